What follows belongs to an exercise in optimizing a design on an open flow for small area, a short achievable clock period and few clock cycles; a production flow would make more cautious choices. Where RTL was checked, it was by simulation tests only, not by an equivalence proof against the original. Runs are listed by start time; runs that overlapped did not see each other's results, and the first one shown may already differ from the original design. The series may have gaps, and a smaller design here may also do less where the tests do not look. The RTL of runs 3 and 5 was laid out without a check of its function. Power and IR drop assume default switching activity.

==> design.v <==
module receiver_expand #(
    parameter int D = 4
) (
    input  logic           clk,
    input  logic           rst,
    input  logic           start,
    input  logic [D-1:0]   alpha,
    input  logic           cw_valid,
    input  logic [127:0]   cw_data,
    output logic           cw_ready,
    output logic           prg_req,
    output logic [127:0]   prg_seed,
    input  logic           prg_ack,
    input  logic [127:0]   prg_left,
    input  logic [127:0]   prg_right,
    output logic           out_valid,
    input  logic           out_ready,
    output logic [D-1:0]   out_index,
    output logic [127:0]   out_data,
    output logic           out_punct,
    output logic           busy,
    output logic           done
);
    localparam int             N    = 1 << D;
    localparam int             LW   = $clog2(D + 1);
    localparam logic [D-1:0]   ONE  = D'(1);
    localparam logic [D-1:0]   LAST = D'(N - 1);
    typedef enum logic [2:0] {
        IDLE, GET_CW, EXPAND, PRG_WAIT, NEXT_LVL, OUTPUT, DONE
    } state_t;
    state_t          state, state_nxt;
    logic [LW-1:0]   level, level_nxt;
    logic [D-1:0]    idx, idx_nxt;
    logic [D-1:0]    out_idx, out_idx_nxt;
    logic [D-1:0]    alpha_q, alpha_nxt;
    logic [D-1:0]    path_cur, path_par;
    logic [127:0]    cw_q;
    logic            cw_ld;
    logic [127:0]    node [N];
    logic            wr_en;
    logic [D-1:0]    wr_lo_addr, wr_hi_addr;
    logic [127:0]    wr_lo_data, wr_hi_data;
    assign path_cur = alpha_q >> (D - int'(level));
    assign path_par = alpha_q >> (D - int'(level) + 1);
    always_ff @(posedge clk or negedge rst) begin
        if (!rst) begin
            state   <= IDLE;
            level   <= '0;
            idx     <= '0;
            out_idx <= '0;
            alpha_q <= '0;
        end else begin
            state   <= state_nxt;
            level   <= level_nxt;
            idx     <= idx_nxt;
            out_idx <= out_idx_nxt;
            alpha_q <= alpha_nxt;
        end
    end
    always_comb begin
        state_nxt   = state;
        level_nxt   = level;
        idx_nxt     = idx;
        out_idx_nxt = out_idx;
        alpha_nxt   = alpha_q;
        cw_ld       = 1'b0;
        wr_en       = 1'b0;
        wr_lo_addr  = '0;
        wr_hi_addr  = '0;
        wr_lo_data  = '0;
        wr_hi_data  = '0;
        case (state)
            IDLE: begin
                if (start) begin
                    alpha_nxt = alpha;
                    level_nxt = LW'(1);
                    state_nxt = GET_CW;
                end
            end
            GET_CW: begin
                if (cw_valid) begin
                    cw_ld     = 1'b1;
                    idx_nxt   = (ONE << (level - LW'(1))) - ONE;
                    state_nxt = EXPAND;
                end
            end
            EXPAND: begin
                if (idx == path_par) begin
                    wr_en      = 1'b1;
                    wr_lo_addr = path_cur ^ ONE;
                    wr_lo_data = cw_q;
                    wr_hi_addr = path_cur;
                    wr_hi_data = '0;
                    if (idx == '0) state_nxt = NEXT_LVL;
                    else           idx_nxt   = idx - ONE;
                end else begin
                    state_nxt = PRG_WAIT;
                end
            end
            PRG_WAIT: begin
                if (prg_ack) begin
                    wr_en      = 1'b1;
                    wr_lo_addr = idx << 1;
                    wr_lo_data = prg_left;
                    wr_hi_addr = (idx << 1) | ONE;
                    wr_hi_data = prg_right;
                    if (idx == '0) begin
                        state_nxt = NEXT_LVL;
                    end else begin
                        idx_nxt   = idx - ONE;
                        state_nxt = EXPAND;
                    end
                end
            end
            NEXT_LVL: begin
                if (level == LW'(D)) begin
                    out_idx_nxt = '0;
                    state_nxt   = OUTPUT;
                end else begin
                    level_nxt = level + LW'(1);
                    state_nxt = GET_CW;
                end
            end
            OUTPUT: begin
                if (out_ready) begin
                    if (out_idx == LAST) state_nxt   = DONE;
                    else                 out_idx_nxt = out_idx + ONE;
                end
            end
            DONE:    state_nxt = IDLE;
            default: state_nxt = IDLE;
        endcase
    end
    always_ff @(posedge clk) begin
        if (cw_ld) cw_q <= cw_data;
    end
    always_ff @(posedge clk) begin
        if (wr_en) begin
            node[wr_lo_addr] <= wr_lo_data;
            node[wr_hi_addr] <= wr_hi_data;
        end
    end
    assign cw_ready  = (state == GET_CW);
    assign prg_req   = (state == PRG_WAIT);
    assign prg_seed  = (state == PRG_WAIT) ? node[idx] : '0;
    assign out_valid = (state == OUTPUT);
    assign out_index = out_idx;
    assign out_data  = (state == OUTPUT) ? node[out_idx] : '0;
    assign out_punct = (state == OUTPUT) && (out_idx == alpha_q);
    assign busy      = (state != IDLE);
    assign done      = (state == DONE);
endmodule
==> run.sh <==
#!/bin/bash
# synth_recipe.tcl (not shown) runs the flow's synth.tcl, then flattens the netlist and writes it again
# the make line also repeats each setting of config.mk as NAME=value (left out here)
make -C /OpenROAD-flow-scripts/flow DESIGN_CONFIG=/design/flow/config.mk WORK_HOME=/design/flow/orfs CLKGATE_MAP_FILE= SYNTH_SCRIPT=/design/flow/synth_recipe.tcl finish
==> config.mk <==
export PLATFORM = sky130hd
export DESIGN_NAME = receiver_expand
export DESIGN_NICKNAME = receiver_expand
export VERILOG_FILES = /design/flow/design.v
export SDC_FILE = /design/flow/constraint.sdc
export NUM_CORES = 4
export LEC_CHECK = 0
export CAP_MARGIN = 20
export CORE_MARGIN = 2
export CORE_UTILIZATION = 40
export SLEW_MARGIN = 20
==> constraint.sdc <==
create_clock -name core_clock -period 6.0 [get_ports {clk}]
set_input_delay 1.2000 -clock core_clock [delete_from_list [all_inputs] [get_ports {clk}]]
set_output_delay 1.2000 -clock core_clock [all_outputs]
set_load 0.01 [all_outputs]
==> flow_results.org, run 1 <==
** Power and ir drop
- The worst-case IR drop observed on VDD is between 400 and 500 uV.
- The analysis attributes to cell leakage a power of roughly 50 nW.
- Power density of the placed cells :: ~450 nW/um2

** Setup path
- For the worst flop-to-flop path, the logic depth is 11.
- The critical path is of the reg -> out type.
- Gate family responsible for the most delay along the worst path :: buffers and inverters
- Critical path required time :: approximately 4800 ps
- Critical path capture point type :: output port
- Highest cell delay on the worst timing path :: between 1000 and 1500 ps
- Worst setup slack for register-to-register paths :: 440 ps
- Walking the worst path, the cells encountered are buf_4 > mux4_2 > mux4_2 > and2_1 > clkdlybuf4s50_1.
- CP arrival :: approximately 4500 ps
- CP Max Fanout :: 34
- Crit Reg-Reg Endpoint :: node[9][82]
- CP most frequent cell :: sky130_fd_sc_hd__mux4_2
- Startpoint of the worst register-to-register path :: level[0]
- Number of buffer and inverter instances along the worst setup path :: 2
- The worst setup path is launched from a register.
- Slowest-stage cell, CP :: sky130_fd_sc_hd__dfrtp_4

** Synth
- Among all flip-flop cells after synthesis, the most frequent one is sky130_fd_sc_hd__edfxtp_1.
- Synthesized area :: about 120000 um2
- Total of warnings raised by yosys :: 1
- After synthesis, flip-flops and latches occupy 56.25% of the total area.
- The cell count after synthesis came out at between 7000 and 8000.
- A synthesized cell averages around 17 um2.
- Share of flip-flops with an asynchronous set or reset after synthesis :: 0.8204%
- sky130_fd_sc_hd__edfxtp_1 takes more of the synthesized area than any other cell.
- Count of unique library cells instantiated by Yosys :: 60
- Syn_nets :: about 7400
- Main area contributors after synthesis :: sky130_fd_sc_hd__edfxtp_1 56%, sky130_fd_sc_hd__mux4_2 25%, sky130_fd_sc_hd__mux2i_1 8.8%
- Yosys mapped a number of flops with a built-in enable equal to ~2200.
- Register bit count reported by yosys :: ~2200
- The share of synthesized area in the top cell type comes to between 50% and 60%.

** Routing
- The final route contains between 70000 and 80000 vias.
- Once detail routing completed, the nets flagged for antenna violations numbered 0.
- Wires add up to 416900 um.
- WL per Instance :: about 36 um
- In the routed design, unresolved DRC markers number 0.
- Count of TritonRoute iterations in the first routing pass :: 6
- After detailed routing, the number of vias per cell comes to 6.412.
- Iteration-0 DRC count of the detailed router :: 9899

** Hold path
- The worst hold path terminates at alpha_q[1].
- Tightest Hold Check Type :: reg -> reg
- The worst hold path begins at alpha_q[1].
- Along the worst hold path, the cell count comes to 1.

** Timing
- The total count of max-transition violations in the final report came to 0.
- Final hold violation count :: 0
- Setup violations remaining at the end of the flow were counted as 0.
- Tcrit/Tclk final :: between 90 and 100%
- Highest achievable clock rate :: approximately 170 MHz
- In the final timing run, aggregate negative setup slack is 0 ps.
- Slew at the pin with the worst max-slew slack :: approximately 1100 ps
- Setup slack closes at between 200 and 300 ps.
- Setup repair after global routing missed its margin :: no
- Worst max-slew margin expressed relative to the limit :: 29.34%
- Hold is met by between 600 and 700 ps.
- The worst path needs ~5700 ps of the cycle, external delays included.
- The clock arrives with approximately 44 ps of skew.

** Placement
- Port bufs :: between 600 and 700
- Detailed placement ended at an HPWL of 241200 um.
- After detailed placement, the total cell area comes to ~130000 um2.
- Gp weighted congestion :: about 0.82
- OpenSTA, run right after detailed placement, puts the worst setup slack at around 600 ps.
- After detailed placement, the design holds a cell count of 11220.

** Global route
- GRT Residual Overflow :: 0
- Wire length of the first global-routing pass :: around 600000 um
- GRT Overall Usage :: between 20% and 30%
- Entering global routing, the biggest net connects 95 pins.
- The initial antenna violation count is 22.
- The via count of the first global-routing pass came to roughly 77000.

** Clock network
- After clock tree synthesis, the setup repair step added 0 buffers.
- Clock-pin slew was measured on the worst setup and hold paths at about 60 ps.
- Number of levels in the clock H-tree :: 5
- Clock tree buffer depth :: 4
- Post-CTS Hold Buffers :: 0
- The clock reaches the later pin of the worst-skew pair after a little over 900 ps.
- TritonCTS built the clock tree.
- The root buffer cell chosen for the clock tree is sky130_fd_sc_hd__clkbuf_16.
- Clock tree sinks :: approximately 2200
- The number of gates resized after CTS was 0.
- Cts bufs inserted :: between 200 and 300

** Final layout
- The count of cells in the finished layout, fillers not included, comes to between 10000 and 15000.
- The post-route netlist has a little over a quarter of its cells at a drive strength greater than 1.
- Total number of nets in the final design :: approximately 8000
- Final instance area :: between 100000 and 150000 um2
- The layout has between 20000 and 25000 filler cells.
- From synthesis to final layout, the design area changed by 18.37%.

** Floorplanning
- 660 I/O pins were placed.
- The die is around 540 um wide.
- The core region is approximately 290000 um2.
- The die covers 296800 um2.
- The floorplan has approximately 200 rows.
- Measured along the y axis, the die boundary spans roughly 540 um.
- For this configuration, the core starts out at a cell density of 40.22%.

** Run status
- Status :: no timing/DRC/antenna violations

** Run
- Across the run, the number of max-cap violations was 0.
-- metrics by stage --
| stage | power, W | util [%] |
|---|---|---|
| floorplan | 0.03605 | - |
| global placement | 0.04526 | 44.59 |
| detailed placement | 0.04562 | 44.64 |
| CTS | 0.06194 | 47.59 |
| global route | 0.06388 | 47.60 |
| finish | 0.06176 | 47.61 |
-- worst reg2reg max path: cells and delay by family (launching register included) --
kind	cells	cell delay, ps
compound gates	3	1260
fa+ha+maj	1	700
buf+inv	2	670
flops	1	810
mux	1	290
simple gates	4	1660
-- power breakdown --
part	internal, W	switching, W
Sequential	0.0200	0.00112
Clock	0.00949	0.00680
Combinational	0.0110	0.0134
-- synth_stat cells (13+ instances only) --
library cell               instances
sky130_fd_sc_hd__a22oi_1         131
sky130_fd_sc_hd__buf_4            32
sky130_fd_sc_hd__buf_1            83
sky130_fd_sc_hd__and2_1          263
sky130_fd_sc_hd__edfxtp_1       2176
sky130_fd_sc_hd__clkbuf_1        366
sky130_fd_sc_hd__a21oi_1          13
sky130_fd_sc_hd__nor2_1         1067
sky130_fd_sc_hd__nand2_1         157
sky130_fd_sc_hd__buf_2           171
sky130_fd_sc_hd__mux2i_1        1029
sky130_fd_sc_hd__dfrtp_1          18
sky130_fd_sc_hd__o21ai_0          13
sky130_fd_sc_hd__buf_6            81
sky130_fd_sc_hd__mux4_2         1281
-- routing by layer --
| metal | track usage, % | vias up | wire (um) |
|---|---|---|---|
| met4 | 8.851 | 4 | 13880 |
| met2 | 44.58 | 4743 | 197900 |
| met1 | 38.52 | 40130 | 162200 |
| li1 | - | 29350 | - |
| met3 | 5.081 | 761 | 42960 |
| met5 | 0 | - | 25 |
-- how the worst max path moves through the flow --
stage | from | to | slack (ps) | depth (start not counted)
final | idx[0] | prg_seed[29] | 270 | 5
after global routing | idx[0] | prg_seed[29] | 140 | 5
after CTS | idx[0] | prg_seed[29] | 170 | 5
after detailed placement | level[0] | node[9][89] | 590 | 11
after global placement | level[0] | node[9][100] | 650 | 11
after floorplan | level[0] | node[14][0] | -1150 | 17
-- sequential cells by signal (all words and copies together) (netlist names) --
signal,flops
state,3
alpha_q,4
cw_q,128
node,2048
level,3
idx,4
out_idx,4
-- final cells by class --
class                      instances  area, um2  area share [%]
sequential                      2194      65820           47.54
multi-input combinational       4067      47710           34.46
timing repair buffer            1052      11400           8.231
clock buffer                     328       7048           5.090
tap                             3900       4880           3.524
clock inverter                   137       1540           1.112
inverter                           8      35.03         0.02530
antenna                           10      25.02         0.01807
-- layout by cell type, fill, tap and decap left out, drive strengths merged, types with 18 or more instances in the layout --
master / instances
clkdlybuf4s50: 659
inv: 26
clkbuf: 329
bufinv: 25
mux4: 1281
mux2i: 1029
nor2: 1067
nand2: 157
clkinv: 90
dfrtp: 18
edfxtp: 2176
and2: 263
a22oi: 131
buf: 392
-- cell families (layout without fill, tap and decap cells) --
| kind of cell | after synthesis | in the layout | synth area share (%) |
|---|---|---|---|
| xor gates and xnor gates | 7 | 7 | 0.05242 |
| and+or+nand+nor | 1539 | 1539 | 5.639 |
| buffers and inverters | 741 | 1525 | 3.183 |
| DFF | 2194 | 2194 | 56.25 |
| AOI/OAI and AO/OA | 197 | 197 | 1.260 |
| other | 0 | 10 | 0 |
| muxes | 2315 | 2315 | 33.52 |
| adders and majority gates | 9 | 9 | 0.09627 |
Testbench counts, summed over its fixed seeds: cycles 9,984.
==> inputs of run 2 (changes only) <==
==> design.v (replaced) <==
module receiver_expand #(
    parameter int D = 4
) (
    input  logic           clk,
    input  logic           rst,
    input  logic           start,
    input  logic [D-1:0]   alpha,
    input  logic           cw_valid,
    input  logic [127:0]   cw_data,
    output logic           cw_ready,
    output logic           prg_req,
    output logic [127:0]   prg_seed,
    input  logic           prg_ack,
    input  logic [127:0]   prg_left,
    input  logic [127:0]   prg_right,
    output logic           out_valid,
    input  logic           out_ready,
    output logic [D-1:0]   out_index,
    output logic [127:0]   out_data,
    output logic           out_punct,
    output logic           busy,
    output logic           done
);
    localparam int N  = 1 << D;
    localparam int LV = $clog2(D);           
    localparam int CW = $clog2(D + 1);
    localparam logic [LV-1:0] LEAF = LV'(D - 1);
    localparam logic [LV-1:0] LAST = LV'(D - 2);
    logic             act, fin;
    logic [D-1:0]     alpha_q;
    logic [CW-1:0]    ncw;           
    logic [D:0]       nl;            
    logic [D-1:0]     oidx;          
    logic             ov, opunct;    
    logic [1:0]       dep;           
    logic [LV-1:0]    lx, l1, l2;    
    logic             kx, k1, k2;    
    logic [127:0]     X, S1, S2, OUT;
    logic pre, topact, s1act;
    logic p_z, p_move, p_bexp, p_exp3, p_c4, p_expi, p_acc;
    logic a_k;
    assign pre    = (nl <= {1'b0, alpha_q});
    assign topact = (dep != 2'd0) && (pre ? !kx : (ncw == CW'(D)));
    assign s1act  = dep[1] && (pre ? !k1 : (ncw == CW'(D)));
    assign p_z    = act && !fin && (nl == {1'b0, alpha_q});
    assign p_move = act && !p_z && topact && (lx == LEAF) && !nl[D];
    assign p_bexp = p_move && s1act && (l1 != LEAF);
    assign p_exp3 = act && !p_z && topact && (lx == LAST) && !nl[D];
    assign p_c4   = act && (ncw == CW'(D - 1)) && !ov &&
                    (nl == {1'b0, alpha_q ^ D'(1)});
    assign p_expi = act && topact && (lx < LAST) && (dep != 2'd3);
    assign p_acc  = act && (ncw < CW'(D)) && (dep != 2'd3) &&
                    (pre ? !topact : 1'b1) && !p_c4;
    assign a_k = alpha_q[D - 1 - int'(ncw)];
    assign prg_req  = p_exp3 | p_expi | p_bexp;
    assign prg_seed = p_bexp ? S1 : X;
    assign cw_ready = p_acc | p_c4;
    logic ofree, f_z, f_move, f_bexp, f_exp3, f_c4, f_expi, f_acc, f_ld;
    assign ofree  = !ov || out_ready;
    assign f_z    = p_z && ofree;
    assign f_move = p_move && ofree && (!p_bexp || prg_ack);
    assign f_bexp = f_move && p_bexp;
    assign f_exp3 = p_exp3 && ofree && prg_ack;
    assign f_c4   = p_c4 && cw_valid;
    assign f_expi = p_expi && prg_ack;
    assign f_acc  = p_acc && cw_valid;
    assign f_ld   = f_z | f_move | f_exp3 | f_c4;
    always_ff @(posedge clk or negedge rst) begin
        if (!rst) begin
            act     <= 1'b0;
            fin     <= 1'b0;
            alpha_q <= '0;
            ncw     <= '0;
            nl      <= '0;
            oidx    <= '0;
            ov      <= 1'b0;
            opunct  <= 1'b0;
            dep     <= '0;
            lx      <= '0;
            l1      <= '0;
            l2      <= '0;
            kx      <= 1'b0;
            k1      <= 1'b0;
            k2      <= 1'b0;
        end else if (!act) begin
            if (start) begin
                act     <= 1'b1;
                alpha_q <= alpha;
                ncw     <= '0;
                nl      <= '0;
                dep     <= '0;
            end
        end else if (fin) begin
            act <= 1'b0;
            fin <= 1'b0;
        end else begin
            if (f_ld) begin
                nl     <= nl + 1'b1;
                oidx   <= nl[D-1:0];
                ov     <= 1'b1;
                opunct <= f_z;
            end else if (out_ready) begin
                ov     <= 1'b0;
                if (ov && nl[D]) fin <= 1'b1;
            end
            if (f_acc || f_c4) ncw <= ncw + 1'b1;
            if (f_acc) begin
                lx <= LV'(ncw); kx <= !a_k;
                l1 <= lx;       k1 <= kx;
                l2 <= l1;       k2 <= k1;
                dep <= dep + 1'b1;
            end else if (f_expi) begin
                lx <= lx + 1'b1; kx <= 1'b0;
                l1 <= lx + 1'b1; k1 <= 1'b0;
                l2 <= l1;        k2 <= k1;
                dep <= dep + 1'b1;
            end else if (f_exp3) begin
                lx <= LEAF;
            end else if (f_bexp) begin
                lx <= l1 + 1'b1; kx <= 1'b0;
                l1 <= l1 + 1'b1; k1 <= 1'b0;
            end else if (f_move) begin
                lx <= l1; kx <= k1;
                l1 <= l2; k1 <= k2;
                dep <= dep - 1'b1;
            end
        end
    end
    always_ff @(posedge clk) begin
        if (f_acc)       X <= cw_data;
        else if (f_expi) X <= prg_left;
        else if (f_bexp) X <= prg_left;
        else if (f_exp3) X <= prg_right;
        else if (f_move) X <= S1;
        if (f_acc)       S1 <= X;
        else if (f_expi) S1 <= prg_right;
        else if (f_bexp) S1 <= prg_right;
        else if (f_move) S1 <= S2;
        if (f_acc || f_expi) S2 <= S1;
        if (f_z)         OUT <= '0;
        else if (f_exp3) OUT <= prg_left;
        else if (f_move) OUT <= X;
        else if (f_c4)   OUT <= cw_data;
    end
    assign out_valid = ov;
    assign out_index = oidx;
    assign out_data  = OUT;
    assign out_punct = opunct;
    assign busy      = act;
    assign done      = fin;
endmodule
==> run 2 against run 1 <==
  * Cell count shrank 63%
  * Synthesized area is 76% lower
  * Core utilization is 6.1 points higher
  * Sequential power decreased by about 60%
  * Routed wire length shrank 73%
  * First-iteration DRC count shrank 75%
  * Die area is 75% lower
  * Count of clock-buffer cells in the layout down 226
  * Sequential cell count fell by 1651
  * Critical path type unchanged
  * Largest cell class unchanged
==> flow_results.org, run 2 <==
** Setup path
- The critical path ends at prg_seed[72].
- Among cell families on the critical path, the largest total delay comes from simple AND/OR/NAND/NOR gates.
- STA classifies the critical path startpoint as a register.
- The critical path starts at nl[3].
- Traced cell by cell, the critical path runs through ha_1 > nand4_1 > nor2_1 > or3_1 > a21oi_4 > buf_12 > mux2_2 > clkdlybuf4s50_1.
- Worst reg2reg path depth :: 9
- For the worst setup path, the data arrival time is approximately 4300 ps.
- Crit Reg-Reg Endpoint :: X[11]
- Critical path capture point type :: output port
- CP Max Fanout :: 81
- Number of buffer and inverter instances along the worst setup path :: 2
- For this run, the slowest stage of the critical path takes about 650 ps.
- Crit path depth :: 8
- Critical path required time :: between 4000 and 5000 ps
- Startpoint of the worst register-to-register path :: nl[3]
- Slowest-stage cell, CP :: sky130_fd_sc_hd__or3_1
- WS Path Type :: reg -> out
- Worst setup slack for register-to-register paths :: between 1500 and 2000 ps

** Placement
- Gp weighted congestion :: 0.9115
- Port bufs :: around 660
- Detailed placement finished with a half-perimeter wire length of approximately 72000 um.

** Clock network
- Counting the buffers created by CTS gives 61.
- Once the clock tree was built, the resizer swapped 0 gates to a different size.
- Clock latency on the worst-skew pair, taken at its later pin, is 630 ps.
- Post-CTS setup-driven buffer insertion count :: 0
- Post-CTS Hold Buffers :: 0
- The H-tree generated during clock tree synthesis spans 2 levels.
- Root buffer cell :: sky130_fd_sc_hd__clkbuf_16
- Clock tree sinks :: about 540
- The longest clock path from root to sink contains 3 buffers.
- Register clock-pin slew on the reported worst setup and hold paths :: 60 ps
- TritonCTS built the clock tree.

** Timing
- Setup total negative slack on the finished layout was measured at 0 ps.
- Tcrit/Tclk final :: a little over 90%
- Total count of max-transition violations in the final report :: 0
- Highest achievable clock rate :: ~180 MHz
- Final critical delay including setup and external delays :: 5526 ps
- Measured against its own limit, the worst slew margin works out to a little over a fifth.
- The clock arrives with around 25 ps of skew.
- Slew at the pin with the worst max-slew slack :: ~1200 ps
- Setup repair after global routing missed its margin :: no
- Final hold violation count :: 0
- Setup violations remaining at the end of the flow were counted as 0.

** Power and ir drop
- For this design the ratio of total power to cell area is between 600 and 700 nW/um2.
- For this design the static power due to leakage is between 15 and 20 nW.
- The completed layout was analyzed and its total power is around 0.023 W.
- IR analysis of the VDD net gives a maximum drop of just under 800 uV.

** Synth
- Post-Syn Instances :: 2783
- In the post-synthesis netlist, the cell with the most instances is sky130_fd_sc_hd__nand2_1.
- The number of nets handed over by synthesis was around 3200.
- Number of synthesized flops with an enable pin :: about 380
- Share of flip-flops with an asynchronous set or reset after synthesis :: between 5 and 6%
- Sorting the synthesized cells by how often they occur yields 412 x sky130_fd_sc_hd__nand2_1, 384 x sky130_fd_sc_hd__edfxtp_1, 266 x sky130_fd_sc_hd__nor2_1.
- Summing every instance area after synthesis gives 28280 um2.
- Area fraction of the dominant cell type after synthesis :: between 40% and 50%
- After synthesis, flip-flops and latches occupy approximately 53% of the total area.
- Average footprint of a synthesized cell :: a little over 10 um2
- By area the synthesized netlist is led by sky130_fd_sc_hd__edfxtp_1 41%, sky130_fd_sc_hd__dfxtp_1 9.1%, sky130_fd_sc_hd__nand2_1 5.5%.
- The synthesized netlist contains 68 unique library cells.
- Register bit count reported by yosys :: roughly 540
- For this run, the number of Yosys warnings is 1.
- Top FF cell, synth :: sky130_fd_sc_hd__edfxtp_1
- Yosys top cell by area :: sky130_fd_sc_hd__edfxtp_1

** Final layout
- Synthesis-to-layout area growth :: 32.87%
- The post-route netlist has 8.572% of its cells at a drive strength greater than 1.
- Most used cells in the layout excluding fill and tap cells :: 659 x sky130_fd_sc_hd__clkdlybuf4s50_1, 410 x sky130_fd_sc_hd__nand2_1, 384 x sky130_fd_sc_hd__edfxtp_1
- Leaving out fill and tap cells, the most frequent cell in the layout is sky130_fd_sc_hd__clkdlybuf4s50_1.
- Cells fill 53.66% of the core in the end.
- Combined area of the multi-input logic cells :: roughly 12000 um2
- The final layout contains roughly 3700 nets.
- The filler cells instantiated in the layout total between 6000 and 7000.
- Area taken by flip-flops and latches :: about 15000 um2

** Routing
- Remaining routing DRC violations :: 0
- Via count :: around 26000
- WL per Instance :: ~26 um
- Count of TritonRoute iterations in the first routing pass :: 6
- After detailed routing, the total wire length is approximately 110000 um.
- The detail route stage leaves a number of antenna-violating nets equal to 0.
- Using the TritonRoute via totals, the vias-per-cell ratio works out to roughly 6.
- Iteration-0 DRC count of the detailed router :: 2447

** Floorplanning
- Die width :: around 270 um
- The floorplan step defined a core boundary enclosing 70030 um2.
- Die footprint :: between 70000 and 80000 um2
- 660 I/O pins were placed.
- The floorplan has just under 100 rows.
- The initial utilization of the core area, before any placement, comes to between 40% and 50%.
- Height of the die :: about 270 um

** Run status
- The run finished with no timing, DRC or antenna violations.

** Global route
- Global routing consumed, over all layers together, between 30 and 40% of the routing resources.
- GRT Residual Overflow :: 0
- The first global-routing pass estimated 169100 um of wire.
- Maximum number of pins on one net before global-route repair :: roughly 170
- Initial antenna violation count :: 34
- The via count of the first global-routing pass is around 25000.

** Run
- Maximum Capacitance Violations :: 0

** Hold path
- The worst hold path belongs to the class reg -> reg.
run 2: changes by cell type after synthesis, moves of 128 or more:
cell and delta:
sky130_fd_sc_hd__nor2_1 -801, sky130_fd_sc_hd__clkbuf_1 -225, sky130_fd_sc_hd__dfxtp_1 +128, sky130_fd_sc_hd__a21o_1 +131, sky130_fd_sc_hd__a211oi_1 +131, sky130_fd_sc_hd__a22oi_1 -130, sky130_fd_sc_hd__and2_1 -262, sky130_fd_sc_hd__nand2_1 +255
sky130_fd_sc_hd__edfxtp_1 -1792, sky130_fd_sc_hd__mux2_2 +129, sky130_fd_sc_hd__mux4_2 -1280, sky130_fd_sc_hd__mux2i_1 -895
run 2: worst register-to-register path: stages (launching register included):
cell and delay [ps]:
sky130_fd_sc_hd__dfrtp_1 420, sky130_fd_sc_hd__ha_1 380, sky130_fd_sc_hd__and4b_4 260, sky130_fd_sc_hd__a2111oi_4 460
sky130_fd_sc_hd__or3_1 540, sky130_fd_sc_hd__a21bo_4 660, sky130_fd_sc_hd__buf_12 540, sky130_fd_sc_hd__mux2i_1 670
sky130_fd_sc_hd__a21oi_1 130, sky130_fd_sc_hd__a21o_1 190
run 2: report_power, final:
part           internal [W]  switching, W
clock network       0.00219       0.00160
registers           0.00712       0.00123
logic               0.00436       0.00670
run 2: routing by layer:
layer	global-route usage, %	wire length [um]	vias to the layer above
met5	0	161	-
met4	9.518	3318	26
met3	8.330	11580	208
met2	46.96	52240	1327
met1	40.29	46670	12710
li1	-	-	11390
run 2: logic make-up after synthesis:
| family | count (synthesis) | share of synthesized area [%] |
|---|---|---|
| adders and majority gates | 13 | 0.5751 |
| AOI/OAI and AO/OA | 830 | 19.34 |
| and+or+nand+nor | 855 | 12.99 |
| xor gates and xnor gates | 1 | 0.03097 |
| buffers and inverters | 268 | 4.167 |
| DFF | 543 | 52.57 |
| muxes | 273 | 10.32 |
run 2: per-stage QoR:
stage / instances / instance area, um2 / setup WS [ps] / hold WS (ps)
final: 4310 / 37580 / 474.3 / 452.0
after global routing: 4300 / 37550 / 370.7 / 476.2
after CTS: 4288 / 37520 / 531.9 / 451.9
after detailed placement: 4173 / 35540 / 1168 / 438.6
after global placement: 4173 / 35540 / 1243 / 432.9
after floorplan: 2783 / 28290 / 294.1 / 443.2
run 2: worst min path at each step:
| stage | end | cells after the start | startpoint |
|---|---|---|---|
| 4_1_cts | OUT[49] | 2 | OUT[49] |
| 3_3_place_gp | OUT[13] | 2 | OUT[13] |
| 2_1_floorplan | S2[127] | 0 | S1[127] |
| 6_report | OUT[49] | 2 | OUT[49] |
| 5_1_grt | OUT[60] | 2 | OUT[60] |
| 3_5_place_dp | OUT[66] | 2 | OUT[66] |
run 2: area by class of cell:
class	count	area share, %
clock buffer	102	4.871
timing repair buffer	701	18.91
clock inverter	13	0.3962
sequential	543	39.57
inverter	17	0.1831
antenna	22	0.1465
multi-input combinational	1972	32.80
tap	940	3.130
Testbench counts for the RTL of run 2, summed over its fixed seeds: cycles 4,706.
==> inputs of run 3 (changes only) <==
==> design.v (replaced) <==
module receiver_expand #(
    parameter int D = 4
) (
    input  logic           clk,
    input  logic           rst,
    input  logic           start,
    input  logic [D-1:0]   alpha,
    input  logic           cw_valid,
    input  logic [127:0]   cw_data,
    output logic           cw_ready,
    output logic           prg_req,
    output logic [127:0]   prg_seed,
    input  logic           prg_ack,
    input  logic [127:0]   prg_left,
    input  logic [127:0]   prg_right,
    output logic           out_valid,
    input  logic           out_ready,
    output logic [D-1:0]   out_index,
    output logic [127:0]   out_data,
    output logic           out_punct,
    output logic           busy,
    output logic           done
);
    localparam int LV = $clog2(D);           
    localparam int CW = $clog2(D + 1);
    localparam logic [LV-1:0] LEAF = LV'(D - 1);
    localparam logic [LV-1:0] LAST = LV'(D - 2);
    logic             act, fin;
    logic [D-1:0]     alpha_q;
    logic [D-1:0]     asr;           
    logic [CW-1:0]    ncw;           
    logic [D:0]       nl;            
    logic             pre;           
    logic             zq;            
    logic             cq;            
    logic [D-1:0]     oidx;          
    logic             ov, opunct;    
    logic [1:0]       dep;           
    logic [LV-1:0]    lx, l1, l2;    
    logic             kx, k1, k2;    
    logic [127:0]     X, S1, S2, OUT;
    logic ncw4, topact, s1act, ax, a1, a2, okacc;
    logic [1:0] pos;
    logic p_z, p_move, p_bexp, p_exp3, p_c4, p_expi, p_acc;
    assign ncw4   = (ncw == CW'(D));
    assign ax     = (dep != 2'd0) && !(kx && pre);
    assign a1     = dep[1]        && !(k1 && pre);
    assign a2     = (dep == 2'd3) && !(k2 && pre);
    assign topact = ax && (pre || ncw4);
    assign s1act  = a1 && (pre || ncw4);
    assign okacc  = !pre || ((!ax || lx[LV-1]) && (!a1 || l1[LV-1]) &&
                             (!a2 || l2[LV-1]));
    assign pos    = (pre && ax) ? (a1 ? 2'd2 : 2'd1) : 2'd0;
    assign p_z    = act && !fin && zq;
    assign p_move = act && !zq && topact && (lx == LEAF) && !nl[D];
    assign p_bexp = p_move && s1act && (l1 != LEAF);
    assign p_exp3 = act && !zq && topact && (lx == LAST) && !nl[D];
    assign p_c4   = act && (ncw == CW'(D - 1)) && !ov && (dep == 2'd3) && cq;
    assign p_expi = act && topact && !lx[LV-1] && (dep != 2'd3);
    assign p_acc  = act && !fin && !ncw4 && (dep != 2'd3) && okacc;
    assign prg_req  = p_exp3 | p_expi | p_bexp;
    assign prg_seed = p_bexp ? S1 : X;
    assign cw_ready = p_acc | p_c4;
    logic ofree, f_z, f_move, f_bexp, f_pop, f_exp3, f_c4, f_expi, f_acc, f_ld;
    assign ofree  = !ov || out_ready;
    assign f_z    = p_z && ofree;
    assign f_move = p_move && ofree && (!p_bexp || prg_ack);
    assign f_bexp = f_move && p_bexp;
    assign f_pop  = f_move && !p_bexp;
    assign f_exp3 = p_exp3 && ofree && prg_ack;
    assign f_c4   = p_c4 && cw_valid;
    assign f_expi = p_expi && prg_ack;
    assign f_acc  = p_acc && cw_valid;
    assign f_ld   = f_z | f_move | f_exp3 | f_c4;
    logic [1:0] ip;
    logic i0, i1, i2;
    assign ip = pos - {1'b0, f_pop};
    assign i0 = f_acc && (ip == 2'd0);
    assign i1 = f_acc && (ip == 2'd1);
    assign i2 = f_acc && (ip == 2'd2);
    logic xc, xl, xr, xs, xh;
    logic s1c, s1x, s1r, s1s, s1h;
    logic s2c, s2s, s2h;
    logic ol, ox, oc, oh;
    assign xc  = i0;
    assign xl  = f_expi || f_bexp;
    assign xr  = f_exp3;
    assign xs  = f_pop && !i0;
    assign xh  = !(xc || xl || xr || xs);
    assign s1c = i1;
    assign s1x = i0 && !f_pop;
    assign s1r = f_expi || f_bexp;
    assign s1s = f_pop && !i1 && !i0;
    assign s1h = !(s1c || s1x || s1r || s1s);
    assign s2c = i2;
    assign s2s = f_expi || ((i0 || i1) && !f_pop);
    assign s2h = !(s2c || s2s);
    assign ol  = f_exp3;
    assign ox  = f_move;
    assign oc  = f_c4;
    assign oh  = !f_ld;
    always_ff @(posedge clk) begin
        X   <= ({128{xc}} & cw_data) | ({128{xl}} & prg_left) |
               ({128{xr}} & prg_right) | ({128{xs}} & S1) | ({128{xh}} & X);
        S1  <= ({128{s1c}} & cw_data) | ({128{s1x}} & X) |
               ({128{s1r}} & prg_right) | ({128{s1s}} & S2) | ({128{s1h}} & S1);
        S2  <= ({128{s2c}} & cw_data) | ({128{s2s}} & S1) | ({128{s2h}} & S2);
        OUT <= ({128{ol}} & prg_left) | ({128{ox}} & X) |
               ({128{oc}} & cw_data) | ({128{oh}} & OUT);
    end
    logic [LV-1:0] m0, m1, m2, lx_n, l1_n, l2_n, lnew;
    logic          j0, j1, j2, kx_n, k1_n, k2_n;
    logic [1:0]    sdep;
    assign lnew = LV'(ncw);
    always_comb begin
        m0 = lx; m1 = l1; m2 = l2;
        j0 = kx; j1 = k1; j2 = k2;
        sdep = dep;
        if (f_expi) begin
            m0 = lx + 1'b1; j0 = 1'b0;
            m1 = lx + 1'b1; j1 = 1'b0;
            m2 = l1;        j2 = k1;
            sdep = dep + 1'b1;
        end else if (f_exp3) begin
            m0 = LEAF;
        end else if (f_bexp) begin
            m0 = l1 + 1'b1; j0 = 1'b0;
            m1 = l1 + 1'b1; j1 = 1'b0;
        end else if (f_pop) begin
            m0 = l1; j0 = k1;
            m1 = l2; j1 = k2;
            sdep = dep - 1'b1;
        end
        lx_n = m0; l1_n = m1; l2_n = m2;
        kx_n = j0; k1_n = j1; k2_n = j2;
        if (i0) begin
            lx_n = lnew; kx_n = !asr[D-1];
            l1_n = m0;   k1_n = j0;
            l2_n = m1;   k2_n = j1;
        end else if (i1) begin
            l1_n = lnew; k1_n = !asr[D-1];
            l2_n = m1;   k2_n = j1;
        end else if (i2) begin
            l2_n = lnew; k2_n = !asr[D-1];
        end
    end
    logic [D:0] nl_inc;
    assign nl_inc = nl + 1'b1;
    always_ff @(posedge clk or negedge rst) begin
        if (!rst) begin
            act     <= 1'b0;
            fin     <= 1'b0;
            alpha_q <= '0;
            asr     <= '0;
            ncw     <= '0;
            nl      <= '0;
            pre     <= 1'b0;
            zq      <= 1'b0;
            cq      <= 1'b0;
            oidx    <= '0;
            ov      <= 1'b0;
            opunct  <= 1'b0;
            dep     <= '0;
            lx      <= '0;
            l1      <= '0;
            l2      <= '0;
            kx      <= 1'b0;
            k1      <= 1'b0;
            k2      <= 1'b0;
        end else if (!act) begin
            if (start) begin
                act     <= 1'b1;
                alpha_q <= alpha;
                asr     <= alpha;
                ncw     <= '0;
                nl      <= '0;
                pre     <= 1'b1;
                zq      <= (alpha == '0);
                cq      <= (alpha == D'(1));
                dep     <= '0;
            end
        end else if (fin) begin
            act <= 1'b0;
            fin <= 1'b0;
        end else begin
            if (f_ld) begin
                nl     <= nl_inc;
                zq     <= (nl_inc == {1'b0, alpha_q});
                cq     <= (nl_inc == {1'b0, alpha_q ^ D'(1)});
                oidx   <= nl[D-1:0];
                ov     <= 1'b1;
                opunct <= f_z;
            end else if (out_ready) begin
                ov     <= 1'b0;
                if (ov && nl[D]) fin <= 1'b1;
            end
            if (f_z) pre <= 1'b0;
            if (f_acc || f_c4) begin
                ncw <= ncw + 1'b1;
                asr <= asr << 1;
            end
            dep <= sdep + {1'b0, f_acc};
            lx  <= lx_n; l1 <= l1_n; l2 <= l2_n;
            kx  <= kx_n; k1 <= k1_n; k2 <= k2_n;
        end
    end
    assign out_valid = ov;
    assign out_index = oidx;
    assign out_data  = OUT;
    assign out_punct = opunct;
    assign busy      = act;
    assign done      = fin;
endmodule
--- a/config.mk
+++ b/config.mk
@@ -7,5 +7,7 @@
 export LEC_CHECK = 0
+export ABC_CLOCK_PERIOD_IN_PS = 2500
 export CAP_MARGIN = 20
 export CORE_MARGIN = 2
-export CORE_UTILIZATION = 40
+export CORE_UTILIZATION = 55
+export SETUP_SLACK_MARGIN = 3.3
 export SLEW_MARGIN = 20
==> run 3 against run 2 <==
  * The flow now stops in global routing (5_1_grt)
  * Synthesized area down 4.8%
  * Synthesized cell count up 9.3%
==> flow_results.org, run 3 <==
** Run status
- Status :: aborted with a tool error
- Halt point of the flow :: global routing (5_1_grt)
- Error msg :: [ERROR GRT-0232] Routing congestion too high. Check the congestion heatmap in the GUI.

** Synth
- The synthesized design devotes to its leading area cell type a little under two fifths of total area.
- The number of nets handed over by synthesis was roughly 3400.
- Yosys mapped the design onto 72 distinct sky130hd cell types.
- Main area contributors after synthesis :: sky130_fd_sc_hd__dfxtp_1 38%, sky130_fd_sc_hd__a222oi_1 9.5%, sky130_fd_sc_hd__nand2_1 7.8%
- The portion of synthesized area spent on multiplexers is between 5 and 6%.
- Register bit count reported by yosys :: between 500 and 600
- Most frequently used cell type in the post-synthesis netlist :: sky130_fd_sc_hd__nand2_1
- Post-Syn Instances :: 3043
- Summing the areas of all compound-gate instances in the mapped netlist gives about 28% of the synthesized area.
- By area, the combinational part of the netlist is dominated by compound AO/OA/AOI/OAI gates.
- Number of synthesized flops with an enable pin :: 0
- Total of warnings raised by yosys :: 1
- Simple logic cell fraction of the synthesized area :: 18.26%
- List of most frequent post-synthesis cells :: 559 x sky130_fd_sc_hd__nand2_1, 512 x sky130_fd_sc_hd__dfxtp_1, 262 x sky130_fd_sc_hd__and3_1
- Sequential share of the synthesized area :: approximately two fifths
- For this run, the leading register cell type out of synthesis is sky130_fd_sc_hd__dfxtp_1.
- Area share of xor/xnor cells in the synthesized design :: less than 1%
- Dividing the synthesized area by the synthesized cell count gives slightly below 9 um2.
- Yosys top cell by area :: sky130_fd_sc_hd__dfxtp_1
- Of the total synthesized cell area, the portion taken by full adders, half adders and majority gates is less than 1%.
- Share of flip-flops with an asynchronous set or reset after synthesis :: under 10%
- The synthesized netlist occupies a cell area of 26930 um2.

** Global route
- GRT Overall Usage :: between 80% and 90%
- GRT Residual Overflow :: 284
- Maximum number of pins on one net before global-route repair :: 111

** Floorplanning
- In this run the count of I/O pins placed on the die edge is 660.
- Measured along the y axis, the die boundary spans ~230 um.
- Die width :: 225.3 um
- Once the floorplan was initialized, standard cells occupied 55.36% of the core.
- Row generation in the floorplan step produced 81 rows.

** Clock network
- Number of levels in the clock H-tree :: 2
- Clock tree sinks :: between 500 and 600
- The cell sitting at the root of the clock tree is a sky130_fd_sc_hd__clkbuf_16.
- Cts bufs inserted :: 57
- No sink is reached through more buffers than the 3 on the longest clock path.

** Placement
- Port bufs :: 659
- Gp weighted congestion :: a little over 0.9
- Once detailed placement completed, the half-perimeter wirelength came to between 60000 and 70000 um.

** Timing
- Worst-path end type :: output port
- After global-route timing repair, the worst endpoint was prg_seed[113].
[run 3: layer usage]
layer	overflow	GRT usage (%)
met4	112	88.66
met5	5	60.31
met1	18	88.23
met3	17	82.35
met2	132	96.73
[run 3: kinds of logic after synthesis]
family,count (synthesis)
DFF,550
xor gates and xnor gates,6
and+or+nand+nor,1062
AOI/OAI and AO/OA,936
muxes,144
adders and majority gates,11
buffers and inverters,334
[run 3: worst max-delay path by stage]
stage	cells past startpoint	start	slack (ps)	end
2_1_floorplan	17	out_ready	1880	S1[20]
3_5_place_dp	9	out_ready	1150	OUT[20]
3_3_place_gp	9	out_ready	1300	OUT[14]
4_1_cts	10	ncw[1]	1870	prg_seed[94]
[run 3: power groups by stage]
| stage | sequential (W) | clock, W | combinational, W |
|---|---|---|---|
| after CTS | 0.00701 | 0.00381 | 0.0190 |
| after detailed placement | 0.00702 | 0 | 0.0129 |
| after global placement | 0.00693 | 0 | 0.0125 |
| after floorplan | 0.00678 | 0 | 0.00865 |
[run 3: stage by stage]
step	setup WS, ps	total power, W	cell area [um2]	std cells	utilization (%)
3_5_place_dp	1146	0.01991	33650	4050	69.18
3_3_place_gp	1299	0.01944	33650	4050	69.18
4_1_cts	1871	0.02980	40620	4412	83.49
2_1_floorplan	1883	0.01543	27600	3043	-
[run 3: repair_timing]
action                                  in CTS
pin swaps                                  165
cloned                                     107
hold buffers                                 0
endpoints found under the setup margin     801
setup buffers                              150
resized for setup                          918
==> inputs of run 4 (changes only) <==
--- a/design.v
+++ b/design.v
@@ -40,22 +40,33 @@
     logic             kx, k1, k2;    
+    logic             p_z, p_move, p_bexp, p_exp3, p_c4, p_expi, p_acc;
+    logic [1:0]       p_pos;         
     logic [127:0]     X, S1, S2, OUT;
-    logic ncw4, topact, s1act, ax, a1, a2, okacc;
-    logic [1:0] pos;
-    logic p_z, p_move, p_bexp, p_exp3, p_c4, p_expi, p_acc;
-    assign ncw4   = (ncw == CW'(D));
-    assign ax     = (dep != 2'd0) && !(kx && pre);
-    assign a1     = dep[1]        && !(k1 && pre);
-    assign a2     = (dep == 2'd3) && !(k2 && pre);
-    assign topact = ax && (pre || ncw4);
-    assign s1act  = a1 && (pre || ncw4);
-    assign okacc  = !pre || ((!ax || lx[LV-1]) && (!a1 || l1[LV-1]) &&
-                             (!a2 || l2[LV-1]));
-    assign pos    = (pre && ax) ? (a1 ? 2'd2 : 2'd1) : 2'd0;
-    assign p_z    = act && !fin && zq;
-    assign p_move = act && !zq && topact && (lx == LEAF) && !nl[D];
-    assign p_bexp = p_move && s1act && (l1 != LEAF);
-    assign p_exp3 = act && !zq && topact && (lx == LAST) && !nl[D];
-    assign p_c4   = act && (ncw == CW'(D - 1)) && !ov && (dep == 2'd3) && cq;
-    assign p_expi = act && topact && !lx[LV-1] && (dep != 2'd3);
-    assign p_acc  = act && !fin && !ncw4 && (dep != 2'd3) && okacc;
+    function automatic logic [8:0] plan(
+        input logic act_i, input logic fin_i, input logic zq_i, input logic cq_i,
+        input logic nl4_i, input logic pre_i, input logic [CW-1:0] ncw_i,
+        input logic ov_i, input logic [1:0] dep_i,
+        input logic [LV-1:0] lx_i, input logic [LV-1:0] l1_i, input logic [LV-1:0] l2_i,
+        input logic kx_i, input logic k1_i, input logic k2_i);
+        logic run, ncw4, ax, a1, a2, topact, s1act, okacc;
+        logic z, move, bexp, exp3, c4, expi, acc;
+        logic [1:0] pos;
+        run    = act_i && !fin_i;
+        ncw4   = (ncw_i == CW'(D));
+        ax     = (dep_i != 2'd0) && !(kx_i && pre_i);
+        a1     = dep_i[1]        && !(k1_i && pre_i);
+        a2     = (dep_i == 2'd3) && !(k2_i && pre_i);
+        topact = ax && (pre_i || ncw4);
+        s1act  = a1 && (pre_i || ncw4);
+        okacc  = !pre_i || ((!ax || lx_i[LV-1]) && (!a1 || l1_i[LV-1]) &&
+                            (!a2 || l2_i[LV-1]));
+        z    = run && zq_i;
+        move = run && !zq_i && topact && (lx_i == LEAF) && !nl4_i;
+        bexp = move && s1act && (l1_i != LEAF);
+        exp3 = run && !zq_i && topact && (lx_i == LAST) && !nl4_i;
+        c4   = run && (ncw_i == CW'(D - 1)) && !ov_i && (dep_i == 2'd3) && cq_i;
+        expi = run && topact && !lx_i[LV-1] && (dep_i != 2'd3);
+        acc  = run && !ncw4 && (dep_i != 2'd3) && okacc;
+        pos  = (pre_i && ax) ? (a1 ? 2'd2 : 2'd1) : 2'd0;
+        plan = {z, move, bexp, exp3, c4, expi, acc, pos};
+    endfunction
     assign prg_req  = p_exp3 | p_expi | p_bexp;
@@ -76,3 +87,3 @@
     logic i0, i1, i2;
-    assign ip = pos - {1'b0, f_pop};
+    assign ip = p_pos - {1'b0, f_pop};
     assign i0 = f_acc && (ip == 2'd0);
@@ -110,6 +121,11 @@
     end
-    logic [LV-1:0] m0, m1, m2, lx_n, l1_n, l2_n, lnew;
-    logic          j0, j1, j2, kx_n, k1_n, k2_n;
-    logic [1:0]    sdep;
-    assign lnew = LV'(ncw);
+    logic             act_n, fin_n, pre_n, zq_n, cq_n, ov_n, opunct_n;
+    logic [D-1:0]     alpha_n, asr_n, oidx_n;
+    logic [CW-1:0]    ncw_n;
+    logic [D:0]       nl_n, nl_inc;
+    logic [1:0]       dep_n, sdep;
+    logic [LV-1:0]    lx_n, l1_n, l2_n, m0, m1, m2, lnew;
+    logic             kx_n, k1_n, k2_n, j0, j1, j2;
+    assign nl_inc = nl + 1'b1;
+    assign lnew   = LV'(ncw);
     always_comb begin
@@ -145,5 +161,55 @@
         end
+        dep_n = sdep + {1'b0, f_acc};
+        act_n    = act;
+        fin_n    = fin;
+        alpha_n  = alpha_q;
+        asr_n    = asr;
+        ncw_n    = ncw;
+        nl_n     = nl;
+        pre_n    = pre;
+        zq_n     = zq;
+        cq_n     = cq;
+        oidx_n   = oidx;
+        ov_n     = ov;
+        opunct_n = opunct;
+        if (!act) begin
+            lx_n = lx; l1_n = l1; l2_n = l2;
+            kx_n = kx; k1_n = k1; k2_n = k2;
+            dep_n = dep;
+            if (start) begin
+                act_n   = 1'b1;
+                alpha_n = alpha;
+                asr_n   = alpha;
+                ncw_n   = '0;
+                nl_n    = '0;
+                pre_n   = 1'b1;
+                zq_n    = (alpha == '0);
+                cq_n    = (alpha == D'(1));
+                dep_n   = '0;
+            end
+        end else if (fin) begin
+            act_n = 1'b0;
+            fin_n = 1'b0;
+        end else begin
+            if (f_ld) begin
+                nl_n     = nl_inc;
+                zq_n     = (nl_inc == {1'b0, alpha_q});
+                cq_n     = (nl_inc == {1'b0, alpha_q ^ D'(1)});
+                oidx_n   = nl[D-1:0];
+                ov_n     = 1'b1;
+                opunct_n = f_z;
+            end else if (out_ready) begin
+                ov_n = 1'b0;
+                if (ov && nl[D]) fin_n = 1'b1;
+            end
+            if (f_z) pre_n = 1'b0;
+            if (f_acc || f_c4) begin
+                ncw_n = ncw + 1'b1;
+                asr_n = asr << 1;
+            end
+        end
     end
-    logic [D:0] nl_inc;
-    assign nl_inc = nl + 1'b1;
+    logic [8:0] pl_n;
+    assign pl_n = plan(act_n, fin_n, zq_n, cq_n, nl_n[D], pre_n, ncw_n, ov_n, dep_n,
+                       lx_n, l1_n, l2_n, kx_n, k1_n, k2_n);
     always_ff @(posedge clk or negedge rst) begin
@@ -169,37 +235,38 @@
             k2      <= 1'b0;
-        end else if (!act) begin
-            if (start) begin
-                act     <= 1'b1;
-                alpha_q <= alpha;
-                asr     <= alpha;
-                ncw     <= '0;
-                nl      <= '0;
-                pre     <= 1'b1;
-                zq      <= (alpha == '0);
-                cq      <= (alpha == D'(1));
-                dep     <= '0;
-            end
-        end else if (fin) begin
-            act <= 1'b0;
-            fin <= 1'b0;
+            p_z     <= 1'b0;
+            p_move  <= 1'b0;
+            p_bexp  <= 1'b0;
+            p_exp3  <= 1'b0;
+            p_c4    <= 1'b0;
+            p_expi  <= 1'b0;
+            p_acc   <= 1'b0;
+            p_pos   <= '0;
         end else begin
-            if (f_ld) begin
-                nl     <= nl_inc;
-                zq     <= (nl_inc == {1'b0, alpha_q});
-                cq     <= (nl_inc == {1'b0, alpha_q ^ D'(1)});
-                oidx   <= nl[D-1:0];
-                ov     <= 1'b1;
-                opunct <= f_z;
-            end else if (out_ready) begin
-                ov     <= 1'b0;
-                if (ov && nl[D]) fin <= 1'b1;
-            end
-            if (f_z) pre <= 1'b0;
-            if (f_acc || f_c4) begin
-                ncw <= ncw + 1'b1;
-                asr <= asr << 1;
-            end
-            dep <= sdep + {1'b0, f_acc};
-            lx  <= lx_n; l1 <= l1_n; l2 <= l2_n;
-            kx  <= kx_n; k1 <= k1_n; k2 <= k2_n;
+            act     <= act_n;
+            fin     <= fin_n;
+            alpha_q <= alpha_n;
+            asr     <= asr_n;
+            ncw     <= ncw_n;
+            nl      <= nl_n;
+            pre     <= pre_n;
+            zq      <= zq_n;
+            cq      <= cq_n;
+            oidx    <= oidx_n;
+            ov      <= ov_n;
+            opunct  <= opunct_n;
+            dep     <= dep_n;
+            lx      <= lx_n;
+            l1      <= l1_n;
+            l2      <= l2_n;
+            kx      <= kx_n;
+            k1      <= k1_n;
+            k2      <= k2_n;
+            p_z     <= pl_n[8];
+            p_move  <= pl_n[7];
+            p_bexp  <= pl_n[6];
+            p_exp3  <= pl_n[5];
+            p_c4    <= pl_n[4];
+            p_expi  <= pl_n[3];
+            p_acc   <= pl_n[2];
+            p_pos   <= pl_n[1:0];
         end
--- a/config.mk
+++ b/config.mk
@@ -7,7 +7,6 @@
 export LEC_CHECK = 0
-export ABC_CLOCK_PERIOD_IN_PS = 2500
 export CAP_MARGIN = 20
 export CORE_MARGIN = 2
-export CORE_UTILIZATION = 55
-export SETUP_SLACK_MARGIN = 3.3
+export CORE_UTILIZATION = 40
+export SETUP_SLACK_MARGIN = 3.0
 export SLEW_MARGIN = 20
==> run 4 against run 3 <==
  * The run now finishes clean
  * Synthesized cell count fell by 5.0%
  * Synthesized area fell by 5.2%
==> flow_results.org, run 4 <==
** Run status
- The run finished with no timing, DRC or antenna violations.

** Synth
- Top FF cell, synth :: sky130_fd_sc_hd__dfxtp_1
- Summing every instance area after synthesis gives between 20000 and 30000 um2.
- After synthesis the netlist holds a flip-flop and latch count of between 500 and 600.
- For this run, the register share of the synthesized area comes to between 40% and 50%.
- Average footprint of a synthesized cell :: 8.832 um2
- Synthesis handed over a netlist of 2891 instances.
- Main area contributors after synthesis :: sky130_fd_sc_hd__dfxtp_1 40%, sky130_fd_sc_hd__a222oi_1 15%, sky130_fd_sc_hd__nand2_1 14%
- Yosys mapped a number of flops with a built-in enable equal to 0.
- Share of flip-flops with an asynchronous set or reset after synthesis :: ~8.4%
- List of most frequent post-synthesis cells :: 950 x sky130_fd_sc_hd__nand2_1, 512 x sky130_fd_sc_hd__dfxtp_1, 384 x sky130_fd_sc_hd__a222oi_1
- Syn_nets :: about 3300
- Count of unique library cells instantiated by Yosys :: 80
- Yosys top cell by area :: sky130_fd_sc_hd__dfxtp_1
- Most frequently used cell type in the post-synthesis netlist :: sky130_fd_sc_hd__nand2_1
- After synthesis, the largest area contributor takes up between 40% and 50% of total cell area.
- Total of warnings raised by yosys :: 1

** Floorplanning
- 660 I/O pins were placed.
- Row Count :: between 90 and 100
- Die width :: 256.6 um
- For this configuration, the core starts out at a cell density of around two fifths.
- Die footprint :: between 60000 and 70000 um2
- Height of the die :: 256.6 um
- The total area inside the core boundary comes to around 63000 um2.

** Setup path
- Worst setup slack for register-to-register paths :: around 3000 ps
- CP arrival :: between 2000 and 2500 ps
- By startpoint and endpoint, the worst setup path is classified as reg -> out.
- Critical path capture point type :: output port
- STA puts the critical path data required time at about 4800 ps.
- For the worst flop-to-flop path, the logic depth is 9.
- Kind of start point of the critical path :: register
- Startpoint of the worst register-to-register path :: act
- Crit Reg-Reg Endpoint :: p_bexp
- CP Max Fanout :: 5

** Timing
- Slew at the pin with the worst max-slew slack :: between 1000 and 1500 ps
- Final hold violation count :: 0
- Total count of max-transition violations in the final report :: 0
- Tcrit/Tclk final :: a little under three fifths
- Highest achievable clock rate :: 301.9 MHz
- Worst max-slew margin expressed relative to the limit :: 31.67%
- After routing, the total negative slack on setup checks comes to 0 ps.
- Final critical delay including setup and external delays :: approximately 3300 ps
- Setup repair after global routing could not meet its margin everywhere.
- Setup violations remaining at the end of the flow were counted as 0.
- Final clock skew :: 19.56 ps

** Global route
- Number of global-route vias before repair :: between 20000 and 30000
- GRT Residual Overflow :: 0
- Maximum number of pins on one net before global-route repair :: about 130
- In the global route stage, overall resource usage came out at 37.31%.
- The initial antenna violation count was 27.
- The first global-routing pass estimated ~190000 um of wire.

** Clock network
- Insertion delay of the later-clocked pin in the worst-skew pair :: 640 ps
- In this run the number of H-tree levels came out at 2.
- After clock tree synthesis, the clock-pin slew on the worst setup and hold paths is ~60 ps.
- Clock tree buffer depth :: 3
- Clock tree synthesis selected as its root buffer the cell sky130_fd_sc_hd__clkbuf_16.
- TritonCTS clock tree :: built
- Clock tree sinks :: ~560
- In this run, CTS created clock tree buffers numbering about 60.

** Power and ir drop
- Of the total power, registers draw 32.5%.
- Power density of the placed cells :: around 580 nW/um2
- Net switching power :: just under 0.009 W
- Combinational logic burns between 40% and 50% of the power.
- The clock network is responsible for 17.7% of the overall power.
- Power comes to 0.02094 W.
- Cell leakage power :: 15.40 nW
- Cell-internal power :: 0.01201 W
- Fraction of power spent switching nets :: between 40% and 50%
- Across the VDD grid, the largest voltage drop is between 300 and 400 uV.

** Final layout
- Most used cells in the layout excluding fill and tap cells :: 947 x sky130_fd_sc_hd__nand2_1, 525 x sky130_fd_sc_hd__clkdlybuf4s50_1, 511 x sky130_fd_sc_hd__dfxtp_1
- In the final layout, the share of cells above drive strength 1 is between 15 and 20%.
- Measured on the finished design, the core utilization comes to about 58%.
- At the end of the flow, the number of nets in the layout was 3872.
- The library cell used most frequently in the layout, excluding fill and tap cells, is sky130_fd_sc_hd__nand2_1.
- From synthesis to final layout, the design area changed by 42.28%.

** Hold path
- Start point of the worst min-delay path :: OUT[7]
- Cell depth of the worst min-delay path :: 2
- The worst hold path terminates at OUT[7].
- Tightest Hold Check Type :: reg -> reg

** Routing
- Remaining routing DRC violations :: 0
- Dividing the detail-routed wire length by the instance count gives between 20 and 30 um.
- Iteration-0 DRC count of the detailed router :: roughly 5400
- In this run the remaining antenna-violating nets after routing total 0.
- Via count :: ~29000
- The first TritonRoute pass finished after 13 iterations.
- After detailed routing, the number of vias per cell comes to 6.561.
- Final WL :: ~130000 um

** Placement
- HPWL reported at the end of detailed placement :: around 72000 um
- Gp weighted congestion :: between 0.8 and 0.9
- Port bufs :: ~660

** Run
- Max-cap violations in this run came to 0.
-- run 4: cells by family (layout without fill, tap and decap cells) --
family | count (synthesis) | after routing | share of synthesized area, %
XOR/XNOR | 14 | 14 | 0.4802
other | 0 | 21 | 0
adder cells (fa/ha/maj) | 3 | 3 | 0.1470
flip-flops | 559 | 559 | 44.75
AO/OA/AOI/OAI | 721 | 721 | 25.00
buffers and inverters | 283 | 899 | 4.739
multiplexers | 137 | 137 | 6.018
AND/OR/NAND/NOR | 1174 | 1187 | 18.86
-- run 4: layer usage --
| metal | up-vias | share of wire, % | GRT usage (%) |
|---|---|---|---|
| met2 | 2326 | 46 | 59.18 |
| met1 | 13790 | 36 | 46.68 |
| met5 | - | 0.051 | 0 |
| met4 | 10 | 5.2 | 19.62 |
| met3 | 370 | 12 | 9.470 |
| li1 | 12290 | - | - |
-- run 4: worst max-delay path by stage --
stage / endpoint / startpoint / slack (ps) / depth (start not counted)
2_1_floorplan: p_acc / out_ready / 2940 / 12
3_3_place_gp: OUT[69] / prg_ack / 1020 / 8
3_5_place_dp: OUT[70] / prg_ack / 1010 / 8
4_1_cts: prg_seed[105] / p_bexp / 2690 / 6
5_1_grt: prg_seed[105] / p_bexp / 2660 / 6
6_report: prg_seed[105] / p_bexp / 2690 / 6
-- run 4: cell type report --
type	instances	area, um2
fill	5550	26750
multi-input combinational	2062	13410
sequential	559	11430
timing repair buffer	778	8387
clock buffer	98	1879
tap	846	1059
clock inverter	10	57.56
antenna	21	52.55
inverter	13	48.80
-- run 4: through the flow --
| stage | setup slack [ps] | cells | hold slack (ps) | instance area [um2] |
|---|---|---|---|---|
| floorplan | 2938 | 2891 | 422.7 | 25540 |
| global placement | 1023 | 4158 | 429.2 | 32430 |
| detailed placement | 1012 | 4159 | 432.8 | 32460 |
| CTS | 2685 | 4352 | 442.6 | 35890 |
| global route | 2663 | 4384 | 451.3 | 36320 |
| finish | 2688 | 4387 | 438.8 | 36330 |
-- run 4: timing repair --
item                                    4_1_cts  5_1_grt
setup buffers                                52       10
hold buffers                                  0        0
endpoints found under the setup margin      670      414
gates resized for setup                     734       61
pin swaps                                    21       11
cloned                                       33        4
-- run 4: critical path: stages, from the launching register on --
cell,delay [ps]
sky130_fd_sc_hd__dfrtp_4,500
sky130_fd_sc_hd__buf_12,160
sky130_fd_sc_hd__buf_12,140
sky130_fd_sc_hd__buf_16,140
sky130_fd_sc_hd__buf_6,120
sky130_fd_sc_hd__mux2_4,290
sky130_fd_sc_hd__buf_6,130
-- run 4: power groups by stage --
stage / combinational, W / sequential [W] / clock, W
2_1_floorplan: 0.00532 / 0.00653 / 0
3_3_place_gp: 0.00893 / 0.00671 / 0
3_5_place_dp: 0.00910 / 0.00678 / 0
4_1_cts: 0.0100 / 0.00674 / 0.00373
5_1_grt: 0.0110 / 0.00699 / 0.00388
6_report: 0.0104 / 0.00681 / 0.00370
Testbench counts for the RTL of run 4, summed over its fixed seeds: cycles 4,402.
==> inputs of run 5 (changes only) <==
--- a/design.v
+++ b/design.v
@@ -35,2 +35,5 @@
     logic             cq;            
+    logic             zq1;           
+    logic             n15;           
+    logic             ncw3, ncw4;    
     logic [D-1:0]     oidx;          
@@ -45,3 +48,3 @@
         input logic act_i, input logic fin_i, input logic zq_i, input logic cq_i,
-        input logic nl4_i, input logic pre_i, input logic [CW-1:0] ncw_i,
+        input logic nl4_i, input logic pre_i, input logic ncw3_i, input logic ncw4_i,
         input logic ov_i, input logic [1:0] dep_i,
@@ -49,3 +52,3 @@
         input logic kx_i, input logic k1_i, input logic k2_i);
-        logic run, ncw4, ax, a1, a2, topact, s1act, okacc;
+        logic run, ax, a1, a2, topact, s1act, okacc;
         logic z, move, bexp, exp3, c4, expi, acc;
@@ -53,3 +56,2 @@
         run    = act_i && !fin_i;
-        ncw4   = (ncw_i == CW'(D));
         ax     = (dep_i != 2'd0) && !(kx_i && pre_i);
@@ -57,4 +59,4 @@
         a2     = (dep_i == 2'd3) && !(k2_i && pre_i);
-        topact = ax && (pre_i || ncw4);
-        s1act  = a1 && (pre_i || ncw4);
+        topact = ax && (pre_i || ncw4_i);
+        s1act  = a1 && (pre_i || ncw4_i);
         okacc  = !pre_i || ((!ax || lx_i[LV-1]) && (!a1 || l1_i[LV-1]) &&
@@ -65,5 +67,6 @@
         exp3 = run && !zq_i && topact && (lx_i == LAST) && !nl4_i;
-        c4   = run && (ncw_i == CW'(D - 1)) && !ov_i && (dep_i == 2'd3) && cq_i;
-        expi = run && topact && !lx_i[LV-1] && (dep_i != 2'd3);
-        acc  = run && !ncw4 && (dep_i != 2'd3) && okacc;
+        c4   = run && ncw3_i && !ov_i && (dep_i == 2'd3) && cq_i;
+        expi = run && (topact || (pre_i && ncw4_i && dep_i != 2'd0)) &&
+               !lx_i[LV-1] && (dep_i != 2'd3);
+        acc  = run && !ncw4_i && (dep_i != 2'd3) && okacc;
         pos  = (pre_i && ax) ? (a1 ? 2'd2 : 2'd1) : 2'd0;
@@ -72,3 +75,3 @@
     assign prg_req  = p_exp3 | p_expi | p_bexp;
-    assign prg_seed = p_bexp ? S1 : X;
+    assign prg_seed = X;
     assign cw_ready = p_acc | p_c4;
@@ -87,3 +90,3 @@
     logic i0, i1, i2;
-    assign ip = p_pos - {1'b0, f_pop};
+    assign ip = f_pop ? {1'b0, p_pos[1]} : p_pos;
     assign i0 = f_acc && (ip == 2'd0);
@@ -91,36 +94,61 @@
     assign i2 = f_acc && (ip == 2'd2);
-    logic xc, xl, xr, xs, xh;
-    logic s1c, s1x, s1r, s1s, s1h;
-    logic s2c, s2s, s2h;
-    logic ol, ox, oc, oh;
-    assign xc  = i0;
-    assign xl  = f_expi || f_bexp;
-    assign xr  = f_exp3;
-    assign xs  = f_pop && !i0;
-    assign xh  = !(xc || xl || xr || xs);
-    assign s1c = i1;
-    assign s1x = i0 && !f_pop;
-    assign s1r = f_expi || f_bexp;
-    assign s1s = f_pop && !i1 && !i0;
-    assign s1h = !(s1c || s1x || s1r || s1s);
-    assign s2c = i2;
-    assign s2s = f_expi || ((i0 || i1) && !f_pop);
-    assign s2h = !(s2c || s2s);
-    assign ol  = f_exp3;
-    assign ox  = f_move;
-    assign oc  = f_c4;
-    assign oh  = !f_ld;
+    function automatic logic [7:0] swap_rules(
+        input logic pre_i, input logic [1:0] dep_i,
+        input logic [LV-1:0] lx_i, input logic [LV-1:0] l1_i, input logic [LV-1:0] l2_i,
+        input logic kx_i, input logic k1_i, input logic k2_i,
+        input logic ncw3_i, input logic ncw4_i, input logic left_i,
+        input logic zq_i, input logic zq1_i, input logic n15_i, input logic nl4_i);
+        logic ax, a1, a2, s1act, cint, nok;
+        ax    = (dep_i != 2'd0) && !(kx_i && pre_i);
+        a1    = dep_i[1]        && !(k1_i && pre_i);
+        a2    = (dep_i == 2'd3) && !(k2_i && pre_i);
+        s1act = a1 && (pre_i || ncw4_i);
+        cint  = !ncw3_i;                     
+        nok   = !zq1_i && !n15_i;
+        swap_rules = {
+            s1act && (l1_i != LEAF) && nok,
+            left_i && cint && nok,
+            (l1_i == LEAF) && a1 && (l2_i != LEAF) && a2 && (pre_i || ncw4_i) && nok,
+            !cint && left_i && (l1_i != LEAF) && a1 && nok,
+            (l1_i == LEAF) && a1 && cint && left_i && nok,
+            !pre_i && !cint && ax && (lx_i != LEAF) && !zq_i && !nl4_i,
+            (lx_i == LEAF) && ax && pre_i && cint && left_i && !zq_i && !nl4_i,
+            ncw4_i && dep_i[1] && (lx_i == LEAF) && (l1_i != LEAF) && !n15_i};
+    endfunction
+    logic rB, rC, rE, rF, rG, rK0, rK1, rZ, sw_n;
+    logic k_pop, k_bexp, s_f, c_f;
+    assign k_pop  = p_move && !p_bexp;
+    assign k_bexp = p_move && p_bexp;
+    assign s_f    = (p_expi && prg_ack) || (p_exp3 && ofree && prg_ack) ||
+                    (p_move && ofree && (prg_ack || !p_bexp));
+    assign c_f    = f_acc;
+    logic [5:0] sx, ss1, ss2;
+    rx_route u_route (
+        .p_expi(p_expi), .p_exp3(p_exp3), .k_bexp(k_bexp), .k_pop(k_pop),
+        .p_bexp(p_bexp), .p_pos(p_pos),
+        .rB(rB), .rC(rC), .rE(rE), .rF(rF), .rG(rG), .rK0(rK0), .rK1(rK1), .rZ(rZ),
+        .s_f(s_f), .c_f(c_f), .f_z(f_z),
+        .sx(sx), .ss1(ss1), .ss2(ss2), .sw_n(sw_n));
+    logic ol, ox, o1, oc, oh;
+    assign ol = f_exp3;
+    assign ox = f_move && !p_bexp;
+    assign o1 = f_move && p_bexp;
+    assign oc = f_c4;
+    assign oh = !f_ld;
     always_ff @(posedge clk) begin
-        X   <= ({128{xc}} & cw_data) | ({128{xl}} & prg_left) |
-               ({128{xr}} & prg_right) | ({128{xs}} & S1) | ({128{xh}} & X);
-        S1  <= ({128{s1c}} & cw_data) | ({128{s1x}} & X) |
-               ({128{s1r}} & prg_right) | ({128{s1s}} & S2) | ({128{s1h}} & S1);
-        S2  <= ({128{s2c}} & cw_data) | ({128{s2s}} & S1) | ({128{s2h}} & S2);
-        OUT <= ({128{ol}} & prg_left) | ({128{ox}} & X) |
+        X   <= ({128{sx[0]}} & X) | ({128{sx[1]}} & S1) | ({128{sx[2]}} & S2) |
+               ({128{sx[3]}} & prg_left) | ({128{sx[4]}} & prg_right) |
+               ({128{sx[5]}} & cw_data);
+        S1  <= ({128{ss1[0]}} & X) | ({128{ss1[1]}} & S1) | ({128{ss1[2]}} & S2) |
+               ({128{ss1[4]}} & prg_right) | ({128{ss1[5]}} & cw_data);
+        S2  <= ({128{ss2[1]}} & S1) | ({128{ss2[2]}} & S2) | ({128{ss2[5]}} & cw_data);
+        OUT <= ({128{ol}} & prg_left) | ({128{ox}} & X) | ({128{o1}} & S1) |
                ({128{oc}} & cw_data) | ({128{oh}} & OUT);
     end
-    logic             act_n, fin_n, pre_n, zq_n, cq_n, ov_n, opunct_n;
+    logic [D:0] nl_inc;
+    assign nl_inc = nl + 1'b1;
+    logic             act_n, fin_n, pre_n, zq_n, cq_n, zq1_n, n15_n, ncw3_n, ncw4_n, ov_n, opunct_n;
     logic [D-1:0]     alpha_n, asr_n, oidx_n;
     logic [CW-1:0]    ncw_n;
-    logic [D:0]       nl_n, nl_inc;
+    logic [D:0]       nl_n;
     logic [1:0]       dep_n, sdep;
@@ -128,3 +156,2 @@
     logic             kx_n, k1_n, k2_n, j0, j1, j2;
-    assign nl_inc = nl + 1'b1;
     assign lnew   = LV'(ncw);
@@ -135,4 +162,4 @@
         if (f_expi) begin
-            m0 = lx + 1'b1; j0 = 1'b0;
-            m1 = lx + 1'b1; j1 = 1'b0;
+            m0 = lx + 1'b1; j0 = kx;
+            m1 = lx + 1'b1; j1 = kx;
             m2 = l1;        j2 = k1;
@@ -171,2 +198,6 @@
         cq_n     = cq;
+        zq1_n    = zq1;
+        n15_n    = n15;
+        ncw3_n   = ncw3;
+        ncw4_n   = ncw4;
         oidx_n   = oidx;
@@ -187,2 +218,6 @@
                 cq_n    = (alpha == D'(1));
+                zq1_n   = (alpha == D'(1));
+                n15_n   = 1'b0;
+                ncw3_n  = 1'b0;
+                ncw4_n  = 1'b0;
                 dep_n   = '0;
@@ -195,4 +230,6 @@
                 nl_n     = nl_inc;
-                zq_n     = (nl_inc == {1'b0, alpha_q});
+                zq_n     = zq1;
                 cq_n     = (nl_inc == {1'b0, alpha_q ^ D'(1)});
+                zq1_n    = (nl + (D+1)'(2) == {1'b0, alpha_q});
+                n15_n    = (nl_inc == (D+1)'((1 << D) - 1));
                 oidx_n   = nl[D-1:0];
@@ -207,2 +244,4 @@
                 ncw_n = ncw + 1'b1;
+                ncw3_n = (ncw == CW'(D - 2));
+                ncw4_n = ncw3;
                 asr_n = asr << 1;
@@ -212,3 +251,6 @@
     logic [8:0] pl_n;
-    assign pl_n = plan(act_n, fin_n, zq_n, cq_n, nl_n[D], pre_n, ncw_n, ov_n, dep_n,
+    logic [7:0] rules_n;
+    assign rules_n = swap_rules(pre_n, dep_n, lx_n, l1_n, l2_n, kx_n, k1_n, k2_n,
+                                ncw3_n, ncw4_n, asr_n[D-1], zq_n, zq1_n, n15_n, nl_n[D]);
+    assign pl_n = plan(act_n, fin_n, zq_n, cq_n, nl_n[D], pre_n, ncw3_n, ncw4_n, ov_n, dep_n,
                        lx_n, l1_n, l2_n, kx_n, k1_n, k2_n);
@@ -218,19 +260,3 @@
             fin     <= 1'b0;
-            alpha_q <= '0;
-            asr     <= '0;
-            ncw     <= '0;
-            nl      <= '0;
-            pre     <= 1'b0;
-            zq      <= 1'b0;
-            cq      <= 1'b0;
-            oidx    <= '0;
             ov      <= 1'b0;
-            opunct  <= 1'b0;
-            dep     <= '0;
-            lx      <= '0;
-            l1      <= '0;
-            l2      <= '0;
-            kx      <= 1'b0;
-            k1      <= 1'b0;
-            k2      <= 1'b0;
             p_z     <= 1'b0;
@@ -242,3 +268,2 @@
             p_acc   <= 1'b0;
-            p_pos   <= '0;
         end else begin
@@ -246,22 +271,6 @@
             fin     <= fin_n;
-            alpha_q <= alpha_n;
-            asr     <= asr_n;
-            ncw     <= ncw_n;
-            nl      <= nl_n;
-            pre     <= pre_n;
-            zq      <= zq_n;
-            cq      <= cq_n;
-            oidx    <= oidx_n;
             ov      <= ov_n;
-            opunct  <= opunct_n;
-            dep     <= dep_n;
-            lx      <= lx_n;
-            l1      <= l1_n;
-            l2      <= l2_n;
-            kx      <= kx_n;
-            k1      <= k1_n;
-            k2      <= k2_n;
             p_z     <= pl_n[8];
             p_move  <= pl_n[7];
-            p_bexp  <= pl_n[6];
+            p_bexp  <= sw_n;
             p_exp3  <= pl_n[5];
@@ -270,5 +279,28 @@
             p_acc   <= pl_n[2];
-            p_pos   <= pl_n[1:0];
         end
     end
+    always_ff @(posedge clk) begin
+        alpha_q <= alpha_n;
+        asr     <= asr_n;
+        ncw     <= ncw_n;
+        nl      <= nl_n;
+        pre     <= pre_n;
+        zq      <= zq_n;
+        cq      <= cq_n;
+        zq1     <= zq1_n;
+        n15     <= n15_n;
+        ncw3    <= ncw3_n;
+        ncw4    <= ncw4_n;
+        oidx    <= oidx_n;
+        opunct  <= opunct_n;
+        dep     <= dep_n;
+        lx      <= lx_n;
+        l1      <= l1_n;
+        l2      <= l2_n;
+        kx      <= kx_n;
+        k1      <= k1_n;
+        k2      <= k2_n;
+        p_pos   <= pl_n[1:0];
+        {rB, rC, rE, rF, rG, rK0, rK1, rZ} <= rules_n;
+    end
     assign out_valid = ov;
@@ -280 +312,64 @@
 endmodule
+module rx_route (
+    input  logic       p_expi, p_exp3, k_bexp, k_pop, p_bexp,
+    input  logic [1:0] p_pos,
+    input  logic       rB, rC, rE, rF, rG, rK0, rK1, rZ,
+    input  logic       s_f, c_f, f_z,
+    output logic [5:0] sx, ss1, ss2,
+    output logic       sw_n
+);
+    localparam logic [5:0] SE0 = 6'b000001, SE1 = 6'b000010, SE2 = 6'b000100,
+                           SL  = 6'b001000, SR  = 6'b010000, SC  = 6'b100000;
+    function automatic logic [5:0] phys(input logic [5:0] v, input logic swp);
+        phys = {v[5:2], swp ? v[0] : v[1], swp ? v[1] : v[0]};
+    endfunction
+    function automatic logic [17:0] place(input logic [5:0] n0, input logic [5:0] n1,
+                                          input logic [5:0] n2, input logic swn,
+                                          input logic swc);
+        place = {phys(n2, swc), phys(swn ? n0 : n1, swc), phys(swn ? n1 : n0, swc)};
+    endfunction
+    logic [5:0]  t0, t1, t2;             
+    logic [1:0]  ips;                    
+    logic        sws, swsc, swc0;        
+    logic [5:0]  u0, u1, u2, w0, w1, w2;
+    logic [17:0] v_h, v_z, v_s, v_c, v_sc, v_sel;
+    always_comb begin
+        if (p_expi)      begin t0 = SL;  t1 = SR;  t2 = SE1; end
+        else if (p_exp3) begin t0 = SR;  t1 = SE1; t2 = SE2; end
+        else if (k_bexp) begin t0 = SL;  t1 = SR;  t2 = SE2; end
+        else             begin t0 = SE1; t1 = SE2; t2 = SE2; end    
+        ips = k_pop ? {1'b0, p_pos[1]} : p_pos;
+        u0 = t0; u1 = t1; u2 = t2;
+        case (ips)
+            2'd0:    begin u0 = SC; u1 = t0; u2 = t1; end
+            2'd1:    begin u1 = SC; u2 = t1; end
+            default: begin u2 = SC; end
+        endcase
+        w0 = SE0; w1 = SE1; w2 = SE2;
+        case (p_pos)
+            2'd0:    begin w0 = SC; w1 = SE0; w2 = SE1; end
+            2'd1:    begin w1 = SC; w2 = SE1; end
+            default: begin w2 = SC; end
+        endcase
+        if (p_exp3)      sws = rB;
+        else if (k_pop)  sws = rE;
+        else             sws = 1'b0;
+        if (p_exp3)      swsc = (ips == 2'd1) ? rC : rB;
+        else if (k_pop)  swsc = (ips == 2'd0) ? rF : ((ips == 2'd1) ? rG : rE);
+        else             swsc = 1'b0;
+        if (p_bexp)      swc0 = 1'b1;
+        else if (p_pos == 2'd0) swc0 = rK0;
+        else if (p_pos == 2'd1) swc0 = rK1;
+        else             swc0 = 1'b0;
+        v_h  = place(SE0, SE1, SE2, p_bexp, p_bexp);
+        v_z  = place(SE0, SE1, SE2, p_bexp || rZ, p_bexp);
+        v_s  = place(t0, t1, t2, sws, p_bexp);
+        v_c  = place(w0, w1, w2, swc0, p_bexp);
+        v_sc = place(u0, u1, u2, swsc, p_bexp);
+    end
+    assign v_sel = s_f ? (c_f ? v_sc : v_s) : (c_f ? v_c : (f_z ? v_z : v_h));
+    assign sx  = v_sel[5:0];
+    assign ss1 = v_sel[11:6];
+    assign ss2 = v_sel[17:12];
+    assign sw_n = s_f ? (c_f ? swsc : sws) : (c_f ? swc0 : (p_bexp || (f_z && rZ)));
+endmodule
==> flow/run.sh (new file) <==
#!/bin/bash
# Standard ORFS layout (standard.sh, all steps unchanged) with one
# difference: the port buffers that global placement inserts use the
# smallest buffer cell; repair_design/repair_timing still resize them.
set -euo pipefail
export BUFFER_PORTS_ARGS="-buffer_cell sky130_fd_sc_hd__buf_1"
bash standard.sh > standard.log 2>&1
==> standard.sh (new file) <==
#!/bin/bash
# synth_recipe.tcl (not shown) runs the flow's synth.tcl, then flattens the netlist and writes it again
# the make line also repeats each setting of config.mk as NAME=value (left out here)
make -C /OpenROAD-flow-scripts/flow DESIGN_CONFIG=/design/flow/config.mk WORK_HOME=/design/flow/orfs CLKGATE_MAP_FILE= SYNTH_SCRIPT=/design/flow/synth_recipe.tcl "${@:-finish}"
--- a/config.mk
+++ b/config.mk
@@ -8,5 +8,9 @@
 export CAP_MARGIN = 20
+export CELL_PAD_IN_SITES_DETAIL_PLACEMENT = 1
 export CORE_MARGIN = 2
 export CORE_UTILIZATION = 40
-export SETUP_SLACK_MARGIN = 3.0
+export PLACE_DENSITY = 0.5
+export SETUP_SLACK_MARGIN = 2.95
 export SLEW_MARGIN = 20
+export SYNTH_HIERARCHICAL = 1
+export SYNTH_MINIMUM_KEEP_SIZE = 0
removed: run.sh
==> run 5 against run 4 <==
  * Still clean
  * Non-clock buffer count increased by 6
  * Via count grew 7.5%
  * Die area grew 3.3%
  * Worst setup slack better by 200 ps
  * Clock skew up 3.6 ps
  * Critical path type is now in -> reg
  * Largest power group unchanged
==> flow_results.org, run 5 <==
** Run status
- Status :: no timing/DRC/antenna violations

** Clock network
- In this run the number of H-tree levels came out at 3.
- In this run the deepest clock path goes through 3 buffers.
- Root buffer cell :: sky130_fd_sc_hd__clkbuf_16
- The clock net in this run drives a total of around 570 sinks.
- After clock tree synthesis, the flow added hold-fix buffers numbering 0.
- Register clock-pin slew on the reported worst setup and hold paths :: around 60 ps
- TritonCTS built the clock tree.
- The later pin in the worst-skew pair is clocked with a latency of between 600 and 700 ps.
- Counting the buffers created by CTS gives 67.

** Final layout
- For this run, the post-layout net count is approximately 4000.
- Filler Cell Count :: between 7000 and 8000
- In the final layout, the multi-input gates occupy between 10000 and 15000 um2.
- The sequential cells in the finished layout cover a total of ~12000 um2.
- The library cell used most frequently in the layout, excluding fill and tap cells, is sky130_fd_sc_hd__buf_1.
- Synthesis-to-layout area growth :: 26.31%
- Number of standard cells in the final layout excluding fillers :: about 4500
- The post-route netlist has 9.027% of its cells at a drive strength greater than 1.
- Most used cells in the layout excluding fill and tap cells :: 656 x sky130_fd_sc_hd__buf_1, 541 x sky130_fd_sc_hd__dfxtp_1, 514 x sky130_fd_sc_hd__a22oi_1

** Placement
- Counting tap cells, the placed design contains a total of between 4000 and 5000 instances.
- Gp weighted congestion :: 0.9141
- After legalization and detailed placement, the total HPWL measured 81160 um.
- Port bufs :: 659

** Setup path
- By startpoint and endpoint, the worst setup path is classified as in -> reg.
- The startpoint identified for the worst register-to-register timing path is p_bexp.
- The endpoint identified for the worst register-to-register timing path is S1[93].
- Critical path capture point type :: register
- CP Max Fanout :: between 40 and 50
- For the worst flop-to-flop path, the logic depth is 11.
- STA puts the critical path data required time at 6550 ps.
- Worst setup slack for register-to-register paths :: between 2000 and 3000 ps
- Kind of start point of the critical path :: input pin
- STA puts the critical path data arrival time at 3650 ps.

** Floorplanning
- In this run the count of I/O pins placed on the die edge is 660.
- Area of the core region :: 65510 um2
- Die width :: approximately 260 um
- Height of the die :: about 260 um
- The floorplan has 94 rows.
- Effective utilization at floorplan :: 40.27%
- Die footprint :: around 68000 um2

** Routing
- Count of TritonRoute iterations in the first routing pass :: 14
- The detailed router finished its first iteration with approximately 5200 violations.
- Dividing the detail-routed wire length by the instance count gives 32.35 um.
- Count of antenna-violating nets left after detailed routing :: 0
- After detailed routing, the number of vias per cell comes to slightly below 7.
- In the routed design, unresolved DRC markers number 0.
- Final WL :: 144000 um
- Across all layers, the routed design uses between 30000 and 40000 vias.

** Hold path
- Start point of the worst min-delay path :: OUT[112]
- Tightest Hold Check Type :: reg -> reg
- Hold Path Sink :: OUT[112]
- The worst hold path passes through 2 cells.

** Timing
- Setup violations remaining at the end of the flow were counted as 0.
- The number of endpoints with negative hold slack in the final report is 0.
- Worst max-slew margin expressed relative to the limit :: a little under a third
- Slew at the pin with the worst max-slew slack :: 1032 ps
- Tcrit/Tclk final :: approximately half
- Final clock skew :: 23.17 ps
- TNS Setup :: 0 ps
- Counting I/O delays and the setup requirement, the final critical path takes about 3100 ps.
- Highest achievable clock rate :: between 300 and 400 MHz
- Setup repair after global routing missed its margin :: yes
- The total count of max-transition violations in the final report came to 0.

** Power and ir drop
- Pwr Total :: 0.02078 W
- Power density of the placed cells :: ~620 nW/um2
- Cell leakage power :: between 10 and 15 nW
- IR analysis of the VDD net gives a maximum drop of roughly 380 uV.

** Global route
- Number of global-route vias before repair :: about 31000
- GRT Overall Usage :: slightly below 40%
- Maximum number of pins on one net before global-route repair :: between 100 and 150
- The initial antenna violation count is 45.
- Wire length of the first global-routing pass :: between 200000 and 250000 um
- Summed over all layers, the global routing overflow is 0.

** Run
- Across the run, the number of max-cap violations was 0.

** Synth
- Synthesis produced a netlist with a net count of between 3000 and 4000.
- Total of warnings raised by yosys :: 8
- Synthesized area :: about 26000 um2
- Counting every instance in the synthesized netlist gives 2929.
- Average footprint of a synthesized cell :: 9.007 um2
==> run 5: cell types whose count changed in the layout (fill, tap and decap cells not counted), sizes merged, moves of 22 or more <==
cell / delta
a22oi: +258
buf: +541
clkdlybuf4s50: -525
dfrtp: -37
dfxtp: +30
inv: +137
mux2: -128
nand2: -529
nand3: +128
nor2: +22
==> run 5: stage by stage <==
stage | util, % | setup WS [ps] | area (um2) | hold WS (ps)
after floorplan | - | 2744 | 26480 | 442.5
after global placement | 45.18 | 1321 | 29600 | 432.8
after detailed placement | 45.18 | 1158 | 29600 | 439.5
after CTS | 49.95 | 2924 | 32720 | 451.6
after global routing | 50.83 | 2867 | 33300 | 478.9
final | 50.87 | 2892 | 33320 | 449.2
==> run 5: routing by layer <==
| metal | vias up | global-route usage, % | wire (um) |
|---|---|---|---|
| li1 | 12880 | - | - |
| met1 | 15570 | 48.03 | 53720 |
| met2 | 2036 | 62.64 | 66360 |
| met3 | 435 | 10.38 | 15960 |
| met4 | 24 | 22.48 | 7769 |
| met5 | - | 0 | 172 |
==> run 5: worst max path at each step <==
stage | startpoint | to | slack [ps]
floorplan | prg_ack | S1[67] | 2740
global placement | prg_ack | S1[69] | 1320
detailed placement | prg_ack | S1[67] | 1160
CTS | p_bexp | X[25] | 2920
global route | out_ready | p_acc | 2870
finish | out_ready | OUT[64] | 2890
==> run 5: worst max-delay path, stage by stage <==
cell and delay (ps):
sky130_fd_sc_hd__buf_8 90, sky130_fd_sc_hd__nor2b_4 40, sky130_fd_sc_hd__buf_8 140, sky130_fd_sc_hd__nor2_4 700, sky130_fd_sc_hd__buf_6 530, sky130_fd_sc_hd__buf_4 520
sky130_fd_sc_hd__a222oi_1 220, sky130_fd_sc_hd__nand3_1 160
==> run 5: timing repair <==
item / in CTS / in global routing
gates resized for setup: 74 / 46
setup buffers: 37 / 15
endpoints found under the setup margin: 504 / 453
pin swaps: 18 / 18
gates cloned: 15 / 9
==> run 5: final cells by class <==
class | instances | area share, %
sequential | 571 | 35.05
antenna | 42 | 0.3154
inverter | 153 | 1.750
multi-input combinational | 1916 | 40.29
clock buffer | 111 | 6.293
tap | 864 | 3.244
clock inverter | 10 | 0.3229
timing repair buffer | 784 | 12.74
==> run 5: power breakdown <==
part | switching [W] | total (W) | leakage, nW | internal [W]
Clock | 0.00172 | 0.00418 | 1.07 | 0.00247
Combinational | 0.00588 | 0.00952 | 7.27 | 0.00363
Sequential | 0.00157 | 0.00708 | 4.80 | 0.00550
Total | 0.00917 | 0.0208 | 13.1 | 0.0116
==> inputs of run 6 (changes only) <==
--- a/design.v
+++ b/design.v
@@ -40,3 +40,3 @@
     logic             ov, opunct;    
-    logic [1:0]       dep;           
+    logic [2:0]       dep;           
     logic [LV-1:0]    lx, l1, l2;    
@@ -49,3 +49,3 @@
         input logic nl4_i, input logic pre_i, input logic ncw3_i, input logic ncw4_i,
-        input logic ov_i, input logic [1:0] dep_i,
+        input logic ov_i, input logic [2:0] dep_i,
         input logic [LV-1:0] lx_i, input logic [LV-1:0] l1_i, input logic [LV-1:0] l2_i,
@@ -56,5 +56,5 @@
         run    = act_i && !fin_i;
-        ax     = (dep_i != 2'd0) && !(kx_i && pre_i);
+        ax     = dep_i[0] && !(kx_i && pre_i);
         a1     = dep_i[1]        && !(k1_i && pre_i);
-        a2     = (dep_i == 2'd3) && !(k2_i && pre_i);
+        a2     = dep_i[2] && !(k2_i && pre_i);
         topact = ax && (pre_i || ncw4_i);
@@ -67,6 +67,6 @@
         exp3 = run && !zq_i && topact && (lx_i == LAST) && !nl4_i;
-        c4   = run && ncw3_i && !ov_i && (dep_i == 2'd3) && cq_i;
-        expi = run && (topact || (pre_i && ncw4_i && dep_i != 2'd0)) &&
-               !lx_i[LV-1] && (dep_i != 2'd3);
-        acc  = run && !ncw4_i && (dep_i != 2'd3) && okacc;
+        c4   = run && ncw3_i && !ov_i && dep_i[2] && cq_i;
+        expi = run && (topact || (pre_i && ncw4_i && dep_i[0])) &&
+               !lx_i[LV-1] && !dep_i[2];
+        acc  = run && !ncw4_i && !dep_i[2] && okacc;
         pos  = (pre_i && ax) ? (a1 ? 2'd2 : 2'd1) : 2'd0;
@@ -95,3 +95,3 @@
     function automatic logic [7:0] swap_rules(
-        input logic pre_i, input logic [1:0] dep_i,
+        input logic pre_i, input logic [2:0] dep_i,
         input logic [LV-1:0] lx_i, input logic [LV-1:0] l1_i, input logic [LV-1:0] l2_i,
@@ -101,5 +101,5 @@
         logic ax, a1, a2, s1act, cint, nok;
-        ax    = (dep_i != 2'd0) && !(kx_i && pre_i);
+        ax    = dep_i[0] && !(kx_i && pre_i);
         a1    = dep_i[1]        && !(k1_i && pre_i);
-        a2    = (dep_i == 2'd3) && !(k2_i && pre_i);
+        a2    = dep_i[2] && !(k2_i && pre_i);
         s1act = a1 && (pre_i || ncw4_i);
@@ -153,3 +153,3 @@
     logic [D:0]       nl_n;
-    logic [1:0]       dep_n, sdep;
+    logic [2:0]       dep_n, sdep;
     logic [LV-1:0]    lx_n, l1_n, l2_n, m0, m1, m2, lnew;
@@ -165,3 +165,3 @@
             m2 = l1;        j2 = k1;
-            sdep = dep + 1'b1;
+            sdep = {dep[1:0], 1'b1};
         end else if (f_exp3) begin
@@ -174,3 +174,3 @@
             m1 = l2; j1 = k2;
-            sdep = dep - 1'b1;
+            sdep = {1'b0, dep[2:1]};
         end
@@ -188,3 +188,3 @@
         end
-        dep_n = sdep + {1'b0, f_acc};
+        dep_n = f_acc ? {sdep[1:0], 1'b1} : sdep;
         act_n    = act;
==> run 6 against run 5 <==
  * Die area shrank 0.49%
  * Still clean
  * Sequential share of layout area grew 0.47 points
  * Cell count shrank 0.81%
==> flow_results.org, run 6 <==
** Setup path
- The most critical setup path has its startpoint at p_expi.
- Critical path required time :: ~6500 ps
- The critical path is of the reg -> reg type.
- Setup slack on the worst reg-to-reg path comes out at 2970 ps.
- Kind of start point of the critical path :: register
- Data on the critical path arrives at its endpoint at 3500 ps.
- Of all nets on the critical path, the largest fanout is 16.
- Worst reg2reg path depth :: 9
- STA classifies the critical path endpoint as a register.
- In this run the critical register-to-register path is launched from p_expi.

** Timing
- Count of endpoints failing setup in the final report :: 0
- Setup repair after global routing could not meet its margin everywhere.
- Final clock skew :: about 34 ps
- Final hold violation count :: 0
- On the final layout, the worst hold slack is 450.1 ps.
- Highest achievable clock rate :: around 330 MHz
- Tcrit/Tclk final :: between 50 and 60%
- Final critical delay including setup and external delays :: between 3000 and 4000 ps
- PnR worst setup slack :: between 2000 and 3000 ps
- Slew at the pin with the worst max-slew slack :: 1214 ps
- Total count of max-transition violations in the final report :: 0
- Worst max-slew margin expressed relative to the limit :: between 10% and 20%
- Summed over all failing endpoints, the final setup total negative slack is 0 ps.

** Floorplanning
- Row Count :: 93
- The floorplan step defined a die boundary enclosing approximately 68000 um2.
- Height of the die :: around 260 um
- I/O pin total :: 660
- Area of the core region :: approximately 65000 um2
- In this run the horizontal extent of the chip is approximately 260 um.
- The initial utilization of the core area, before any placement, comes to between 40% and 50%.

** Clock network
- Register clock-pin slew on the reported worst setup and hold paths :: approximately 60 ps
- Number of levels in the clock H-tree :: 3
- Cts bufs inserted :: 66
- TritonCTS clock tree :: built
- At the later pin of the worst-skew pair, clock insertion delay measures between 600 and 700 ps.
- Root buffer cell :: sky130_fd_sc_hd__clkbuf_16
- Post-CTS Hold Buffers :: 0
- Clock tree sinks :: 572
- Clock tree buffer depth :: 3

** Routing
- Avg Vias per Cell :: 7.000
- Routed wire length on met2 :: between 60000 and 70000 um
- The detailed router used layers up to and including met5.
- Before antenna repair, the detailed router went through 13 iterations.
- Count of antenna-violating nets left after detailed routing :: 0
- Remaining routing DRC violations :: 0
- The final route contains 30910 vias.
- In the final routing, the length of wire on met1 measures about 53000 um.
- Amount of wire on met3 after detailed routing :: ~17000 um
- For this block, the routed nets add up to 146300 um of wire.
- For this block, the initial DRC count from the detailed router was 5283.
- WL per Instance :: between 30 and 40 um

** Power and ir drop
- Highest ir drop seen on vdd :: approximately 240 uV
- Power density of the placed cells :: roughly 570 nW/um2
- Cell leakage power :: about 13 nW

** Run
- The tool flagged a number of max-cap violations equal to 0.

** Global route
- The via count of the first global-routing pass was 31290.
- The initial antenna violation count was 38.
- Entering global routing, the biggest net connects 129 pins.
- The first global-routing pass estimated about 210000 um of wire.
- Global routing consumed, over all layers together, 40.00% of the routing resources.
- For this run the aggregate overflow at the end of global routing stands at 0.

** Placement
- At the placement stage, the worst setup path has a slack of ~1200 ps.
- Gp weighted congestion :: 0.9201
- Port buffering added between 600 and 700 buffers.
- Once placement completed, the tool counted placed cells totaling between 4000 and 5000.
- Post-detailed-placement cell area :: approximately 29000 um2
- HPWL reported at the end of detailed placement :: around 78000 um

** Hold path
- The worst hold path belongs to the class reg -> reg.
- The startpoint identified for the worst hold timing path is OUT[116].
- The worst hold path passes through 2 cells.

** Final layout
- Fraction of layout cells with a size suffix above 1 :: just over 8%
- From synthesis to final layout, the design area changed by 25.48%.
- The top cell types in the final layout, fill and taps aside, are 656 x sky130_fd_sc_hd__buf_1, 541 x sky130_fd_sc_hd__dfxtp_1, 513 x sky130_fd_sc_hd__a22oi_1.
- Final instance area :: around 33000 um2
- Leaving out fill and tap cells, the most frequent cell in the layout is sky130_fd_sc_hd__buf_1.
- Fill cells in the final layout number roughly 7600.
- The net count of the finished layout is between 3000 and 4000.
- Number of standard cells in the final layout excluding fillers :: ~4400

** Synth
- Post-Syn Instances :: just under 3000
- After synthesis, the mean cell area works out to approximately 9 um2.
- Synthesized area :: approximately 26000 um2
- Total of warnings raised by yosys :: 8
- The number of nets in the synthesized netlist is between 3000 and 4000.

** Run status
- The run finished with no timing, DRC or antenna violations.
[run 6: worst paths after layout]
check                           end
hold reg to reg            OUT[116]
setup reg to reg             S1[94]
max in group asynchronous    p_move
min in group asynchronous       act
setup / recovery             S1[94]
hold / removal             OUT[116]
[run 6: timing repair]
action	in CTS	in global routing
resized for setup	60	38
pin swaps	13	12
cloned	21	12
endpoints found under the setup margin	505	279
endpoints found under the hold margin	0	0
setup buffers	28	16
[run 6: per-layer routing]
| metal | GRT usage [%] | up-vias |
|---|---|---|
| met2 | 65.48 | 2132 |
| met3 | 11.21 | 474 |
| met1 | 47.42 | 15420 |
| met4 | 21.75 | 22 |
| li1 | - | 12860 |
| met5 | 0 | - |
[run 6: critical path, stage by stage (launching register included)]
cell,delay (ps)
sky130_fd_sc_hd__dfrtp_1,740
sky130_fd_sc_hd__nand2_2,440
sky130_fd_sc_hd__nand2_8,260
sky130_fd_sc_hd__o21ai_0,130
sky130_fd_sc_hd__a221oi_2,250
sky130_fd_sc_hd__o32ai_4,180
sky130_fd_sc_hd__buf_4,180
sky130_fd_sc_hd__clkbuf_16,200
sky130_fd_sc_hd__a222oi_1,360
sky130_fd_sc_hd__nand2_1,130
[run 6: metrics by stage]
step	util (%)	power (W)
floorplan	-	0.01068
global placement	45.41	0.01307
detailed placement	45.41	0.01335
CTS	50.03	0.01799
global route	50.88	0.01941
finish	50.91	0.01862
[run 6: area by class of cell]
class | instances | area (um2) | area share [%]
clock inverters | 16 | 107.6 | 0.3267
repair buffers | 771 | 4113 | 12.49
well taps | 855 | 1070 | 3.248
clock buffers | 98 | 1996 | 6.059
flip-flops and latches | 572 | 11700 | 35.52
multi-input cells | 1917 | 13260 | 40.26
diodes | 30 | 75.07 | 0.2279
repair inverters | 2 | 15.01 | 0.04558
inverters | 154 | 604.3 | 1.835
[run 6: power breakdown]
part	internal (W)	total (W)	switching, W
Sequential	0.00540	0.00695	0.00154
Clock	0.00234	0.00406	0.00172
Combinational	0.00288	0.00762	0.00475
Testbench counts for the RTL of run 6, summed over its fixed seeds: cycles 4,363.
==> inputs of run 7 (changes only) <==
--- a/design.v
+++ b/design.v
@@ -45,2 +45,4 @@
     logic [1:0]       p_pos;         
+    logic             p_pop, p_bx;   
+    logic [1:0]       p_ips;         
     logic [127:0]     X, S1, S2, OUT;
@@ -74,5 +76,6 @@
     endfunction
-    assign prg_req  = p_exp3 | p_expi | p_bexp;
+    logic             q_req, q_cwr;   
+    assign prg_req  = q_req;
     assign prg_seed = X;
-    assign cw_ready = p_acc | p_c4;
+    assign cw_ready = q_cwr;
     logic ofree, f_z, f_move, f_bexp, f_pop, f_exp3, f_c4, f_expi, f_acc, f_ld;
@@ -118,5 +121,3 @@
     logic rB, rC, rE, rF, rG, rK0, rK1, rZ, sw_n;
-    logic k_pop, k_bexp, s_f, c_f;
-    assign k_pop  = p_move && !p_bexp;
-    assign k_bexp = p_move && p_bexp;
+    logic s_f, c_f;
     assign s_f    = (p_expi && prg_ack) || (p_exp3 && ofree && prg_ack) ||
@@ -126,4 +127,4 @@
     rx_route u_route (
-        .p_expi(p_expi), .p_exp3(p_exp3), .k_bexp(k_bexp), .k_pop(k_pop),
-        .p_bexp(p_bexp), .p_pos(p_pos),
+        .p_expi(p_expi), .p_exp3(p_exp3), .k_bexp(p_bx), .k_pop(p_pop),
+        .p_bexp(p_bexp), .p_pos(p_pos), .p_ips(p_ips),
         .rB(rB), .rC(rC), .rE(rE), .rF(rF), .rG(rG), .rK0(rK0), .rK1(rK1), .rZ(rZ),
@@ -268,2 +269,6 @@
             p_acc   <= 1'b0;
+            p_pop   <= 1'b0;
+            p_bx    <= 1'b0;
+            q_req   <= 1'b0;
+            q_cwr   <= 1'b0;
         end else begin
@@ -279,2 +284,6 @@
             p_acc   <= pl_n[2];
+            p_pop   <= pl_n[7] && !sw_n;
+            p_bx    <= pl_n[7] && sw_n;
+            q_req   <= pl_n[5] || pl_n[3] || sw_n;
+            q_cwr   <= pl_n[2] || pl_n[4];
         end
@@ -303,2 +312,3 @@
         p_pos   <= pl_n[1:0];
+        p_ips   <= (pl_n[7] && !sw_n) ? {1'b0, pl_n[1]} : pl_n[1:0];
         {rB, rC, rE, rF, rG, rK0, rK1, rZ} <= rules_n;
@@ -314,3 +324,3 @@
     input  logic       p_expi, p_exp3, k_bexp, k_pop, p_bexp,
-    input  logic [1:0] p_pos,
+    input  logic [1:0] p_pos, p_ips,
     input  logic       rB, rC, rE, rF, rG, rK0, rK1, rZ,
@@ -331,3 +341,2 @@
     logic [5:0]  t0, t1, t2;             
-    logic [1:0]  ips;                    
     logic        sws, swsc, swc0;        
@@ -340,5 +349,4 @@
         else             begin t0 = SE1; t1 = SE2; t2 = SE2; end    
-        ips = k_pop ? {1'b0, p_pos[1]} : p_pos;
         u0 = t0; u1 = t1; u2 = t2;
-        case (ips)
+        case (p_ips)
             2'd0:    begin u0 = SC; u1 = t0; u2 = t1; end
@@ -356,4 +364,4 @@
         else             sws = 1'b0;
-        if (p_exp3)      swsc = (ips == 2'd1) ? rC : rB;
-        else if (k_pop)  swsc = (ips == 2'd0) ? rF : ((ips == 2'd1) ? rG : rE);
+        if (p_exp3)      swsc = (p_ips == 2'd1) ? rC : rB;
+        else if (k_pop)  swsc = (p_ips == 2'd0) ? rF : ((p_ips == 2'd1) ? rG : rE);
         else             swsc = 1'b0;
==> run 7 against run 6 <==
  * Still clean
  * Clock power increased by 4%
  * Non-clock buffer count fell by 25
  * Via count down 0.97%
  * Cell count barely moved
  * Register-to-register slack better by 80 ps
==> flow_results.org, run 7 <==
** Power and ir drop
- Internal power comes to between 0.01 and 0.015 W.
- The analysis attributes to net switching a power of 0.008080 W.
- Combinational logic burns 41.2% of the power.
- Cell leakage power :: 12.95 nW
- Across the VDD grid, the largest voltage drop is 346.2 uV.
- Fraction of power spent switching nets :: between 40% and 50%
- Portion of total power attributed to the clock network :: 22.6%
- Flop pwr share :: between 30% and 40%
- Total power for the finished layout comes to around 0.019 W.
- In this run the power density over the cells is roughly 570 nW/um2.

** Clock network
- The later pin in the worst-skew pair is clocked with a latency of between 600 and 700 ps.
- Counting every sink on the clock net gives just under 600.
- Clock tree buffer depth :: 3
- Root buffer cell :: sky130_fd_sc_hd__clkbuf_16
- TritonCTS clock tree :: built
- Hold repair after CTS inserted 0 buffers.
- Register clock-pin slew on the reported worst setup and hold paths :: roughly 60 ps
- Cts bufs inserted :: between 60 and 70
- The H-tree was split into 3 levels.

** Global route
- Maximum number of pins on one net before global-route repair :: around 130
- Initial antenna violation count :: 53
- Number of global-route vias before repair :: about 31000
- Across every metal layer, demand over resource in global routing totals 38.01%.
- GRT Residual Overflow :: 0
- Wire length of the first global-routing pass :: 198600 um

** Run status
- Status :: no timing/DRC/antenna violations

** Timing
- The worst path in the final design needs a cycle of around 3200 ps, including I/O delays and setup.
- Final hold violation count :: 0
- Setup repair after global routing could not meet its margin everywhere.
- Tcrit/Tclk final :: between 50 and 60%
- Worst max-slew margin expressed relative to the limit :: roughly a fifth
- Setup violations remaining at the end of the flow were counted as 0.
- Derived from the worst setup path, the maximum achievable clock frequency is between 300 and 400 MHz.
- Total count of max-transition violations in the final report :: 0
- Final clock skew :: between 30 and 40 ps
- Adding up every negative setup slack in the final design gives 0 ps.
- Slew at the pin with the worst max-slew slack :: approximately 1200 ps
- PnR worst setup slack :: 2836 ps

** Setup path
- WS Path Type :: in -> reg
- On the worst path, the slowest cell contributes a delay of about 770 ps.
- Critical path required time :: around 6500 ps
- Among all stages on the critical path, the largest delay is contributed by sky130_fd_sc_hd__buf_4.
- For the worst setup path, the data arrival time is 3700 ps.
- Kind of start point of the critical path :: input pin
- STA classifies the critical path endpoint as a register.
- CP Max Fanout :: 65
- Critical Path, Cell by Cell :: buf_2 > and2_4 > buf_4 > buf_6 > a222oi_1 > nand3_1

** Run
- Maximum Capacitance Violations :: 0

** Floorplanning
- Effective utilization at floorplan :: roughly two fifths
- Die footprint :: 68140 um2
- In this run the horizontal extent of the chip is 261.0 um.
- Row Count :: 94
- I/O pin total :: 660
- The core region is around 66000 um2.
- Height of the die :: around 260 um

** Routing
- After the first detailed-routing iteration, the DRC count stood at 4893.
- Via count :: between 30000 and 40000
- After detailed routing, the number of remaining DRC violations is 0.
- Avg Vias per Cell :: roughly 6.9
- For this run, the detailed router's first-pass iteration total came to 13.
- Once detail routing completed, the nets flagged for antenna violations numbered 0.
- Final WL :: 139700 um
- Dividing the detail-routed wire length by the instance count gives 31.61 um.

** Final layout
- Filler Cell Count :: between 7000 and 8000
- Total number of nets in the final design :: about 3900
- Fraction of layout cells with a size suffix above 1 :: 7.819%
- The library cell used most frequently in the layout, excluding fill and tap cells, is sky130_fd_sc_hd__buf_1.
- Leaving out fill and tap cells, the most frequent cells in the layout are 656 x sky130_fd_sc_hd__buf_1, 545 x sky130_fd_sc_hd__dfxtp_1, 512 x sky130_fd_sc_hd__a22oi_1.
- Synthesis-to-layout area growth :: 24.54%

** Synth
- Total of warnings raised by yosys :: 8
- The number of nets in the synthesized netlist is about 3300.
- Counting every instance in the synthesized netlist gives between 2000 and 3000.
- After synthesis, the mean cell area works out to roughly 9 um2.
- Synthesized area :: 26430 um2

** Placement
- Gp weighted congestion :: a little over 0.9
- Port bufs :: between 600 and 700
- HPWL reported at the end of detailed placement :: slightly above 80000 um
- OpenSTA, run right after detailed placement, puts the worst setup slack at 1493 ps.

** Hold path
- The path class of the tightest hold or removal check is reg -> reg.
==> run 7: layout make-up <==
type                       count  area [um2]  area share (%)
multi-input combinational   1919       13300           40.42
sequential                   578       11840           35.96
timing repair buffer         746        3790           11.51
clock buffer                 106        2079           6.318
tap                          864        1081           3.285
inverter                     156       595.6           1.810
clock inverter                12       132.6          0.4030
antenna                       38       95.09          0.2889
==> run 7: repair_timing <==
item	4_1_cts	5_1_grt
pin swaps	8	8
setup buffers	16	13
gates cloned	6	7
gates resized for setup	53	53
endpoints found under the setup margin	461	368
==> run 7: final timing paths <==
check                         start      end  slack [ps]  depth (start not counted)
max                        cw_valid   OUT[9]        2840                          6
min                         OUT[77]  OUT[77]         450                          2
max reg2reg                p_ips[1]   S1[17]        3050                          8
min reg2reg                 OUT[77]  OUT[77]         450                          2
max in group asynchronous       rst   p_move        4720                          1
min in group asynchronous       rst      act         680                          1
==> run 7: stage by stage <==
stage          cell area (um2)  utilization, %  hold slack (ps)  cells
3_3_place_gp             29650           45.17            432.0   4221
4_1_cts                  32370           49.32            456.9   4361
2_1_floorplan            26780               -            453.3   2947
3_5_place_dp             29650           45.17            443.5   4221
6_report                 32910           50.15            453.2   4419
5_1_grt                  32890           50.11            477.5   4409
==> run 7: per-layer routing <==
layer / routed length [um] / global-route usage [%]
met4: 7012 / 22.08
met2: 65340 / 61.47
met3: 14120 / 9.282
met1: 52950 / 46.12
met5: 259 / 0
==> run 7: worst max-delay path, delay by kind of cell <==
kind            cells  cell delay (ps)
compound gates      1              310
buf+inv             3             1570
simple gates        2              370
==> run 7: power by group through the flow <==
stage	Clock [W]	Combinational, W	Sequential [W]
after detailed placement	0	0.00677	0.00673
after global placement	0	0.00658	0.00663
final	0.00422	0.00768	0.00675
after CTS	0.00426	0.00719	0.00668
after global routing	0.00440	0.00814	0.00691
after floorplan	0	0.00413	0.00658
Testbench counts for the RTL of run 7, summed over its fixed seeds: cycles 4,363.
==> inputs of run 8 (changes only) <==
--- a/config.mk
+++ b/config.mk
@@ -13,3 +13,3 @@
 export SETUP_SLACK_MARGIN = 2.95
-export SLEW_MARGIN = 20
+export SLEW_MARGIN = 60
 export SYNTH_HIERARCHICAL = 1
==> run 8 against run 7 <==
  * Still clean on timing, DRC and antenna
  * Synthesized area unchanged
  * Largest power group unchanged
  * Combinational power decreased by 2.6%
  * Clock power increased by 6.6%
==> flow_results.org, run 8 <==
** Global route
- Entering global routing, the biggest net connects between 80 and 90 pins.
- GRT Residual Overflow :: 0
- Number of global-route vias before repair :: ~31000
- Wire length of the first global-routing pass :: 197000 um
- GRT Overall Usage :: a little under two fifths
- The initial antenna violation count is 50.

** Synth
- Average footprint of a synthesized cell :: around 9 um2
- The number of nets in the synthesized netlist is roughly 3300.
- After synthesis the cells add up to ~26000 um2.
- Total of warnings raised by yosys :: 8
- In the synthesized netlist, the number of instances is ~2900.

** Timing
- Final critical delay including setup and external delays :: just over 3000 ps
- Slew at the pin with the worst max-slew slack :: just under 600 ps
- The number of endpoints with negative hold slack in the final report was 0.
- Minimum hold slack :: 449.1 ps
- Measured against its own limit, the worst slew margin works out to 61.31%.
- Based on the critical path, the design can be clocked at up to about 330 MHz.
- Clock skew on the completed layout was measured at around 22 ps.
- Setup repair after global routing missed its margin :: no
- The worst path uses between 50 and 60% of the clock period.
- Setup violations remaining at the end of the flow were counted as 0.
- The total count of max-transition violations in the final report is 0.
- TNS Setup :: 0 ps

** Floorplanning
- From bottom edge to top edge, the die measures about 260 um.
- The die covers 68140 um2.
- Once the floorplan was initialized, standard cells occupied 40.27% of the core.
- Row Count :: 94
- In this run the standard cell core region covers roughly 66000 um2.
- I/O pin total :: 660
- Measured along the x axis, the die boundary spans roughly 260 um.

** Clock network
- In this run, CTS created clock tree buffers numbering 70.
- Root buffer cell :: sky130_fd_sc_hd__clkbuf_16
- Clock tree synthesis found a total of ~580 sinks.
- Number of levels in the clock H-tree :: 3
- TritonCTS built the clock tree.
- The longest clock path from root to sink contains 3 buffers.
- Clock-pin slew was measured on the worst setup and hold paths at about 60 ps.
- Insertion delay of the later-clocked pin in the worst-skew pair :: a little over 600 ps

** Hold path
- The worst hold path belongs to the class reg -> reg.

** Routing
- Via count :: ~30000
- For this run, design rule violations remaining after detail routing come to 0.
- In this run the remaining antenna-violating nets after routing total 0.
- WL per Instance :: between 30 and 40 um
- Final WL :: 137300 um
- The first TritonRoute pass finished after 14 iterations.
- Avg Vias per Cell :: between 6 and 7
- The first routing iteration left ~4200 violations.

** Setup path
- WS Path Type :: in -> reg
- Critical Path, Cell by Cell :: clkbuf_4 > nand2_8 > clkinv_8 > nand2b_1 > or4_1 > nor2_1 > a311oi_4 > buf_4 > o22ai_4 > buf_4 > buf_8 > a22oi_1 > nand3_1
- In this design, the critical path's most frequently occurring cell is sky130_fd_sc_hd__buf_4.
- Highest cell delay on the worst timing path :: between 500 and 600 ps
- CP arrival :: around 3600 ps
- Slowest-stage cell, CP :: sky130_fd_sc_hd__or4_1
- STA classifies the critical path startpoint as an input pin.
- Of all nets on the critical path, the largest fanout is 32.
- For the worst setup path, the data required time is ~6600 ps.
- Critical path capture point type :: register

** Final layout
- Filler Cell Count :: between 7000 and 8000
- Of the cells placed in the final design, the portion with a size suffix greater than 1 is 8.002%.
- In the final design database the tool counted 3870 nets.
- Leaving out fill and tap cells, the most frequent cell in the layout is sky130_fd_sc_hd__buf_1.
- Compared with the post-synthesis result, the final layout area differs by 25.40%.
- In the layout the commonest cells are 656 x sky130_fd_sc_hd__buf_1, 544 x sky130_fd_sc_hd__dfxtp_1, 513 x sky130_fd_sc_hd__a22oi_1.

** Run status
- The run finished with no timing, DRC or antenna violations.

** Placement
- At the end of routability-driven placement, the weighted congestion stood at approximately 0.92.
- Port bufs :: ~660
- Summed over all nets, the half-perimeter wirelength after detailed placement is about 84000 um.

** Run
- Maximum Capacitance Violations :: 0

** Power and ir drop
- IR analysis of the VDD net gives a maximum drop of around 440 uV.
- Cell leakage power :: approximately 13 nW
- Power spread over the standard cell area amounts to 564.8 nW/um2.
-- run 8: area by class of cell --
class | instances | area (um2) | share of cell area [%]
antenna | 37 | 92.59 | 0.2794
clock buffer | 105 | 2138 | 6.453
clock inverter | 20 | 275.3 | 0.8307
inverter | 156 | 600.6 | 1.812
multi-input combinational | 1918 | 13230 | 39.92
sequential | 578 | 11840 | 35.72
tap | 864 | 1081 | 3.262
timing repair buffer | 747 | 3882 | 11.72
-- run 8: layer usage --
layer,GRT usage (%),routed length [um],vias up
met4,22.73,7052,38
met1,44.99,51690,15280
met2,60.60,64080,1893
met3,9.998,14210,423
met5,0,240,-
li1,-,-,12840
-- run 8: repair_timing --
| action | in CTS | in global routing |
|---|---|---|
| gates resized for setup | 31 | 37 |
| setup buffers | 9 | 12 |
| hold buffers | 0 | 0 |
| endpoints found under the setup margin | 390 | 391 |
| pin swaps | 8 | 7 |
| gates cloned | 2 | 5 |
-- run 8: worst max-delay path: cells and delay by family --
family,cells,cell delay (ps)
simple gates,5,1070
buf+inv,5,870
compound gates,3,380
-- run 8: metrics by stage --
step | utilization (%) | total power (W) | cell area (um2) | worst slack [ps] | cells
3_3_place_gp | 45.17 | 0.01321 | 29650 | 1637 | 4221
3_5_place_dp | 45.68 | 0.01360 | 29980 | 1713 | 4232
2_1_floorplan | - | 0.01071 | 26780 | 2819 | 2947
6_report | 50.49 | 0.01872 | 33140 | 2973 | 4425
5_1_grt | 50.45 | 0.01960 | 33110 | 2892 | 4414
4_1_cts | 49.72 | 0.01835 | 32630 | 2958 | 4368
-- run 8: final timing paths --
kind                       slack (ps)      from  cells after the start       to
setup reg to reg                 3040  p_ips[1]                     10   S1[20]
min in group asynchronous         490       rst                      1    q_req
max in group asynchronous        5210       rst                      1   p_bexp
hold / removal                    450   OUT[77]                      2  OUT[77]
setup / recovery                 2970  cw_valid                     13    X[49]
hold reg to reg                   450   OUT[77]                      2  OUT[77]
-- run 8: report_power, final --
part	internal, W	leakage (nW)	switching (W)
registers	0.00532	4.85	0.00141
logic	0.00272	7.02	0.00477
clock network	0.00272	1.19	0.00178
total	0.0108	13.1	0.00795
==> inputs of run 9 (changes only) <==
==> design.v: back to that of run 6 <==
==> run 9 against run 8 <==
  * Still clean on timing, DRC and antenna
  * Sequential share of layout area decreased by 0.91 points
  * Non-clock buffer count increased by 47
  * Largest cell class unchanged
  * Combinational power increased by 0.7%
  * Worst setup slack improved by 15 ps
  * Clock power decreased by 11%
  * Critical path type is now reg -> reg
  * Synthesized area decreased by 0.66%
  * Synthesized cell count decreased by 0.61%
  * Fmax increased by 0.50%
==> flow_results.org, run 9 <==
** Setup path
- Of all nets on the critical path, the largest fanout is 24.
- Critical path capture point type :: register
- Gate family responsible for the most delay along the worst path :: compound AO/OA/AOI/OAI gates
- CP most frequent cell :: sky130_fd_sc_hd__buf_16
- Number of buffer and inverter instances along the worst setup path :: 3
- Data on the critical path is required at its endpoint by 6470 ps.
- CP arrival :: about 3500 ps
- By startpoint and endpoint, the worst setup path is classified as reg -> reg.
- The worst setup path is launched from a register.
- The critical path goes through mux2_1 > and3_4 > o21ai_1 > a21boi_0 > o311a_4 > buf_16 > buf_16 > buf_4 > a22oi_1 > nand3_1.
- Worst setup slack for register-to-register paths :: between 2000 and 3000 ps
- Slowest-stage cell, CP :: sky130_fd_sc_hd__dfxtp_2
- Highest cell delay on the worst timing path :: about 630 ps

** Floorplanning
- The die covers around 68000 um2.
- During I/O placement, the number of pins put on the boundary was 660.
- Row Count :: between 90 and 100
- Effective utilization at floorplan :: between 40% and 50%
- The die is between 200 and 300 um tall.
- Measured along the x axis, the die boundary spans 260.2 um.
- Area of the core region :: between 60000 and 70000 um2

** Final layout
- From synthesis to final layout, the design area changed by 27.99%.
- In the layout the commonest cells are 656 x sky130_fd_sc_hd__buf_1, 541 x sky130_fd_sc_hd__dfxtp_1, 505 x sky130_fd_sc_hd__a22oi_1.
- Total number of nets in the final design :: ~3900
- Fraction of layout cells with a size suffix above 1 :: a little under a tenth
- Most common cell after layout, fill and taps aside :: sky130_fd_sc_hd__buf_1
- The filler cells instantiated in the layout total 7631.
- Area taken by flip-flops and latches :: about 12000 um2
- Combined area of the multi-input logic cells :: ~13000 um2

** Synth
- Total of warnings raised by yosys :: 8
- Syn_nets :: 3328
- Average footprint of a synthesized cell :: 8.963 um2
- Synthesis produced roughly 2900 cells.
- Synthesized area :: 26250 um2

** Timing
- TNS Setup :: 0 ps
- Highest achievable clock rate :: about 330 MHz
- Slew at the pin with the worst max-slew slack :: around 570 ps
- Setup slack closes at around 3000 ps.
- In this run the tightest slew margin relative to its limit is about 62%.
- Tcrit/Tclk final :: about half
- Final clock skew :: 16.02 ps
- Final hold violation count :: 0
- Total count of max-transition violations in the final report :: 0
- Setup repair after global routing could not meet its margin everywhere.
- The routed design could run at a clock period as short as approximately 3000 ps.
- Setup violations remaining at the end of the flow were counted as 0.

** Global route
- Number of global-route vias before repair :: between 30000 and 40000
- Global routing consumed, over all layers together, a little under two fifths of the routing resources.
- The initial antenna violation count came to 32.
- The first global-routing pass estimated between 150000 and 200000 um of wire.
- GRT Residual Overflow :: 0
- Entering global routing, the biggest net connects 67 pins.

** Clock network
- Clock latency on the worst-skew pair, taken at its later pin, is between 600 and 700 ps.
- Clock tree buffer depth :: 3
- CTS placed an instance of sky130_fd_sc_hd__clkbuf_16 at the clock tree root.
- The H-tree was split into 3 levels.
- TritonCTS built the clock tree.
- Clock-pin slew was measured on the worst setup and hold paths at 60 ps.
- TritonCTS created 67 clock buffers.
- The clock drives 572 sinks.

** Power and ir drop
- VDD sags by at most roughly 270 uV.
- Pwr Total :: 0.01848 W
- For this design the static power due to leakage is 13.22 nW.
- Dividing total power by cell area gives a power density of ~550 nW/um2.

** Routing
- Count of TritonRoute iterations in the first routing pass :: 12
- The detailed router placed 30540 vias in this run.
- Remaining routing DRC violations :: 0
- For this block, the initial DRC count from the detailed router was about 5000.
- Avg Vias per Cell :: 6.905
- For this block, the routed nets add up to between 100000 and 150000 um of wire.
- Count of antenna-violating nets left after detailed routing :: 0
- WL per Instance :: around 31 um

** Run
- Max-cap violations in this run came to 0.

** Run status
- The flow ran to the end and the layout has no timing, DRC or antenna violations.

** Placement
- OpenSTA, run right after detailed placement, puts the worst setup slack at 1244 ps.
- Input and output buffers added on the ports amount to 659.
- Once detailed placement completed, the half-perimeter wirelength came to 83320 um.
- Gp weighted congestion :: 0.9201

** Hold path
- Tightest Hold Check Type :: reg -> reg
==> run 9: area by class of cell <==
type                    instances  area share, %
flip-flops and latches        572          34.82
clock buffers                  98          5.754
diodes                         20         0.1490
inverters                     154          1.788
repair buffers                794          14.31
clock inverters                15         0.4134
repair inverters                2        0.04469
well taps                     855          3.184
multi-input cells            1912          39.54
==> run 9: what timing repair did <==
item | 4_1_cts | 5_1_grt
gates cloned | 16 | 9
pin swaps | 17 | 23
endpoints found under the setup margin | 463 | 382
hold buffers | 0 | 0
gates resized for setup | 35 | 55
setup buffers | 29 | 12
==> run 9: worst paths after layout <==
check | startpoint | end | depth (start not counted)
max in group asynchronous | rst | p_expi | 1
setup / recovery | p_pos[1] | X[88] | 10
hold reg to reg | OUT[51] | OUT[51] | 2
setup reg to reg | p_pos[1] | X[88] | 10
hold / removal | OUT[51] | OUT[51] | 2
min in group asynchronous | rst | ov | 1
==> run 9: power by group <==
part	internal, W	leakage, nW	total (W)	switching, W
clock network	0.00231	1.02	0.00402	0.00170
registers	0.00540	4.80	0.00694	0.00154
logic	0.00299	7.39	0.00753	0.00454
total	0.0107	13.2	0.0185	0.00778
==> run 9: metrics by stage <==
step,instance area (um2),hold WS [ps],util (%),cells
after global placement,29380,431.5,45.41,4194
after global routing,33590,475.5,51.92,4418
after floorplan,26450,458.1,-,2929
after CTS,33030,457.4,51.06,4380
final,33600,452.6,51.93,4422
after detailed placement,30160,441.8,46.61,4222
==> run 9: worst register-to-register path, delay by kind of cell (launching register included) <==
family	cells	cell delay, ps
muxes	1	370
and+or+nand+nor	2	360
buffers and inverters	3	560
AOI/OAI and AO/OA	4	970
DFF	1	630
==> run 9: metal layers <==
layer  up-vias  global-route usage, %  wire [um]
li1      12870                      -          -
met1     15340                  45.90      52290
met2      1918                  62.75      65140
met3       384                  10.65      15120
met4        24                  18.65       6178
met5         -                      0        157
Testbench counts for the RTL of run 9, summed over its fixed seeds: cycles 4,363.
==> inputs of run 10 (changes only) <==
--- a/config.mk
+++ b/config.mk
@@ -11,5 +11,7 @@
 export CORE_UTILIZATION = 40
+export CTS_CLUSTER_DIAMETER = 100
+export CTS_CLUSTER_SIZE = 22
 export PLACE_DENSITY = 0.5
 export SETUP_SLACK_MARGIN = 2.95
-export SLEW_MARGIN = 60
+export SLEW_MARGIN = 20
 export SYNTH_HIERARCHICAL = 1
==> run 10 against run 9 <==
  * Register-to-register slack lost 40 ps
  * Worst hold slack better by 6.9 ps
  * Core utilization down 2.5 points
  * Clock power decreased by 34%
  * Power shrank 7.3%
  * Sequential power hardly changed
  * Design area decreased by 4.9%
  * Sequential cell count unchanged
  * Sequential share of layout area grew 1.8 points
  * Non-clock buffer count down 18
==> flow_results.org, run 10 <==
** Global route
- GR met3 Demand/Resource :: under 10%
- The via count of the first global-routing pass is between 30000 and 40000.
- Top Usage Layer GRT :: met2
- Met2 capacity usage during global routing :: between 60 and 70%
- GRT Residual Overflow :: 0
- Initial antenna violation count :: 34
- Maximum number of pins on one net before global-route repair :: about 130
- The first global-routing pass estimated 200900 um of wire.
- For this run, the total global-route usage over all layers was measured as between 30 and 40%.
- For this run, global-route usage on met1 was measured as roughly 48%.

** Power and ir drop
- Power density of the placed cells :: 536.0 nW/um2
- Cell leakage power :: ~12 nW
- Pwr Total :: 0.01713 W
- Highest ir drop seen on vdd :: about 260 uV

** Setup path
- Kind of start point of the critical path :: register
- Worst setup slack for register-to-register paths :: roughly 2900 ps
- The critical path is of the reg -> reg type.
- For the worst setup path, the data arrival time is between 3000 and 4000 ps.
- The slowest stage of the critical path is the sky130_fd_sc_hd__dfrtp_1 cell.
- CP most frequent cell :: sky130_fd_sc_hd__o21ai_4
- On the worst path, the slowest cell contributes a delay of around 410 ps.
- Walking the worst path, the cells encountered are buf_12 > nand2b_4 > inv_12 > and3b_1 > a211o_1 > buf_4 > a311oi_4 > o21ai_4 > o21ai_4 > buf_8 > clkbuf_16 > a222oi_1 > nand2_1.
- Critical path capture point type :: register
- At the worst endpoint, the required time is around 6600 ps.
- CP Max Fanout :: 16

** Routing
- Avg Vias per Cell :: approximately 7
- WL per Instance :: between 30 and 40 um
- Via count :: just over 30000
- The detailed router finished its first iteration with approximately 5300 violations.
- The first detailed-routing pass took 10 iterations.
- Count of antenna-violating nets left after detailed routing :: 0
- For this block, the routed nets add up to 145300 um of wire.
- In the routed design, unresolved DRC markers number 0.

** Hold path
- Tightest Hold Check Type :: reg -> reg

** Placement
- The placed instances occupy a cell area of 29380 um2.
- Prior to clock tree synthesis, the placed netlist has a worst setup slack of 1194 ps.
- Port bufs :: around 660
- HPWL reported at the end of detailed placement :: a little under 80000 um
- Routability-driven placement finished with a final weighted congestion of just over 0.9.
- Placed insts :: 4194

** Timing
- Final clock skew :: 20.26 ps
- In the post-route analysis, the smallest setup slack over all paths is 2949 ps.
- Based on the critical path, the design can be clocked at up to 327.7 MHz.
- The total count of max-transition violations in the final report is 0.
- Tcrit/Tclk final :: roughly half
- The worst path needs 3051 ps of the cycle, external delays included.
- Slew at the pin with the worst max-slew slack :: between 1000 and 1500 ps
- The number of endpoints with negative hold slack in the final report came to 0.
- Summed over all failing endpoints, the final setup total negative slack is 0 ps.
- Setup repair after global routing could not meet its margin everywhere.
- Setup violations remaining at the end of the flow were counted as 0.
- Headroom to the max-slew limit came out at a little under a quarter.

** Clock network
- Buffers inserted during clock tree synthesis total 34.
- After clock tree synthesis, the flow added hold-fix buffers numbering 0.
- The clock tree synthesis step divided the H-tree into 2 levels.
- The tree is rooted in a sky130_fd_sc_hd__clkbuf_16.
- For this design, the sink count on the clock tree is approximately 570.
- Register clock-pin slew on the reported worst setup and hold paths :: approximately 90 ps
- TritonCTS built the clock tree.
- Insertion delay of the later-clocked pin in the worst-skew pair :: roughly 600 ps
- The clock passes through at most 3 buffers.

** Final layout
- Final instance area :: 31950 um2
- The area growth from synthesis to layout is 21.71%.
- Total number of nets in the final design :: approximately 3900
- Number of standard cells in the final layout excluding fillers :: approximately 4400
- Most used cells in the layout excluding fill and tap cells :: 656 x sky130_fd_sc_hd__buf_1, 541 x sky130_fd_sc_hd__dfxtp_1, 507 x sky130_fd_sc_hd__a22oi_1
- Fraction of layout cells with a size suffix above 1 :: 7.314%
- Most common cell after layout, fill and taps aside :: sky130_fd_sc_hd__buf_1

** Floorplanning
- In this run the count of I/O pins placed on the die edge is 660.
- Die footprint :: ~68000 um2
- The initial utilization of the core area, before any placement, comes to about 41%.
- The total area inside the core boundary comes to approximately 65000 um2.
- Measured along the y axis, the die boundary spans 260.2 um.
- The floorplan has between 90 and 100 rows.
- In this run the horizontal extent of the chip is between 200 and 300 um.

** Synth
- The average instance in the mapped netlist occupies 8.963 um2.
- Synthesized area :: 26250 um2
- Counting every instance in the synthesized netlist gives 2929.
- Total of warnings raised by yosys :: 8
- The number of nets in the synthesized netlist is between 3000 and 4000.

** Run status
- Status :: no timing/DRC/antenna violations

** Run
- The tool flagged a number of max-cap violations equal to 0.
## run 10: changes by cell type in the layout (fill, tap and decap cells not counted), sizes merged, moves of 2 or more
| cell | delta |
|---|---|
| and2 | +3 |
| diode | +5 |
| bufbuf | -4 |
| clkinv | -5 |
| bufinv | -2 |
| o311a | +2 |
| buf | -18 |
| clkbuf | -51 |
## run 10: path summary, 6_finish.rpt
check                      startpoint      end  cells past startpoint
max                            p_bexp   S1[51]                     13
min                           OUT[98]  OUT[98]                      2
max reg2reg                    p_bexp   S1[51]                     13
min reg2reg                   OUT[98]  OUT[98]                      2
max in group asynchronous         rst   p_move                      1
min in group asynchronous         rst      act                      1
## run 10: where the power goes
part	internal (W)	total, W	switching, W
combinational	0.00286	0.00755	0.00469
clock	0.00117	0.00264	0.00147
sequential	0.00539	0.00694	0.00155
## run 10: timing repair
| action | CTS | global route |
|---|---|---|
| gates cloned | 17 | 14 |
| setup buffers | 22 | 29 |
| gates resized for setup | 58 | 56 |
| pin swaps | 13 | 12 |
| setup endpoints to repair | 509 | 389 |
## run 10: worst max-delay path: cells and delay by family, from the launching register on
family                 cells  cell delay (ps)
AOI/OAI and AO/OA          5             1210
buffers and inverters      5              880
DFF                        1              410
and+or+nand+nor            3              480
## run 10: layout make-up
type	instances	area (um2)
fillers	7664	32750
clock inverters	9	78.83
well taps	855	1070
clock buffers	43	969.7
flip-flops and latches	572	11700
repair inverters	2	15.01
multi-input cells	1917	13310
diodes	25	62.56
repair buffers	776	4143
inverters	154	600.6
## run 10: through the flow
step | hold slack [ps] | utilization, %
5_1_grt | 485.9 | 49.35
3_3_place_gp | 431.5 | 45.41
2_1_floorplan | 458.1 | -
3_5_place_dp | 442.0 | 45.41
4_1_cts | 462.4 | 48.16
6_report | 459.5 | 49.39
## run 10: routing by layer
metal  vias to the layer above  routed length [um]  share of wire [%]
met3                       451               15660                 11
li1                      12750                   -                  -
met5                         -                 163               0.11
met1                     15350               53930                 37
met4                        22                7748                5.3
met2                      2047               67830                 47
==> inputs of run 11 (changes only) <==
--- a/config.mk
+++ b/config.mk
@@ -11,4 +11,4 @@
 export CORE_UTILIZATION = 40
-export CTS_CLUSTER_DIAMETER = 100
-export CTS_CLUSTER_SIZE = 22
+export CTS_CLUSTER_DIAMETER = 80
+export CTS_CLUSTER_SIZE = 16
 export PLACE_DENSITY = 0.5
==> run 11 against run 10 <==
  * Routed wire length up 3.2%
  * Core utilization is 1.3 points higher
  * Cell count rose by 0.57%
  * Non-clock buffer count up 13
  * Clock power increased by 11%
  * Register-to-register slack got worse by 50 ps
  * Worst hold slack lost 4.2 ps
  * Design area rose by 2.5%
  * Die area is the same
  * Worst setup slack got worse by 51 ps
  * Clock skew grew 9.6 ps
  * Sequential power is essentially flat
  * Critical path type unchanged
  * Largest power group unchanged
  * Highest routed layer unchanged
==> flow_results.org, run 11 <==
** Final layout
- At the end of the flow, the number of nets in the layout was approximately 3900.
- After routing the design area is approximately 33000 um2.
- Measured on the finished design, the core utilization comes to roughly 51%.
- Filler Cell Count :: around 7600
- Number of standard cells in the final layout excluding fillers :: 4378
- Leaving out fill and tap cells, the most frequent cell in the layout is sky130_fd_sc_hd__buf_1.
- Most used cells in the layout excluding fill and tap cells :: 657 x sky130_fd_sc_hd__buf_1, 541 x sky130_fd_sc_hd__dfxtp_1, 469 x sky130_fd_sc_hd__a22oi_1
- Fraction of layout cells with a size suffix above 1 :: under 10%
- Synthesis-to-layout area growth :: 24.80%

** Timing
- Highest achievable clock rate :: 322.3 MHz
- Final clock skew :: roughly 30 ps
- Count of endpoints failing setup in the final report :: 0
- Measured against its own limit, the worst slew margin works out to approximately a fifth.
- TNS Setup :: 0 ps
- Total count of max-transition violations in the final report :: 0
- The worst path in the final design needs a cycle of roughly 3100 ps, including I/O delays and setup.
- Setup repair after global routing missed its margin :: yes
- Slew at the pin with the worst max-slew slack :: around 1200 ps
- After layout, the worst path uses roughly 52% of the clock period.
- The number of endpoints with negative hold slack in the final report is 0.
- Minimum hold slack :: 455.3 ps

** Routing
- Final WL :: 150000 um
- The first routing iteration left between 5000 and 6000 violations.
- Dividing the detail-routed wire length by the instance count gives about 34 um.
- After detailed routing, the number of remaining DRC violations is 0.
- The count of nets left with antenna violations once routing finished came out at 0.
- The routed layout has roughly 31000 vias.
- Avg Vias per Cell :: roughly 7.0
- Count of TritonRoute iterations in the first routing pass :: 10

** Floorplanning
- During I/O placement, the number of pins put on the boundary was 660.
- The die covers around 68000 um2.
- Row Count :: 93
- The floorplan step set the die height to 260.2 um.
- The die is ~260 um wide.
- The floorplan step defined a core boundary enclosing approximately 65000 um2.
- Effective utilization at floorplan :: between 40% and 50%

** Global route
- The total overflow left after global routing is 0.
- The via count of the first global-routing pass is ~31000.
- Maximum number of pins on one net before global-route repair :: approximately 130
- Global routing used a little over 40% of the available tracks.
- The initial antenna violation count was 32.
- Wire length of the first global-routing pass :: approximately 210000 um

** Power and ir drop
- For this design the total switching power over the nets is roughly 0.008 W.
- Internal power comes to between 0.009 and 0.01 W.
- Fraction of power spent switching nets :: about 45%
- Cell leakage power :: 12.73 nW
- Part of the power in combinational logic :: between 40% and 50%
- VDD sags by at most about 240 uV.
- For this design the ratio of total power to cell area is roughly 540 nW/um2.
- Portion of total power attributed to the clock network :: between 10% and 20%
- Of the total power, registers draw about two fifths.

** Clock network
- The clock reaches the later pin of the worst-skew pair after about 620 ps.
- Number of levels in the clock H-tree :: 2
- Clock tree buffer depth :: 3
- TritonCTS clock tree :: built
- Register clock-pin slew on the reported worst setup and hold paths :: 80 ps
- Root buffer cell :: sky130_fd_sc_hd__clkbuf_16
- Cts bufs inserted :: 43
- Clock tree sinks :: between 500 and 600

** Setup path
- Together, buffers and inverters on the worst path number 5.
- Slowest-stage cell, CP :: sky130_fd_sc_hd__dfrtp_1
- WS Path Type :: reg -> reg
- In this run the worst path has a maximum fanout of 8.
- Kind of start point of the critical path :: register
- The worst register-to-register path has a depth of 13.
- In this design, the largest share of critical-path delay is due to compound AO/OA/AOI/OAI gates.
- STA puts the critical path data required time at between 6000 and 7000 ps.
- The worst setup path is captured at a register.
- Critical Path, Cell by Cell :: buf_8 > nand2b_4 > inv_12 > and3b_2 > a211o_4 > a31oi_4 > buf_6 > mux2i_4 > nor2_4 > buf_6 > clkbuf_16 > a222oi_1 > nand2_1
- Among the stages of the critical path, the cell type that occurs most often is sky130_fd_sc_hd__buf_6.
- Crit path depth :: 13
- Highest cell delay on the worst timing path :: slightly below 400 ps
- CP arrival :: about 3600 ps

** Synth
- Post-Syn Instances :: 2929
- For this run, the number of Yosys warnings is 8.
- Summing every instance area after synthesis gives 26250 um2.
- Average footprint of a synthesized cell :: around 9.0 um2
- Syn_nets :: approximately 3300

** Placement
- Detailed placement finished with a half-perimeter wire length of 78270 um.
- Placed insts :: between 4000 and 5000
- Port buffering added approximately 660 buffers.
- Routability-driven placement finished with a final weighted congestion of around 0.9.
- Post-detailed-placement cell area :: slightly below 30000 um2

** Hold path
- Tightest Hold Check Type :: reg -> reg
- Cell depth of the worst min-delay path :: 2

** Run
- Max-cap violations in this run came to 0.

** Run status
- The run finished with no timing, DRC or antenna violations.
-- run 11: cell count changes in the layout (fill, tap and decap cells not counted), sizes merged, moves of 2 or more --
cell,previous run,this run
inv,159,154
o311a,4,6
diode,25,27
clkbuf,57,68
buf,760,772
-- run 11: per-stage QoR --
| stage | worst slack [ps] | total power [W] |
|---|---|---|
| after global routing | 2850 | 0.01849 |
| final | 2897 | 0.01777 |
| after global placement | 1373 | 0.01307 |
| after CTS | 2953 | 0.01692 |
| after detailed placement | 1194 | 0.01335 |
| after floorplan | 2964 | 0.01068 |
-- run 11: worst paths after layout --
kind,slack [ps],startpoint,end
max in group asynchronous,4890,rst,p_move
max reg2reg,2900,p_bexp,S1[87]
min reg2reg,460,OUT[116],OUT[116]
min in group asynchronous,620,rst,ov
max,2900,p_bexp,S1[87]
min,460,OUT[116],OUT[116]
-- run 11: tightest hold or removal path, cell delays in order, from the launching register on --
cell,delay [ps]
sky130_fd_sc_hd__dfxtp_1,330
sky130_fd_sc_hd__nand2_1,50
sky130_fd_sc_hd__nand3_1,50
-- run 11: cell type report --
type                    instances  area, um2  area share (%)
diodes                         27      67.56          0.2062
well taps                     855       1070           3.265
repair inverters                2      15.01         0.04583
repair buffers                789       4476           13.66
flip-flops and latches        572      11700           35.71
clock inverters                 6      38.79          0.1184
inverters                     154      603.1           1.841
multi-input cells            1920      13590           41.47
clock buffers                  53       1207           3.685
-- run 11: power groups by stage --
stage | Combinational [W] | Sequential (W) | Clock [W]
6_report | 0.00787 | 0.00696 | 0.00294
5_1_grt | 0.00829 | 0.00712 | 0.00308
4_1_cts | 0.00713 | 0.00685 | 0.00294
3_5_place_dp | 0.00643 | 0.00692 | 0
3_3_place_gp | 0.00625 | 0.00682 | 0
2_1_floorplan | 0.00392 | 0.00675 | 0
-- run 11: metal layers --
metal / track usage, % / share of wire (%) / up-vias
met2: 66.49 / 46 / 2123
met1: 47.73 / 36 / 15350
met5: 0 / 0.081 / -
li1: - / - / 12830
met4: 21.40 / 5.7 / 18
met3: 10.80 / 12 / 520
-- run 11: repair_timing --
item                                   CTS  global route
resized for setup                       63           113
pin swaps                               10            31
cloned                                  24            19
endpoints found under the hold margin    0             0
setup endpoints to repair              504           394
setup buffers                           25            29
hold buffers                             0             0

-- re-timing with driven ports --
No port has a modelled driver above. Below, the same layouts with a new extraction and two added sets of constraints.
Step 1 sets driving cells, clkbuf_16 on the clock port and buf_2 on the other inputs (assumed; they add their load-dependent delay and slew).
Step 2 times the ports against the registers' clock, not the clock port: input delays grow and output delays shrink by t, the midpoint of the rising clock arrivals with the driver on.
a / b / c = no drivers / after step 1 / after step 2; a / b = the first two.
run | t (ns) | slack for setup (ns) | worst register clock-pin slew, ns
run 1 | 0.983 | 0.275 / 0.177 / 0.442 | 0.07 / 0.07
run 2 | 0.681 | 0.474 / 0.408 / 1.089 | 0.07 / 0.07
run 4 | 0.693 | 2.688 / 2.623 / 2.311 | 0.06 / 0.06
run 5 | 0.671 | 2.892 / 2.904 / 2.233 | 0.06 / 0.06
run 6 | 0.686 | 2.968 / 2.922 / 2.289 | 0.06 / 0.06
run 7 | 0.678 | 2.836 / 2.871 / 2.193 | 0.06 / 0.06
run 8 | 0.677 | 2.973 / 3.005 / 2.328 | 0.06 / 0.06
run 9 | 0.669 | 2.988 / 2.923 / 2.422 | 0.06 / 0.06
run 10 | 0.659 | 2.949 / 2.925 / 2.342 | 0.10 / 0.10
run 11 | 0.675 | 2.897 / 2.897 / 2.270 | 0.08 / 0.08
After both steps every run listed still meets setup and hold. The setup slack of run 6, which loses most, moves by -0.046 ns with the drivers and by -0.679 ns with both steps.
